What follows belongs to an exercise in optimizing a design on an open flow for small area; a production flow would make more cautious choices. Only simulation tests tie the RTL to the original design; equivalence was not proved. Order is by start time. A run may have started before the one above it ended, and the first run may already hold edits. Some runs may be left out. An edit can pass the tests and still lose a function that they never use. Power and IR drop assume default switching activity.

==> design/flow/design.v <==
package csr_pkg;
    typedef enum logic [2:0] {
        NONE    = 3'd0,
        CSRRD   = 3'd1,
        CSRWR   = 3'd2,
        CSRXCHG = 3'd3,
        ERTN    = 3'd4,
        EXCP    = 3'd5,
        INTE    = 3'd6   
    } csr_op_e;
    typedef enum logic [14-1:0] {
        CSR_CRMD   = 14'('h00),
        CSR_PRMD   = 14'('h01),
        CSR_ECFG   = 14'('h04),
        CSR_ESTAT  = 14'('h05),
        CSR_ERA    = 14'('h06),
        CSR_BADV   = 14'('h07),
        CSR_EENTRY = 14'('h0c),
        CSR_SAVE0  = 14'('h30),
        CSR_SAVE1  = 14'('h31),
        CSR_SAVE2  = 14'('h32),
        CSR_SAVE3  = 14'('h33),
        CSR_TID    = 14'('h40),
        CSR_TCFG   = 14'('h41),
        CSR_TVAL   = 14'('h42),
        CSR_TICLR  = 14'('h44)
    } csr_addr_e;
    typedef struct packed {
        logic        valid;
        csr_op_e     op;
        csr_addr_e   num;
        logic [31:0] wdata;
        logic [31:0] wmask;
        logic [31:0] pc;
        logic [5:0]  ecode;
        logic [8:0]  esubcode;
        logic [31:0] badv;
    } csr_req_t;
    typedef struct packed {
        csr_op_e     op;
        csr_addr_e   num;
        logic [31:0] wdata;   
        logic [31:0] pc;
        logic [5:0]  ecode;
        logic [8:0]  esubcode;
        logic [31:0] badv;
    } csr_cmd_t;
    typedef struct packed {
        logic        flush;
        logic [31:0] pc;
        logic [31:0] rdata;
    } csr_resp_t;
    typedef struct packed {
        logic [8:0]             crmd;
        logic [2:0]             prmd;
        logic [13-1:0]  ecfg_lie;
        logic [1:0]             estat_is;
        logic [5:0]             estat_ecode;
        logic [8:0]             estat_esubcode;
        logic [31:0]            era;
        logic [31:0]            badv;
        logic [31:0]            eentry;
        logic [3:0][31:0]       save;
        logic [31:0]            tid;
        logic [32-1:0] tcfg;
    } csr_state_t;
    typedef struct packed {
        logic [32-1:0] tval;
        logic                    ti;
    } tmr_status_t;
    typedef struct packed {
        logic [32-1:0] tcfg;
        logic                    wr;
        logic                    clr;
    } tmr_ctrl_t;
    localparam int CMD_W  = 3 + 14 + 32 + 32 + 6 + 9 + 32;
    localparam int RESP_W = 1 + 32 + 32;
endpackage
module csr_decode (
    input  csr_pkg::csr_req_t    req,
    input  csr_pkg::csr_state_t  state,
    input  csr_pkg::tmr_status_t tmr,
    input  logic [7:0]           hw_int,
    output csr_pkg::csr_cmd_t    cmd,
    output csr_pkg::csr_resp_t   resp,
    output logic                 cmd_valid
);
    logic [13-1:0] int_vec;
    logic                  inte;
    csr_pkg::csr_op_e               op;
    logic [31:0]           estat;
    logic [31:0]           rdata;
    logic [31:0]           mask;
    assign int_vec = {1'b0, tmr.ti, 1'b0, hw_int, state.estat_is};
    assign inte = req.valid && state.crmd[2] && (|(int_vec & state.ecfg_lie));
    assign op = inte ? csr_pkg::INTE : req.op;
    assign cmd_valid = req.valid && (op != csr_pkg::NONE);
    assign estat = {1'b0, state.estat_esubcode, state.estat_ecode, 3'b0, int_vec};
    always_comb
    begin
        case (req.num)
            csr_pkg::CSR_CRMD:   rdata = {23'b0, state.crmd};
            csr_pkg::CSR_PRMD:   rdata = {29'b0, state.prmd};
            csr_pkg::CSR_ECFG:   rdata = 32'(state.ecfg_lie);
            csr_pkg::CSR_ESTAT:  rdata = estat;
            csr_pkg::CSR_ERA:    rdata = state.era;
            csr_pkg::CSR_BADV:   rdata = state.badv;
            csr_pkg::CSR_EENTRY: rdata = state.eentry;
            csr_pkg::CSR_SAVE0,
            csr_pkg::CSR_SAVE1,
            csr_pkg::CSR_SAVE2,
            csr_pkg::CSR_SAVE3:  rdata = state.save[req.num[1:0]];
            csr_pkg::CSR_TID:    rdata = state.tid;
            csr_pkg::CSR_TCFG:   rdata = 32'(state.tcfg);
            csr_pkg::CSR_TVAL:   rdata = 32'(tmr.tval);
            default:    rdata = '0;   
        endcase
    end
    assign mask = (op == csr_pkg::CSRXCHG) ? req.wmask : '1;
    always_comb
    begin
        cmd.op    = op;
        cmd.num   = req.num;
        cmd.wdata = (rdata & ~mask) | (req.wdata & mask);
        cmd.pc    = req.pc;
        cmd.badv  = req.badv;
        if (inte)
        begin
            cmd.ecode    = 6'd0;   
            cmd.esubcode = 9'd0;
        end
        else
        begin
            cmd.ecode    = req.ecode;
            cmd.esubcode = req.esubcode;
        end
    end
    always_comb
    begin
        resp.rdata = rdata;
        resp.flush = req.valid && (op != csr_pkg::NONE) && (op != csr_pkg::CSRRD);
        case (op)
            csr_pkg::ERTN:       resp.pc = state.era;
            csr_pkg::EXCP, csr_pkg::INTE: resp.pc = state.eentry;
            default:    resp.pc = req.pc + 32'd4;
        endcase
    end
endmodule
module csr_stage_reg #(
    parameter int W = 1
) (
    input  logic         clk,
    input  logic         rstn,
    input  logic         stall,
    input  logic         flush,
    input  logic         valid_in,
    input  logic [W-1:0] d,
    output logic         valid_out,
    output logic [W-1:0] q
);
    always_ff @(posedge clk)
    begin
        if (!rstn || (flush && !stall))
        begin
            valid_out <= 1'b0;
            q         <= '0;   
        end
        else if (!stall)
        begin
            valid_out <= valid_in;
            q         <= d;
        end
    end
endmodule
module csr_commit (
    input  logic                 clk,
    input  logic                 rstn,
    input  logic                 stall,
    input  logic                 cmd_valid,
    input  csr_pkg::csr_cmd_t    cmd,
    input  csr_pkg::tmr_status_t tmr,
    output csr_pkg::csr_state_t  state,
    output csr_pkg::tmr_ctrl_t   tctl,
    output logic                 excp_flush,
    output logic                 ertn_flush
);
    localparam logic [5:0] ECODE_ADE = 6'h08;
    localparam logic [5:0] ECODE_ALE = 6'h09;
    localparam logic [13-1:0] LIE_WMASK = 13'h1bff;   
    logic commit_en;
    logic wr_en;
    logic tcfg_wr;
    assign commit_en = cmd_valid && !stall;
    assign wr_en     = commit_en && (cmd.op == csr_pkg::CSRWR || cmd.op == csr_pkg::CSRXCHG);
    assign tcfg_wr   = wr_en && (cmd.num == csr_pkg::CSR_TCFG);
    always_comb
    begin
        tctl.wr   = tcfg_wr;
        tctl.tcfg = tcfg_wr ? cmd.wdata[32-1:0] : state.tcfg;
        tctl.clr  = wr_en && (cmd.num == csr_pkg::CSR_TICLR) && cmd.wdata[0] && tmr.ti;
    end
    always_ff @(posedge clk)
    begin
        if (!rstn)
        begin
            state      <= '0;
            state.crmd <= 9'h008;
            excp_flush <= 1'b0;
            ertn_flush <= 1'b0;
        end
        else
        begin
            excp_flush <= 1'b0;
            ertn_flush <= 1'b0;
            if (commit_en)
            begin
                case (cmd.op)
                    csr_pkg::EXCP, csr_pkg::INTE:
                    begin
                        state.prmd           <= state.crmd[2:0];   
                        state.crmd[2:0]      <= 3'b0;
                        state.era            <= cmd.pc;
                        state.estat_ecode    <= cmd.ecode;
                        state.estat_esubcode <= cmd.esubcode;
                        if (cmd.ecode == ECODE_ADE || cmd.ecode == ECODE_ALE)
                            state.badv <= cmd.badv;
                        excp_flush <= 1'b1;
                    end
                    csr_pkg::ERTN:
                    begin
                        state.crmd[2:0] <= state.prmd;
                        ertn_flush      <= 1'b1;
                    end
                    csr_pkg::CSRWR, csr_pkg::CSRXCHG:
                    begin
                        case (cmd.num)
                            csr_pkg::CSR_CRMD:
                            begin
                                state.crmd[2:0] <= cmd.wdata[2:0];
                                state.crmd[8:5] <= cmd.wdata[8:5];
                                if (cmd.wdata[4] ^ cmd.wdata[3])
                                    state.crmd[4:3] <= cmd.wdata[4:3];
                            end
                            csr_pkg::CSR_PRMD:   state.prmd     <= cmd.wdata[2:0];
                            csr_pkg::CSR_ECFG:   state.ecfg_lie <= cmd.wdata[13-1:0] & LIE_WMASK;
                            csr_pkg::CSR_ESTAT:  state.estat_is <= cmd.wdata[1:0];   
                            csr_pkg::CSR_ERA:    state.era      <= cmd.wdata;
                            csr_pkg::CSR_BADV:   state.badv     <= cmd.wdata;
                            csr_pkg::CSR_EENTRY: state.eentry   <= {cmd.wdata[31:6], 6'b0};
                            csr_pkg::CSR_SAVE0,
                            csr_pkg::CSR_SAVE1,
                            csr_pkg::CSR_SAVE2,
                            csr_pkg::CSR_SAVE3:  state.save[cmd.num[1:0]] <= cmd.wdata;
                            csr_pkg::CSR_TID:    state.tid      <= cmd.wdata;
                            csr_pkg::CSR_TCFG:   state.tcfg     <= cmd.wdata[32-1:0];
                            default:    ;   
                        endcase
                    end
                    default: ;
                endcase
            end
        end
    end
endmodule
module csr_timer (
    input  logic                 clk,
    input  logic                 rstn,
    input  csr_pkg::tmr_ctrl_t   tctl,
    output csr_pkg::tmr_status_t tmr
);
    logic                    en;
    logic                    periodic;
    logic                    at_zero;
    logic [32-1:0] init_val;
    assign en       = tctl.tcfg[0];
    assign periodic = tctl.tcfg[1];
    assign at_zero  = (tmr.tval == '0);
    assign init_val = {tctl.tcfg[32-1:2], 2'b00};
    always_ff @(posedge clk)
    begin
        if (!rstn)
        begin
            tmr <= '0;
        end
        else
        begin
            if (tctl.clr)
                tmr.ti <= 1'b0;
            else if (en && !tctl.wr && at_zero)
                tmr.ti <= 1'b1;
            if (tctl.wr && en)
                tmr.tval <= init_val;
            else if (en && at_zero && periodic)
                tmr.tval <= init_val;
            else if (en && tmr.tval != '1)
                tmr.tval <= tmr.tval - 1'b1;   
        end
    end
endmodule
module csr_unit (
    input  logic        clk,
    input  logic        rstn,
    input  logic        stall,
    input  logic        flush,
    input  logic        req_valid,
    input  logic [2:0]  req_op,
    input  logic [13:0] req_num,
    input  logic [31:0] req_wdata,
    input  logic [31:0] req_wmask,
    input  logic [31:0] req_pc,
    input  logic [5:0]  req_ecode,
    input  logic [8:0]  req_esubcode,
    input  logic [31:0] req_badv,
    input  logic [7:0]  hw_int,
    output logic        resp_flush,
    output logic [31:0] resp_pc,
    output logic [31:0] resp_rdata,
    output logic        excp_flush,
    output logic        ertn_flush,
    output logic [8:0]  crmd
);
    csr_pkg::csr_req_t    req;
    csr_pkg::csr_resp_t   resp;
    csr_pkg::csr_cmd_t    cmd_d;
    csr_pkg::csr_cmd_t    cmd_q;
    csr_pkg::csr_resp_t   resp_d;
    logic        cmd_valid_d;
    logic        cmd_valid_q;
    csr_pkg::csr_state_t  state;
    csr_pkg::tmr_status_t tmr;
    csr_pkg::tmr_ctrl_t   tctl;
    assign req.valid    = req_valid;
    assign req.op       = csr_pkg::csr_op_e'(req_op);
    assign req.num      = csr_pkg::csr_addr_e'(req_num);
    assign req.wdata    = req_wdata;
    assign req.wmask    = req_wmask;
    assign req.pc       = req_pc;
    assign req.ecode    = req_ecode;
    assign req.esubcode = req_esubcode;
    assign req.badv     = req_badv;
    assign resp_flush = resp.flush;
    assign resp_pc    = resp.pc;
    assign resp_rdata = resp.rdata;
    assign crmd = state.crmd;
    csr_decode u_decode (
        .req       (req),
        .state     (state),
        .tmr       (tmr),
        .hw_int    (hw_int),
        .cmd       (cmd_d),
        .resp      (resp_d),
        .cmd_valid (cmd_valid_d)
    );
    csr_stage_reg #(.W(csr_pkg::CMD_W)) u_cmd_reg (
        .clk       (clk),
        .rstn      (rstn),
        .stall     (stall),
        .flush     (flush),
        .valid_in  (cmd_valid_d),
        .d         (cmd_d),
        .valid_out (cmd_valid_q),
        .q         (cmd_q)
    );
    csr_stage_reg #(.W(csr_pkg::RESP_W)) u_resp_reg (
        .clk       (clk),
        .rstn      (rstn),
        .stall     (stall),
        .flush     (flush),
        .valid_in  (req.valid),
        .d         (resp_d),
        .valid_out (),
        .q         (resp)
    );
    csr_commit u_commit (
        .clk        (clk),
        .rstn       (rstn),
        .stall      (stall),
        .cmd_valid  (cmd_valid_q),
        .cmd        (cmd_q),
        .tmr        (tmr),
        .state      (state),
        .tctl       (tctl),
        .excp_flush (excp_flush),
        .ertn_flush (ertn_flush)
    );
    csr_timer u_timer (
        .clk  (clk),
        .rstn (rstn),
        .tctl (tctl),
        .tmr  (tmr)
    );
endmodule
==> design/flow/run.sh <==
#!/bin/bash
# synth_recipe.tcl (not shown) runs the flow's synth.tcl, then flattens the netlist and writes it again
# the make line also repeats each setting of config.mk as NAME=value (left out here)
make -C /OpenROAD-flow-scripts/flow DESIGN_CONFIG=/design/flow/config.mk WORK_HOME=/design/flow/orfs CLKGATE_MAP_FILE= SYNTH_SCRIPT=/design/flow/synth_recipe.tcl finish
==> design/flow/config.mk <==
export PLATFORM = sky130hd
export DESIGN_NAME = csr_unit
export DESIGN_NICKNAME = csr_unit
export VERILOG_FILES = /design/flow/design.v
export SDC_FILE = /design/flow/constraint.sdc
export NUM_CORES = 4
export LEC_CHECK = 0
export CAP_MARGIN = 20
export CORE_MARGIN = 2
export CORE_UTILIZATION = 40
export SLEW_MARGIN = 20
==> design/flow/constraint.sdc <==
create_clock -name core_clock -period 5.0 [get_ports {clk}]
set_input_delay 1.0000 -clock core_clock [delete_from_list [all_inputs] [get_ports {clk}]]
set_output_delay 1.0000 -clock core_clock [all_outputs]
set_load 0.01 [all_outputs]
==> results.ini, run 1 <==
[hold_path]
hold_path_class = flip-flop to flip-flop
worstHoldPathCells = 2
min_to = u_commit.state[81]
hold_start = u_commit.state[81]

[power]
power_leakage_uw = 0.0110
vdd_ir_drop_max_uv = 262
powerDensity_nw_per_um2 = 322

[detailed_routing]
detail_route.iter0.violations = 2712
drc = 0
dr_total_vias = 23656
ant_nets = 0
drt-total-wl_um = 98000
first_pass_iters = 8
wl_per_cell_um = 25.2
vias_per_cell = 6.08

[timing]
worst_slack_ns = 1.29
slew_headroom_pct = 22.5
fmax_mhz = 270
skew_ns = 0.0311
hold_viol_final = 0
setup_tns_ns = 0
rsz0062_at_grt = no
setup_violations = 0
period_share_pct = 74.1
period_needed_ns = 3.71
max_slew.worst_pin.slew_ns = 1.16
report.final.slew_viol_count = 0

[clocking]
cts_sinks = 552
cts_made_buffers = 58
hold_buffers = 0
path_clk_slew_ns = 0.06
cts_resized = 0
cts_tree = built
post_cts_buffers = 0
clockBufferDepth = 3
cts_root_buf = clkbuf_16
h-tree-depth = 2
insertion_delay_ns = 0.64

[finish]
drive_above_1_share_pct = 8.90
nets = 3182
finalInstanceArea_um2 = 30400
syn2layout_area_growth_pct = 18.0
fillers = 6062

[synth]
async_flop_share_pct = 0
synth-seq-cells = 552
ys.warnings.count = 5
ys_seq_area_share_pct = 43.0
synth-main-ff-cell = dfxtp_1
ys_types = 95
syn_inst = 2929
syn-num-nets = 3112
synth_edf_count = 0
syn_area_um2 = 25700
avgSynthCellArea_um2 = 8.78

[grt]
track_usage_pct = 28.4
grt_max_degree = 180
grt_pass1_wl_um = 145000
globalRoute.totalOverflow = 0
antenna_found_initial = 0
grt_pass1_vias = 22439

[placement]
dp_slack_ns = 0.852
io_buffers = 248
gp_congestion = 0.915
dpl_cell_area_um2 = 28400
hpwl_um = 67700

[setup_path]
crit_required_ns = 5.56
cp_max_fo = 11
worstReg2RegStart = u_cmd_reg.q[111]
cp-start-kind = input port
end_kind = flip-flop
r2r_setup_slack_ns = 1.68
r2r.worst_path.cells = 8
crit_arrival_ns = 4.27
criticalPathCategory = input port to flip-flop
r2r_end = u_commit.state[105]

[floorplanning]
die_y_um = 258
initial_core_util_pct = 40.6
rows = 92
dieArea_um2 = 66300
pin_count = 249
die_w_um = 258
core-area_um2 = 63300

[run_status]
run_status = finished clean

[job]
max-cap-violations = 0

[state kept, by name, indices dropped and copies added, names as in the netlist]
name / cells
u_commit.excp_flush: 1
u_commit.state: 323
u_cmd_reg.q: 128
u_cmd_reg.valid_out: 1
u_resp_reg.q: 65
u_commit.ertn_flush: 1
u_timer.tmr: 33
[worst max-delay path, stage by stage]
cell             delay (ns)
clkdlybuf4s50_1        0.67
nor4_1                 0.59
nand2_1                0.48
nor4_1                 0.73
buf_4                  0.27
a21oi_1                0.07
and3_1                 0.25
a211oi_2               0.20
[layout by cell type (no fill, tap or decap), types with 47 or more instances in the layout]
cell and count:
a21oi_1 248, nor3_1 60, dfxtp_1 552, clkdlybuf4s50_1 245
nor2_1 391, o21ai_0 75, a22oi_1 124, a211oi_1 90
clkbuf_16 59, nand3_1 73, mux2i_1 151, nand2_1 288
a221oi_1 47
[layer usage]
layer / global-route usage, % / vias up / part of all wire [%]
li1: - / 10712 / -
met2: 43.6 / 1229 / 44
met1: 41.0 / 11577 / 44
met5: 0 / - / 0
met3: 4.99 / 138 / 9.3
met4: 7.95 / 0 / 2.5
[Yosys cell counts (6+ instances only)]
cell type	n	share of area (%)
nor2_1	392	5.7
mux2_2	26	1.1
xnor2_1	25	0.85
o211a_1	13	0.51
and3_1	36	0.88
a222oi_1	12	0.47
nand2_1	293	4.3
a21boi_0	14	0.41
o311a_1	11	0.43
a221oi_1	47	1.6
nand4_1	20	0.49
xor2_1	32	1.1
a22oi_1	124	3.6
inv_1	36	0.53
a211oi_1	90	2.6
ha_1	10	0.49
a22o_1	18	0.61
mux2i_1	151	5.9
a221o_2	8	0.35
o22ai_1	7	0.17
buf_4	20	0.58
o21a_1	12	0.35
a21oi_1	249	4.8
nor2b_1	8	0.19
o21ai_0	75	1.5
nand3_1	74	1.4
clkbuf_1	178	2.6
buf_2	69	1.3
or3_1	8	0.19
buf_6	7	0.31
and4_1	7	0.24
mux4_2	33	2.9
a221o_1	6	0.23
nor3_1	60	1.2
nor4_1	21	0.51
nand2b_1	7	0.17
nand3b_1	9	0.26
and2_1	35	0.85
a211oi_2	10	0.49
dfxtp_1	552	43
a32oi_1	8	0.27
[how the worst max path moves through the flow]
stage                       endpoint       start
global placement     u_cmd_reg.q[95]  req_num[2]
detailed placement   u_cmd_reg.q[95]  req_num[2]
global route        u_resp_reg.q[57]   hw_int[0]
CTS                  u_cmd_reg.q[95]  req_num[2]
floorplan            u_cmd_reg.q[87]  req_num[0]
finish               u_cmd_reg.q[95]  req_num[2]
[layout make-up]
class | instances | area [um^2] | share of cell area, %
Clock inverter | 14 | 143 | 0.470
Timing Repair Buffer | 293 | 2890 | 9.52
Multi-Input combinational cell | 2057 | 13300 | 43.8
Sequential cell | 552 | 11100 | 36.4
Inverter | 37 | 148 | 0.486
Clock buffer | 92 | 1760 | 5.80
Tap cell | 846 | 1060 | 3.49
Antenna cell | 1 | 2.50 | 0.00824
[kinds of logic after synthesis]
| family | after synthesis | share of synthesized area (%) |
|---|---|---|
| simple gates | 1018 | 18.5 |
| buf+inv | 320 | 5.60 |
| compound gates | 761 | 20.5 |
| xor+xnor | 57 | 1.94 |
| fa+ha+maj | 10 | 0.486 |
| mux | 211 | 10.0 |
| flops | 552 | 43.0 |
[power by group]
part | leakage [uW] | total (uW) | internal, uW | switching, uW
combinational | 0.00561 | 821 | 350 | 471
sequential | 0.00447 | 4610 | 4480 | 129
clock | 0.000943 | 4360 | 2500 | 1850
total | 0.0110 | 9790 | 7340 | 2450
[metrics by stage]
step,utilization [%],power (uW),hold slack [ns],std cells
final,47.9,9790,0.454,3892
after global routing,47.9,10000,0.472,3891
after CTS,47.9,9810,0.453,3890
after detailed placement,44.9,5510,0.444,3784
after global placement,44.9,5500,0.435,3784
after floorplan,-,5090,0.429,2929
==> run 2: changes to the inputs <==
==> design/flow/design.v (replaced) <==
module csr_unit (
    input  logic        clk,
    input  logic        rstn,
    input  logic        stall,
    input  logic        flush,
    input  logic        req_valid,
    input  logic [2:0]  req_op,
    input  logic [13:0] req_num,
    input  logic [31:0] req_wdata,
    input  logic [31:0] req_wmask,
    input  logic [31:0] req_pc,
    input  logic [5:0]  req_ecode,
    input  logic [8:0]  req_esubcode,
    input  logic [31:0] req_badv,
    input  logic [7:0]  hw_int,
    output logic        resp_flush,
    output logic [31:0] resp_pc,
    output logic [31:0] resp_rdata,
    output logic        excp_flush,
    output logic        ertn_flush,
    output logic [8:0]  crmd
);
    localparam logic [3:0] T_CRMD   = 4'd0;
    localparam logic [3:0] T_PRMD   = 4'd1;
    localparam logic [3:0] T_EENTRY = 4'd2;
    localparam logic [3:0] T_TICLR  = 4'd3;
    localparam logic [3:0] T_ECFG   = 4'd4;
    localparam logic [3:0] T_ESTAT  = 4'd5;
    localparam logic [3:0] T_ERA    = 4'd6;
    localparam logic [3:0] T_BADV   = 4'd7;
    localparam logic [3:0] T_SAVE0  = 4'd8;
    localparam logic [3:0] T_SAVE1  = 4'd9;
    localparam logic [3:0] T_SAVE2  = 4'd10;
    localparam logic [3:0] T_SAVE3  = 4'd11;
    localparam logic [3:0] T_TID    = 4'd12;
    localparam logic [3:0] T_TCFG   = 4'd13;
    logic [8:0]  crmd_q;
    logic [2:0]  prmd_q;
    logic [12:0] lie_q;
    logic [1:0]  is_q;
    logic        ti_q;
    logic [5:0]  ecode_q;
    logic [8:0]  esub_q;
    logic [31:0] era_q;
    logic [31:0] badv_q;
    logic [31:6] eentry_q;
    logic [31:0] save0_q, save1_q, save2_q, save3_q;
    logic [31:0] tid_q;
    logic [31:0] tcfg_q;
    logic [31:0] tval_q;
    logic f_exc, f_era, f_badv, f_eentry, f_tid, f_tcfg, f_tval;
    logic [3:0] f_save;
    logic        k_excp, k_ertn, k_wr;
    logic [31:0] a_q;
    logic [31:0] b_q;
    logic [14:0] c_q;
    logic        resp_flush_q;
    logic [31:0] resp_pc_q;
    logic [31:0] resp_rdata_q;
    logic        excp_q, ertn_q;
    assign resp_flush = resp_flush_q;
    assign resp_pc    = resp_pc_q;
    assign resp_rdata = resp_rdata_q;
    assign excp_flush = excp_q;
    assign ertn_flush = ertn_q;
    assign crmd       = crmd_q;
    wire [5:0]  ecode_v  = f_exc    ? ecode_q  : 6'd0;
    wire [8:0]  esub_v   = f_exc    ? esub_q   : 9'd0;
    wire [31:0] era_v    = f_era    ? era_q    : 32'd0;
    wire [31:0] badv_v   = f_badv   ? badv_q   : 32'd0;
    wire [31:0] eentry_v = f_eentry ? {eentry_q, 6'd0} : 32'd0;
    wire [31:0] save0_v  = f_save[0] ? save0_q : 32'd0;
    wire [31:0] save1_v  = f_save[1] ? save1_q : 32'd0;
    wire [31:0] save2_v  = f_save[2] ? save2_q : 32'd0;
    wire [31:0] save3_v  = f_save[3] ? save3_q : 32'd0;
    wire [31:0] tid_v    = f_tid    ? tid_q    : 32'd0;
    wire [31:0] tcfg_v   = f_tcfg   ? tcfg_q   : 32'd0;
    wire [31:0] tval_v   = f_tval   ? tval_q   : 32'd0;
    wire [12:0] int_vec = {1'b0, ti_q, 1'b0, hw_int, is_q};
    wire        inte    = req_valid && crmd_q[2] && (|(int_vec & lie_q));
    wire op_ertn = !inte && (req_op == 3'd4);
    wire op_exc  = inte || (req_op == 3'd5) || (req_op == 3'd6);
    wire op_wr   = !inte && (req_op == 3'd2 || req_op == 3'd3);
    wire op_xchg = !inte && (req_op == 3'd3);
    wire op_rsp  = inte || (req_op != 3'd0 && req_op != 3'd1);
    wire       hi0 = (req_num[13:7] == 7'd0);
    wire [6:0] lo  = req_num[6:0];
    wire s_crmd   = hi0 && lo == 7'h00;
    wire s_prmd   = hi0 && lo == 7'h01;
    wire s_ecfg   = hi0 && lo == 7'h04;
    wire s_estat  = hi0 && lo == 7'h05;
    wire s_era    = hi0 && lo == 7'h06;
    wire s_badv   = hi0 && lo == 7'h07;
    wire s_eentry = hi0 && lo == 7'h0c;
    wire s_save0  = hi0 && lo == 7'h30;
    wire s_save1  = hi0 && lo == 7'h31;
    wire s_save2  = hi0 && lo == 7'h32;
    wire s_save3  = hi0 && lo == 7'h33;
    wire s_tid    = hi0 && lo == 7'h40;
    wire s_tcfg   = hi0 && lo == 7'h41;
    wire s_tval   = hi0 && lo == 7'h42;
    wire s_ticlr  = hi0 && lo == 7'h44;
    wire [31:0] estat = {1'b0, esub_v, ecode_v, 3'b0, int_vec};
    wire [31:0] rdata =
          ({32{s_crmd}}   & {23'd0, crmd_q})
        | ({32{s_prmd}}   & {29'd0, prmd_q})
        | ({32{s_ecfg}}   & {19'd0, lie_q})
        | ({32{s_estat}}  & estat)
        | ({32{s_era}}    & era_v)
        | ({32{s_badv}}   & badv_v)
        | ({32{s_eentry}} & eentry_v)
        | ({32{s_save0}}  & save0_v)
        | ({32{s_save1}}  & save1_v)
        | ({32{s_save2}}  & save2_v)
        | ({32{s_save3}}  & save3_v)
        | ({32{s_tid}}    & tid_v)
        | ({32{s_tcfg}}   & tcfg_v)
        | ({32{s_tval}}   & tval_v);
    logic [3:0] wcode;
    logic       wok;
    always_comb
    begin
        wok   = 1'b1;
        wcode = 4'd0;
        case (1'b1)
            s_crmd:   wcode = T_CRMD;
            s_prmd:   wcode = T_PRMD;
            s_ecfg:   wcode = T_ECFG;
            s_estat:  wcode = T_ESTAT;
            s_era:    wcode = T_ERA;
            s_badv:   wcode = T_BADV;
            s_eentry: wcode = T_EENTRY;
            s_save0:  wcode = T_SAVE0;
            s_save1:  wcode = T_SAVE1;
            s_save2:  wcode = T_SAVE2;
            s_save3:  wcode = T_SAVE3;
            s_tid:    wcode = T_TID;
            s_tcfg:   wcode = T_TCFG;
            s_ticlr:  wcode = T_TICLR;
            default:  wok = 1'b0;
        endcase
    end
    wire [31:0] wmerged = op_xchg ? ((rdata & ~req_wmask) | (req_wdata & req_wmask)) : req_wdata;
    wire [31:0] a_d     = op_exc ? req_pc : wmerged;
    wire [14:0] codes   = inte ? 15'd0 : {req_esubcode, req_ecode};
    wire [14:0] c_d     = op_exc ? codes : {11'd0, wcode};
    wire [31:0] rpc_d = op_ertn ? era_v : (op_exc ? eentry_v : req_pc + 32'd4);
    wire drop = !rstn || (flush && !stall);
    always_ff @(posedge clk)
    begin
        if (drop)
        begin
            resp_flush_q <= 1'b0;
            resp_pc_q    <= 32'd0;
            resp_rdata_q <= 32'd0;
            k_excp       <= 1'b0;
            k_ertn       <= 1'b0;
            k_wr         <= 1'b0;
        end
        else if (!stall)
        begin
            resp_flush_q <= req_valid && op_rsp;
            resp_pc_q    <= rpc_d;
            resp_rdata_q <= rdata;
            k_excp       <= req_valid && op_exc;
            k_ertn       <= req_valid && op_ertn;
            k_wr         <= req_valid && op_wr && wok;
        end
    end
    always_ff @(posedge clk)
    begin
        if (!stall)
        begin
            a_q <= a_d;
            b_q <= req_badv;
            c_q <= c_d;
        end
    end
    wire ce = k_excp && !stall;
    wire cr = k_ertn && !stall;
    wire cw = k_wr && !stall;
    wire w_crmd   = cw && c_q[3:0] == T_CRMD;
    wire w_prmd   = cw && c_q[3:0] == T_PRMD;
    wire w_ecfg   = cw && c_q[3:0] == T_ECFG;
    wire w_estat  = cw && c_q[3:0] == T_ESTAT;
    wire w_era    = cw && c_q[3:0] == T_ERA;
    wire w_badv   = cw && c_q[3:0] == T_BADV;
    wire w_eentry = cw && c_q[3:0] == T_EENTRY;
    wire w_save0  = cw && c_q[3:0] == T_SAVE0;
    wire w_save1  = cw && c_q[3:0] == T_SAVE1;
    wire w_save2  = cw && c_q[3:0] == T_SAVE2;
    wire w_save3  = cw && c_q[3:0] == T_SAVE3;
    wire w_tid    = cw && c_q[3:0] == T_TID;
    wire w_tcfg   = cw && c_q[3:0] == T_TCFG;
    wire w_ticlr  = cw && c_q[3:0] == T_TICLR;
    wire e_badv   = ce && (c_q[5:1] == 5'b00100);   
    wire we_era   = ce || w_era;
    wire we_badv  = e_badv || w_badv;
    always_ff @(posedge clk)
    begin
        if (!rstn)
        begin
            crmd_q <= 9'h008;
            prmd_q <= 3'd0;
            lie_q  <= 13'd0;
            is_q   <= 2'd0;
            excp_q <= 1'b0;
            ertn_q <= 1'b0;
        end
        else
        begin
            excp_q <= ce;
            ertn_q <= cr;
            if (ce)
                crmd_q[2:0] <= 3'd0;
            else if (cr)
                crmd_q[2:0] <= prmd_q;
            else if (w_crmd)
                crmd_q[2:0] <= a_q[2:0];
            if (w_crmd)
            begin
                crmd_q[8:5] <= a_q[8:5];
                if (a_q[4] ^ a_q[3])
                    crmd_q[4:3] <= a_q[4:3];
            end
            if (ce)
                prmd_q <= crmd_q[2:0];
            else if (w_prmd)
                prmd_q <= a_q[2:0];
            if (w_ecfg)
                lie_q <= a_q[12:0] & 13'h1bff;
            if (w_estat)
                is_q <= a_q[1:0];
        end
    end
    always_ff @(posedge clk)
    begin
        if (ce)       {esub_q, ecode_q} <= c_q;
        if (we_era)   era_q    <= a_q;
        if (w_badv)   badv_q   <= a_q;
        else if (e_badv) badv_q <= b_q;
        if (w_eentry) eentry_q <= a_q[31:6];
        if (w_save0)  save0_q  <= a_q;
        if (w_save1)  save1_q  <= a_q;
        if (w_save2)  save2_q  <= a_q;
        if (w_save3)  save3_q  <= a_q;
        if (w_tid)    tid_q    <= a_q;
        if (w_tcfg)   tcfg_q   <= a_q;
    end
    wire [31:0] tcfg_n   = w_tcfg ? a_q : tcfg_q;
    wire        en       = w_tcfg ? a_q[0] : (f_tcfg && tcfg_q[0]);
    wire        at_zero  = (tval_q == 32'd0);
    wire        load     = en && (w_tcfg || (at_zero && tcfg_n[1]));
    wire        dec      = en && (tval_q != 32'hffff_ffff);
    wire        ti_clr   = w_ticlr && a_q[0] && ti_q;
    always_ff @(posedge clk)
    begin
        if (load)
            tval_q <= {tcfg_n[31:2], 2'b00};
        else if (dec)
            tval_q <= tval_q - 32'd1;
    end
    always_ff @(posedge clk)
    begin
        if (!rstn)
        begin
            ti_q     <= 1'b0;
            f_exc    <= 1'b0;
            f_era    <= 1'b0;
            f_badv   <= 1'b0;
            f_eentry <= 1'b0;
            f_save   <= 4'd0;
            f_tid    <= 1'b0;
            f_tcfg   <= 1'b0;
            f_tval   <= 1'b0;
        end
        else
        begin
            if (ti_clr)
                ti_q <= 1'b0;
            else if (en && !w_tcfg && at_zero)
                ti_q <= 1'b1;
            f_exc    <= f_exc    || ce;
            f_era    <= f_era    || we_era;
            f_badv   <= f_badv   || we_badv;
            f_eentry <= f_eentry || w_eentry;
            f_save   <= f_save   | {w_save3, w_save2, w_save1, w_save0};
            f_tid    <= f_tid    || w_tid;
            f_tcfg   <= f_tcfg   || w_tcfg;
            f_tval   <= f_tval   || load;
        end
    end
endmodule
==> results.ini, run 2 <==
[setup_path]
criticalPathCategory = input port to flip-flop  ; unchanged
crit_required_ns = 5.37  ; was 5.56 ns
cp-start-kind = input port  ; unchanged
r2r_setup_slack_ns = 1.44  ; was 1.68 ns
crit_arrival_ns = 4.58  ; was 4.27 ns
r2r_end = tval_q[10]  ; was u_commit.state[105]
cp_max_fo = 14  ; was 11
worstReg2RegStart = c_q[1]  ; was u_cmd_reg.q[111]
r2r.worst_path.cells = 7  ; was 8
end_kind = flip-flop  ; unchanged

[clocking]
path_clk_slew_ns = 0.06  ; about the same
post_cts_buffers = 0  ; unchanged
cts_resized = 0  ; unchanged
h-tree-depth = 2  ; unchanged
clockBufferDepth = 3  ; unchanged
cts_root_buf = clkbuf_16  ; unchanged
cts_tree = built  ; unchanged
cts_made_buffers = 55  ; was 58
hold_buffers = 0  ; unchanged
insertion_delay_ns = 0.64  ; about the same
cts_sinks = 516  ; was 552

[floorplanning]
dieArea_um2 = 60200  ; was 66,300 um^2
die_y_um = 245  ; was 258 um
initial_core_util_pct = 40.4  ; was 40.6%
pin_count = 249  ; unchanged
core-area_um2 = 57600  ; was 63,300 um^2
rows = 88  ; was 92
die_w_um = 245  ; was 258 um

[synth]
synth_edf_count = 375  ; was 0
syn_inst = 2047  ; was 2,929
avgSynthCellArea_um2 = 11.4  ; was 8.78 um^2
yosys.area_share.simple_pct = 17.3  ; was 18.5%
synth_comb_area_leader = simple AND/OR/NAND/NOR gates  ; was compound AO/OA/AOI/OAI gates
synthDominantCellAreaShare_pct = 48.4  ; was 43.0%
synth-seq-cells = 516  ; was 552
synth-adder-area-share_pct = 0.161  ; was 0.486%
muxShareOfSynthArea_pct = 2.36  ; was 10.0%
synth-main-ff-cell = edfxtp_1  ; was dfxtp_1
synthTopCellsByCount = 375 x edfxtp_1, 231 x nand2_1, 160 x nor2_1, 141 x dfxtp_1, 109 x a21oi_1  ; was 552 x dfxtp_1, 392 x nor2_1, 293 x nand2_1, 249 x a21oi_1, 178 x clkbuf_1
synth_top_area_cell = edfxtp_1  ; was dfxtp_1
ys.warnings.count = 1  ; was 5
synth_compound_area_share_pct = 14.5  ; was 20.5%
synth_xor_area_share_pct = 2.07  ; was 1.94%
syn_area_um2 = 23300  ; was 25,700 um^2
yosysMostFrequentCell = edfxtp_1  ; was dfxtp_1
async_flop_share_pct = 0  ; unchanged
ys_types = 85  ; was 95
synth_area_leaders = edfxtp_1 48%, dfxtp_1 12%, nand2_1 3.7%  ; was dfxtp_1 43%, mux2i_1 5.9%, nor2_1 5.7%
ys_seq_area_share_pct = 60.5  ; was 43.0%
syn-num-nets = 2223  ; was 3,112

[power]
power_leakage_uw = 0.0101  ; was 0.0110 uW
vdd_ir_drop_max_uv = 338  ; was 262 uV
powerDensity_nw_per_um2 = 347  ; was 322 nW/um^2

[timing]
period_share_pct = 84.3  ; was 74.1%
period_needed_ns = 4.22  ; was 3.71 ns
setup_violations = 0  ; unchanged
report.final.slew_viol_count = 0  ; unchanged
worst_slack_ns = 0.784  ; was 1.29 ns
rsz0062_at_grt = no  ; unchanged
slew_headroom_pct = 30.6  ; was 22.5%
skew_ns = 0.0149  ; was 0.0311 ns
holdWs_ns = 0.420  ; was 0.454 ns
max_slew.worst_pin.slew_ns = 1.03  ; was 1.16 ns
fmax_mhz = 237  ; was 270 MHz
hold_viol_final = 0  ; unchanged

[detailed_routing]
drt-total-wl_um = 98800  ; was 98,000 um
vias_per_cell = 6.39  ; was 6.08
dr_total_vias = 19921  ; was 23,656
ant_nets = 0  ; unchanged
wl_per_cell_um = 31.7  ; was 25.2 um
first_pass_iters = 7  ; was 8
detail_route.iter0.violations = 3056  ; was 2,712
drc = 0  ; unchanged

[job]
max-cap-violations = 0  ; unchanged

[grt]
grt_pass1_vias = 18539  ; was 22,439
antenna_found_initial = 1  ; was 0
grt_max_degree = 59  ; was 180
grt_pass1_wl_um = 139000  ; was 145,000 um
track_usage_pct = 32.3  ; was 28.4%
globalRoute.totalOverflow = 0  ; unchanged

[finish]
mostFrequentLayoutCell = edfxtp_1  ; was dfxtp_1
layout_common_cells = 375 x edfxtp_1, 247 x clkdlybuf4s50_1, 230 x nand2_1  ; was 552 x dfxtp_1, 391 x nor2_1, 288 x nand2_1
antenna_cells = 0  ; was 1
syn2layout_area_growth_pct = 24.5  ; was 18.0%
nets = 2480  ; was 3,182
drive_above_1_share_pct = 12.2  ; was 8.90%

[hold_path]
hold_start = c_q[6]  ; was u_commit.state[81]
hold_path_class = flip-flop to flip-flop  ; unchanged
min_to = esub_q[0]  ; was u_commit.state[81]
worstHoldPathCells = 0  ; was 2

[placement]
io_buffers = 248  ; unchanged
dp_slack_ns = 0.292  ; was 0.852 ns
gp_congestion = 0.969  ; was 0.915
hpwl_um = 71900  ; was 67,700 um

[run_status]
run_status = finished clean  ; unchanged

run 2: cell types whose count changed after synthesis, sizes merged, moves of 34 or more:
| cell | previous run | this run |
|---|---|---|
| dfxtp | 552 | 141 |
| mux2i | 151 | 19 |
| a221oi | 47 | 10 |
| a21oi | 251 | 109 |
| nand2 | 293 | 231 |
| nor2 | 392 | 161 |
| a32oi | 8 | 61 |
| a211oi | 100 | 12 |
| edfxtp | 0 | 375 |
| clkbuf | 179 | 105 |
| a22oi | 124 | 44 |
| buf | 102 | 37 |
| mux4 | 34 | 0 |
run 2: cell type report:
cell class | count | area [um^2]
clock buffer | 74 | 1560
inverter | 29 | 114
fill | 5061 | 28600
tap | 765 | 957
sequential | 516 | 14100
clock inverter | 30 | 407
timing repair buffer | 342 | 3250
multi-input combinational | 1360 | 8620
run 2: critical path, stage by stage:
cell	delay (ns)
clkdlybuf4s50_1	0.84
or3_1	0.52
or3_1	0.51
a21oi_1	0.22
a221o_1	0.32
a2111oi_2	0.83
buf_4	0.26
o41ai_1	0.06
run 2: metal layers:
layer	track usage (%)	up-vias	part of all wire, %
met1	48.1	9856	42
met2	45.5	1508	41
met4	9.20	0	3.0
li1	-	8383	-
met3	8.94	174	14
met5	0	-	0
run 2: worst max-delay path by stage:
stage	from	endpoint	slack, ns
CTS	req_num[4]	a_q[4]	0.95
floorplan	stall	save0_q[0]	0.52
detailed placement	req_num[4]	a_q[4]	0.29
finish	req_num[4]	a_q[4]	0.78
global route	req_num[4]	a_q[4]	0.82
global placement	req_num[4]	a_q[4]	-0.59
run 2: report_power, final:
part,internal (uW),switching [uW]
clock,2660,1820
sequential,4720,165
combinational,298,381
run 2: cells by family (layout without fill, tap and decap cells):
logic type | after synthesis | count (layout)
buf+inv | 171 | 475
compound gates | 477 | 477
fa+ha+maj | 3 | 3
mux | 51 | 51
flops | 516 | 516
xor+xnor | 55 | 55
simple gates | 774 | 774
run 2: per-stage QoR:
stage          power, uW  utilization (%)  setup TNS [ns]  area (um^2)  instances
6_report           10000             50.3               0        29000       3116
5_1_grt            10300             50.3               0        29000       3116
4_1_cts            10000             50.3               0        29000       3116
3_5_place_dp        5630             46.9               0        27000       3012
3_3_place_gp        5630             46.9           -1.06        27000       3012
2_1_floorplan       5150                -               0        23300       2047
==> run 3: changes to the inputs <==
--- a/design/flow/design.v
+++ b/design/flow/design.v
@@ -84,5 +84,6 @@
     wire op_xchg = !inte && (req_op == 3'd3);
     wire op_rsp  = inte || (req_op != 3'd0 && req_op != 3'd1);
-    wire       hi0 = (req_num[13:7] == 7'd0);
+    wire       rsel = rstn && !flush;
+    wire       hi0  = rsel && (req_num[13:7] == 7'd0);
     wire [6:0] lo  = req_num[6:0];
     wire s_crmd   = hi0 && lo == 7'h00;
@@ -145,25 +146,39 @@
     wire [14:0] codes   = inte ? 15'd0 : {req_esubcode, req_ecode};
     wire [14:0] c_d     = op_exc ? codes : {11'd0, wcode};
-    wire [31:0] rpc_d = op_ertn ? era_v : (op_exc ? eentry_v : req_pc + 32'd4);
-    wire drop = !rstn || (flush && !stall);
-    always_ff @(posedge clk)
+    logic [7:0]  pc_g;    
+    logic [7:0]  pc_p;    
+    logic [31:0] pc4;
+    always_comb
     begin
-        if (drop)
+        for (int k = 0; k < 8; k++)
+            pc_g[k] = (k == 7) ? &req_pc[31:30] : &req_pc[4*k+2 +: 4];
+        pc_p[0] = 1'b1;
+        for (int k = 1; k < 8; k++)
+            pc_p[k] = pc_p[k-1] & pc_g[k-1];
+        pc4[1:0] = req_pc[1:0];
+        for (int i = 2; i < 32; i++)
         begin
-            resp_flush_q <= 1'b0;
-            resp_pc_q    <= 32'd0;
-            resp_rdata_q <= 32'd0;
-            k_excp       <= 1'b0;
-            k_ertn       <= 1'b0;
-            k_wr         <= 1'b0;
+            logic c;
+            c = pc_p[(i-2)/4];
+            for (int j = 2 + 4*((i-2)/4); j < i; j++)
+                c = c & req_pc[j];
+            pc4[i] = req_pc[i] ^ c;
         end
-        else if (!stall)
+    end
+    wire p_era = rsel && op_ertn;
+    wire p_een = rsel && !op_ertn && op_exc;
+    wire p_pc4 = rsel && !op_ertn && !op_exc;
+    wire [31:0] rpc_d = ({32{p_era}} & era_v) | ({32{p_een}} & eentry_v) | ({32{p_pc4}} & pc4);
+    wire v = rsel && req_valid;
+    always_ff @(posedge clk)
+    begin
+        if (!rstn || !stall)
         begin
-            resp_flush_q <= req_valid && op_rsp;
+            resp_flush_q <= v && op_rsp;
             resp_pc_q    <= rpc_d;
             resp_rdata_q <= rdata;
-            k_excp       <= req_valid && op_exc;
-            k_ertn       <= req_valid && op_ertn;
-            k_wr         <= req_valid && op_wr && wok;
+            k_excp       <= v && op_exc;
+            k_ertn       <= v && op_ertn;
+            k_wr         <= v && op_wr && wok;
         end
     end
@@ -250,5 +265,24 @@
     wire [31:0] tcfg_n   = w_tcfg ? a_q : tcfg_q;
     wire        en       = w_tcfg ? a_q[0] : (f_tcfg && tcfg_q[0]);
-    wire        at_zero  = (tval_q == 32'd0);
+    logic [7:0]  tz_g;    
+    logic [7:0]  tz_p;    
+    logic [31:0] tval_m1;
+    always_comb
+    begin
+        for (int k = 0; k < 8; k++)
+            tz_g[k] = ~|tval_q[4*k +: 4];
+        tz_p[0] = 1'b1;
+        for (int k = 1; k < 8; k++)
+            tz_p[k] = tz_p[k-1] & tz_g[k-1];
+        for (int i = 0; i < 32; i++)
+        begin
+            logic b;
+            b = tz_p[i/4];
+            for (int j = 4*(i/4); j < i; j++)
+                b = b & !tval_q[j];
+            tval_m1[i] = tval_q[i] ^ b;
+        end
+    end
+    wire        at_zero  = &tz_g;
     wire        load     = en && (w_tcfg || (at_zero && tcfg_n[1]));
     wire        dec      = en && (tval_q != 32'hffff_ffff);
@@ -259,5 +293,5 @@
             tval_q <= {tcfg_n[31:2], 2'b00};
         else if (dec)
-            tval_q <= tval_q - 32'd1;
+            tval_q <= tval_m1;
     end
     always_ff @(posedge clk)
==> design/flow/flow/run.sh (new file) <==
#!/bin/bash
# The standard layout (standard.sh) with these changes to how it is built:
#  - synthesis maps the logic with an area-oriented ABC script (abc.script here)
#    in place of ORFS's speed script; flip-flop mapping and everything else
#    in the synthesis are unchanged
#  - the port buffers are the smallest buffer, sky130_fd_sc_hd__buf_1
#  - clock tree synthesis clusters up to 25 sinks per clkbuf_16, no dummy loads
# Each step's full output goes to a log file in this folder.
set -euo pipefail
here=$(pwd)
rm -rf "$here/scripts_abc"
cp -r "$FLOW_HOME/scripts" "$here/scripts_abc"
cp "$here/flow/abc.script" "$here/scripts_abc/abc_area.script"
bash standard.sh synth ABC_AREA=1 SCRIPTS_DIR="$here/scripts_abc" > synth.log 2>&1
export BUFFER_PORTS_ARGS="-buffer_cell sky130_fd_sc_hd__buf_1"
export CTS_ARGS="-sink_clustering_enable -repair_clock_nets -dont_use_dummy_load -sink_clustering_size 25 -sink_clustering_max_diameter 80 -buf_list {sky130_fd_sc_hd__clkbuf_16}"
bash standard.sh > standard.log 2>&1
==> design/flow/flow/abc.script (new file) <==
&get -n
&st
&syn2
&dch
&nf -R 1000
&put
==> design/flow/standard.sh (new file) <==
#!/bin/bash
# synth_recipe.tcl (not shown) runs the flow's synth.tcl, then flattens the netlist and writes it again
# the make line also repeats each setting of config.mk as NAME=value (left out here)
make -C /OpenROAD-flow-scripts/flow DESIGN_CONFIG=/design/flow/config.mk WORK_HOME=/design/flow/orfs CLKGATE_MAP_FILE= SYNTH_SCRIPT=/design/flow/synth_recipe.tcl "${@:-finish}"
removed: design/flow/run.sh
==> results.ini, run 3 <==
[run_status]
run_status = finished clean  ; unchanged

[hold_path]
hold_path_class = flip-flop to flip-flop  ; unchanged
hold_start = c_q[8]  ; was c_q[6]
worstHoldPathCells = 0  ; unchanged

[timing]
rsz0062_at_grt = no  ; unchanged
holdWs_ns = 0.422  ; was 0.420 ns
fmax_mhz = 253  ; was 237 MHz
setup_violations = 0  ; unchanged
max_slew.worst_pin.slew_ns = 1.14  ; was 1.03 ns
setup_tns_ns = 0  ; unchanged
report.final.slew_viol_count = 0  ; unchanged
period_share_pct = 79.2  ; was 84.3%
worst_slack_ns = 1.04  ; was 0.784 ns
hold_viol_final = 0  ; unchanged
slew_headroom_pct = 24.2  ; was 30.6%
skew_ns = 0.0322  ; was 0.0149 ns
period_needed_ns = 3.96  ; was 4.22 ns

[detailed_routing]
first_pass_iters = 6  ; was 7
dr_total_vias = 14836  ; was 19,921
drc = 0  ; unchanged
vias_per_cell = 5.96  ; was 6.39
detail_route.iter0.violations = 1905  ; was 3,056
wl_per_cell_um = 26.6  ; was 31.7 um
drt-total-wl_um = 66400  ; was 98,800 um
ant_nets = 0  ; unchanged

[setup_path]
critPathLaunch = tval_q[0]  ; was req_num[4]
crit_required_ns = 5.36  ; was 5.37 ns
cp.depth = 15  ; was 8
cp-start-kind = flip-flop  ; was input port
crit_end = tval_q[20]  ; was a_q[4]
crit_arrival_ns = 4.31  ; was 4.58 ns
r2r.worst_path.cells = 15  ; was 7
path_buf_inv = 2  ; unchanged
worstReg2RegStart = tval_q[0]  ; was c_q[1]
r2r_end = tval_q[20]  ; was tval_q[10]
crit_path_cell_trace = clkinv_1 -> ha_1 -> nor3b_1 -> nand4_1 -> nor2_1 -> and3_1 -> and3_1 -> and3_1 -> and4_1 -> and3_1 -> and4_1 -> a21oi_1 -> nand2_1 -> buf_4 -> o2bb2ai_1  ; was clkdlybuf4s50_1 -> or3_1 -> or3_1 -> a21oi_1 -> a221o_1 -> a2111oi_2 -> buf_4 -> o41ai_1
criticalPathCategory = flip-flop to flip-flop  ; was input port to flip-flop
critPathMostFrequentCell = and3_1  ; was or3_1
cp_slowest_stage_delay_ns = 0.44  ; was 0.84 ns
r2r_setup_slack_ns = 1.04  ; was 1.44 ns
cp_slowest_cell = nand2_1  ; was clkdlybuf4s50_1
cp_max_fo = 14  ; unchanged
end_kind = flip-flop  ; unchanged
cpLargestDelayFamily = simple AND/OR/NAND/NOR gates  ; was compound AO/OA/AOI/OAI gates

[finish]
mostFrequentLayoutCell = edfxtp_1  ; unchanged
final_cells = 2491  ; was 3,116
finalInstanceArea_um2 = 24200  ; was 29,000 um^2
layout_common_cells = 443 x edfxtp_1, 248 x buf_1, 146 x nand2_1  ; was 375 x edfxtp_1, 247 x clkdlybuf4s50_1, 230 x nand2_1
syn2layout_area_growth_pct = 14.7  ; was 24.5%
drive_above_1_share_pct = 6.28  ; was 12.2%
nets = 2019  ; was 2,480

[floorplanning]
initial_core_util_pct = 40.2  ; was 40.4%
pin_count = 249  ; unchanged
die_w_um = 233  ; was 245 um
core-area_um2 = 52300  ; was 57,600 um^2
rows = 84  ; was 88
dieArea_um2 = 54500  ; was 60,200 um^2
die_y_um = 233  ; was 245 um

[power]
p_clk_share_pct = 29.9  ; was 44.6%
powerDensity_nw_per_um2 = 321  ; was 347 nW/um^2
power_leakage_uw = 0.00802  ; was 0.0101 uW
pwr-share-comb_pct = 5.4  ; was 6.8%
vdd_ir_drop_max_uv = 226  ; was 338 uV
p_seq_share_pct = 64.6  ; was 48.6%
switching_share_pct = 22.7  ; was 23.5%
power_switching_uw = 1760  ; was 2360 uW
internal-power_uw = 6000  ; was 7680 uW

[synth]
syn_area_um2 = 21100  ; was 23,300 um^2
avgSynthCellArea_um2 = 14.4  ; was 11.4 um^2
synth-seq-cells = 516  ; unchanged
syn_inst = 1462  ; was 2,047
syn-num-nets = 1680  ; was 2,223
synthDominantCellAreaShare_pct = 63.2  ; was 48.4%
ys_seq_area_share_pct = 70.1  ; was 60.5%
synth_top_area_cell = edfxtp_1  ; unchanged
synth_edf_count = 443  ; was 375
synth_area_leaders = edfxtp_1 63%, dfxtp_1 6.9%, mux2_1 3.4%  ; was edfxtp_1 48%, dfxtp_1 12%, nand2_1 3.7%
ys.warnings.count = 1  ; unchanged
synth-main-ff-cell = edfxtp_1  ; unchanged
synthTopCellsByCount = 443 x edfxtp_1, 148 x nand2_1, 129 x nor2_1, 92 x o21ai_0, 73 x dfxtp_1  ; was 375 x edfxtp_1, 231 x nand2_1, 160 x nor2_1, 141 x dfxtp_1, 109 x a21oi_1
async_flop_share_pct = 0  ; unchanged
yosysMostFrequentCell = edfxtp_1  ; unchanged
ys_types = 45  ; was 85

[clocking]
cts_resized = 0  ; unchanged
path_clk_slew_ns = 0.10  ; was 0.06 ns
cts_root_buf = clkbuf_16  ; unchanged
cts_tree = built  ; unchanged
cts_made_buffers = 28  ; was 55
clockBufferDepth = 3  ; unchanged
insertion_delay_ns = 0.60  ; was 0.64 ns
cts_sinks = 516  ; unchanged
h-tree-depth = 1  ; was 2
hold_buffers = 0  ; unchanged
post_cts_buffers = 0  ; unchanged

[grt]
grt_max_degree = 56  ; was 59
grt_pass1_vias = 14522  ; was 18,539
track_usage_pct = 24.1  ; was 32.3%
antenna_found_initial = 3  ; was 1
grt_pass1_wl_um = 96300  ; was 139,000 um
globalRoute.totalOverflow = 0  ; unchanged

[placement]
placedCellCount = 2458  ; was 3,012
hpwl_um = 44900  ; was 71,900 um
io_buffers = 248  ; unchanged
dpl_cell_area_um2 = 23400  ; was 27,000 um^2
gp_congestion = 0.904  ; was 0.969
dp_slack_ns = 0.687  ; was 0.292 ns

[job]
max-cap-violations = 0  ; unchanged

## run 3: cell families (layout without fill, tap and decap cells)
| kind of cell | after synthesis | count (layout) | synth area share, % |
|---|---|---|---|
| multiplexers | 96 | 96 | 4.94 |
| AO/OA/AOI/OAI | 349 | 349 | 12.4 |
| AND/OR/NAND/NOR | 407 | 407 | 8.69 |
| flip-flops | 516 | 516 | 70.1 |
| other | 0 | 4 | 0 |
| XOR/XNOR | 13 | 13 | 0.541 |
| adder cells (fa/ha/maj) | 45 | 45 | 2.67 |
| buffers and inverters | 36 | 373 | 0.642 |
## run 3: final cells by class
class	count	area (um^2)
timing repair buffer	309	1420
clock buffer	28	701
sequential	516	14800
tap	688	861
inverter	36	136
antenna	4	10.0
fill	4778	28200
multi-input combinational	910	6260
## run 3: worst min-delay path by stage
stage | to | slack, ns
floorplan | esub_q[0] | 0.40
global placement | esub_q[2] | 0.41
global route | esub_q[5] | 0.43
finish | esub_q[2] | 0.42
CTS | esub_q[2] | 0.42
detailed placement | esub_q[0] | 0.41
## run 3: routing by layer
metal	share of wire, %	vias up	GRT usage [%]
li1	-	6599	-
met1	43	7448	34.4
met2	46	690	37.8
met3	8.4	99	3.86
met4	2.9	0	7.26
met5	0	-	0
## run 3: stage by stage
stage / power, uW / utilization, %
after detailed placement: 5530 / 44.7
final: 7760 / 46.2
after CTS: 7800 / 46.1
after global placement: 5520 / 44.7
after global routing: 8000 / 46.1
after floorplan: 5250 / -
## run 3: power groups by stage
| stage | registers (uW) | clock network (uW) | logic [uW] |
|---|---|---|---|
| 2_1_floorplan | 5070 | 0 | 185 |
| 5_1_grt | 5040 | 2500 | 462 |
| 4_1_cts | 5020 | 2360 | 422 |
| 6_report | 5020 | 2320 | 420 |
| 3_3_place_gp | 5110 | 0 | 411 |
| 3_5_place_dp | 5110 | 0 | 419 |
## run 3: worst reg2reg max path, cell delays in order (launching register included)
cell and delay [ns]:
dfxtp_1 0.38, clkinv_1 0.07, ha_1 0.16, nor3b_1 0.31, nand4_1 0.13, nor2_1 0.18
and3_1 0.22, and3_1 0.22, and3_1 0.24, and4_1 0.25, and3_1 0.22, and4_1 0.31
a21oi_1 0.14, nand2_1 0.44, buf_4 0.32, o2bb2ai_1 0.12
==> run 4: changes to the inputs <==
--- a/design/flow/flow/run.sh
+++ b/design/flow/flow/run.sh
@@ -5,5 +5,5 @@
 #    in the synthesis are unchanged
 #  - the port buffers are the smallest buffer, sky130_fd_sc_hd__buf_1
-#  - clock tree synthesis clusters up to 25 sinks per clkbuf_16, no dummy loads
+#  - clock tree synthesis clusters up to 15 sinks per clkbuf_8, no dummy loads
 # Each step's full output goes to a log file in this folder.
 set -euo pipefail
@@ -14,4 +14,4 @@
 bash standard.sh synth ABC_AREA=1 SCRIPTS_DIR="$here/scripts_abc" > synth.log 2>&1
 export BUFFER_PORTS_ARGS="-buffer_cell sky130_fd_sc_hd__buf_1"
-export CTS_ARGS="-sink_clustering_enable -repair_clock_nets -dont_use_dummy_load -sink_clustering_size 25 -sink_clustering_max_diameter 80 -buf_list {sky130_fd_sc_hd__clkbuf_16}"
+export CTS_ARGS="-sink_clustering_enable -repair_clock_nets -dont_use_dummy_load -sink_clustering_size 15 -sink_clustering_max_diameter 60 -buf_list {sky130_fd_sc_hd__clkbuf_8}"
 bash standard.sh > standard.log 2>&1
==> results.ini, run 4 <==
[run_status]
run_status = finished clean  ; unchanged

[detailed_routing]
dr_total_vias = 14946  ; was 14,836
wl_per_cell_um = 26.6  ; about the same
drt-total-wl_um = 66800  ; was 66,400 um
drc = 0  ; unchanged
detail_route.iter0.violations = 1850  ; was 1,905
first_pass_iters = 7  ; was 6
ant_nets = 0  ; unchanged
vias_per_cell = 5.96  ; about the same

[placement]
dpl_cell_area_um2 = 23400  ; unchanged
gp_congestion = 0.904  ; unchanged
hpwl_um = 44900  ; unchanged
placedCellCount = 2458  ; unchanged
io_buffers = 248  ; unchanged

[hold_path]
hold_path_class = flip-flop to flip-flop  ; unchanged

[setup_path]
cp-start-kind = flip-flop  ; unchanged
criticalPathCategory = flip-flop to flip-flop  ; unchanged
cp_slowest_stage_delay_ns = 0.43  ; was 0.44 ns
crit_arrival_ns = 4.32  ; was 4.31 ns
cp_max_fo = 14  ; unchanged
r2r_setup_slack_ns = 1.07  ; was 1.04 ns
end_kind = flip-flop  ; unchanged
critPathMostFrequentCell = and3_1  ; unchanged
crit_required_ns = 5.39  ; was 5.36 ns
crit_path_cell_trace = clkinv_1 -> ha_1 -> nor3b_1 -> nand4_1 -> nor2_1 -> and3_1 -> and3_1 -> and3_1 -> and4_1 -> and3_1 -> and4_1 -> a21oi_1 -> nand2_1 -> buf_4 -> o2bb2ai_1  ; unchanged
cp_slowest_cell = nand2_1  ; unchanged

[finish]
final_cells = 2508  ; was 2,491
layout_common_cells = 443 x edfxtp_1, 248 x buf_1, 146 x nand2_1  ; unchanged
finalInstanceArea_um2 = 24100  ; was 24,200 um^2
mostFrequentLayoutCell = edfxtp_1  ; unchanged
drive_above_1_share_pct = 7.11  ; was 6.28%
nets = 2035  ; was 2,019
syn2layout_area_growth_pct = 14.3  ; was 14.7%

[clocking]
post_cts_buffers = 0  ; unchanged
cts_resized = 0  ; unchanged
insertion_delay_ns = 0.65  ; was 0.60 ns
cts_root_buf = clkbuf_8  ; was clkbuf_16
cts_sinks = 516  ; unchanged
path_clk_slew_ns = 0.10  ; about the same
h-tree-depth = 2  ; was 1
clockBufferDepth = 3  ; unchanged
cts_tree = built  ; unchanged
hold_buffers = 0  ; unchanged
cts_made_buffers = 44  ; was 28

[synth]
synthTopCellsByCount = 443 x edfxtp_1, 148 x nand2_1, 129 x nor2_1, 92 x o21ai_0, 73 x dfxtp_1  ; unchanged
synthDominantCellAreaShare_pct = 63.2  ; unchanged
synth-main-ff-cell = edfxtp_1  ; unchanged
avgSynthCellArea_um2 = 14.4  ; unchanged
async_flop_share_pct = 0  ; unchanged
syn_area_um2 = 21100  ; unchanged
ys_seq_area_share_pct = 70.1  ; unchanged
yosysMostFrequentCell = edfxtp_1  ; unchanged
syn_inst = 1462  ; unchanged
ys.warnings.count = 1  ; unchanged
synth-seq-cells = 516  ; unchanged
synth_top_area_cell = edfxtp_1  ; unchanged
syn-num-nets = 1680  ; unchanged
synth_area_leaders = edfxtp_1 63%, dfxtp_1 6.9%, mux2_1 3.4%  ; unchanged
synth_edf_count = 443  ; unchanged
ys_types = 45  ; unchanged

[floorplanning]
core-area_um2 = 52300  ; unchanged
die_w_um = 233  ; unchanged
rows = 84  ; unchanged
die_y_um = 233  ; unchanged
initial_core_util_pct = 40.2  ; unchanged
dieArea_um2 = 54500  ; unchanged
pin_count = 249  ; unchanged

[timing]
hold_viol_final = 0  ; unchanged
rsz0062_at_grt = no  ; unchanged
holdWs_ns = 0.424  ; was 0.422 ns
setup_violations = 0  ; unchanged
report.final.slew_viol_count = 0  ; unchanged
slew_headroom_pct = 28.2  ; was 24.2%
period_share_pct = 78.7  ; was 79.2%
fmax_mhz = 254  ; was 253 MHz
max_slew.worst_pin.slew_ns = 1.08  ; was 1.14 ns
period_needed_ns = 3.93  ; was 3.96 ns
setup_tns_ns = 0  ; unchanged
skew_ns = 0.0598  ; was 0.0322 ns

[grt]
grt_pass1_vias = 14642  ; was 14,522
antenna_found_initial = 5  ; was 3
grt_max_degree = 56  ; unchanged
met1_usage_pct = 33.9  ; was 34.4%
grt.busiest_layer = met2  ; unchanged
track_usage_pct = 24.3  ; was 24.1%
grt_pass1_wl_um = 96300  ; about the same
grt_use_met2_pct = 37.6  ; was 37.8%
use_met3_pct = 5.00  ; was 3.86%
globalRoute.totalOverflow = 0  ; unchanged

[power]
vdd_ir_drop_max_uv = 185  ; was 226 uV
power.total_uw = 7580  ; was 7760 uW
powerDensity_nw_per_um2 = 315  ; was 321 nW/um^2
power_leakage_uw = 0.00799  ; was 0.00802 uW

[job]
max-cap-violations = 0  ; unchanged

run 4: cell counts after synthesis:
No cell type changed its count.
run 4: layout make-up:
class / count / area, um^2
multi-input cells: 910 / 6260
repair buffers: 309 / 1420
inverters: 36 / 136
well taps: 688 / 861
flip-flops and latches: 516 / 14800
fillers: 4794 / 28300
diodes: 5 / 12.5
clock buffers: 44 / 606
run 4: worst paths after layout:
check / startpoint / endpoint / cells after the start
worst max-delay path: tval_q[0] / tval_q[25] / 15
worst min-delay path: c_q[10] / esub_q[4] / 0
worst max register to register: tval_q[0] / tval_q[25] / 15
worst min register to register: c_q[10] / esub_q[4] / 0
run 4: worst max-delay path: cells and delay by family (launching register included):
kind,cells,cell delay [ns]
adders and majority gates,1,0.16
and+or+nand+nor,10,2.49
AOI/OAI and AO/OA,2,0.25
DFF,1,0.38
buffers and inverters,2,0.39
run 4: cell families after synthesis:
group                      share of synthesized area, %
xor gates and xnor gates                          0.541
muxes                                              4.94
and+or+nand+nor                                    8.69
DFF                                                70.1
AOI/OAI and AO/OA                                  12.4
adders and majority gates                          2.67
buffers and inverters                             0.642
run 4: per-stage QoR:
stage,utilization [%],worst slack [ns]
after floorplan,-,0.253
after global placement,44.7,0.877
after detailed placement,44.7,0.687
after CTS,45.9,1.09
after global routing,46.0,0.854
final,46.0,1.07
run 4: power by group:
| part | total [uW] | internal (uW) | switching, uW |
|---|---|---|---|
| registers | 5020 | 4870 | 150 |
| logic | 421 | 141 | 280 |
| clock network | 2140 | 788 | 1350 |
| total | 7580 | 5800 | 1780 |
run 4: routing by layer:
layer  wire length [um]  vias to the layer above
met2              30300                      803
met5                  0                        -
met4               2230                        0
li1                   -                     6613
met1              27800                     7413
met3               6450                      117
==> run 5: changes to the inputs <==
--- a/design/flow/config.mk
+++ b/design/flow/config.mk
@@ -8,4 +8,5 @@
 export CAP_MARGIN = 20
 export CORE_MARGIN = 2
-export CORE_UTILIZATION = 40
+export CORE_UTILIZATION = 65
+export PLACE_DENSITY = 0.75
 export SLEW_MARGIN = 20
==> results.ini, run 5 <==
[clocking]
insertion_delay_ns = 0.59  ; was 0.65 ns
hold_buffers = 0  ; unchanged
cts_root_buf = clkbuf_8  ; unchanged
cts_made_buffers = 41  ; was 44
cts_resized = 0  ; unchanged
cts_tree = built  ; unchanged
path_clk_slew_ns = 0.09  ; was 0.10 ns
h-tree-depth = 2  ; unchanged
clockBufferDepth = 3  ; unchanged
cts_sinks = 516  ; unchanged
post_cts_buffers = 0  ; unchanged

[placement]
dpl_cell_area_um2 = 23000  ; was 23,400 um^2
gp_congestion = 0.916  ; was 0.904
hpwl_um = 39700  ; was 44,900 um
io_buffers = 248  ; unchanged
dp_slack_ns = 0.464  ; was 0.687 ns

[setup_path]
worstReg2RegStart = tval_q[0]  ; unchanged
crit_path_cell_trace = clkinv_1 -> ha_1 -> nor3b_1 -> nand4_1 -> nor2_1 -> and3_1 -> and3_1 -> and3_1 -> and4_1 -> and3_1 -> and4_1 -> a21oi_1 -> nor2_2 -> or2_1 -> buf_4  ; was clkinv_1 -> ha_1 -> nor3b_1 -> nand4_1 -> nor2_1 -> and3_1 -> and3_1 -> and3_1 -> and4_1 -> and3_1 -> and4_1 -> a21oi_1 -> nand2_1 -> buf_4 -> o2bb2ai_1
critPathMostFrequentCell = and3_1  ; unchanged
cpLargestDelayFamily = simple AND/OR/NAND/NOR gates  ; unchanged
path_buf_inv = 2  ; unchanged
end_kind = flip-flop  ; unchanged
critPathLaunch = tval_q[0]  ; unchanged
r2r_setup_slack_ns = 0.75  ; was 1.07 ns
cp_slowest_stage_delay_ns = 0.42  ; was 0.43 ns
cp-start-kind = flip-flop  ; unchanged
r2r_end = tval_q[26]  ; was tval_q[25]
cp_slowest_cell = or2_1  ; was nand2_1
crit_arrival_ns = 4.48  ; was 4.32 ns
cp_max_fo = 21  ; was 14
r2r.worst_path.cells = 15  ; unchanged
cp.depth = 15  ; unchanged
crit_required_ns = 5.23  ; was 5.39 ns
criticalPathCategory = flip-flop to flip-flop  ; unchanged

[synth]
avgSynthCellArea_um2 = 14.4  ; unchanged
syn_area_um2 = 21100  ; unchanged
synthTopCellsByCount = 443 x edfxtp_1, 148 x nand2_1, 129 x nor2_1, 92 x o21ai_0, 73 x dfxtp_1  ; unchanged
synth_top_area_cell = edfxtp_1  ; unchanged
async_flop_share_pct = 0  ; unchanged
ys_seq_area_share_pct = 70.1  ; unchanged
ys_types = 45  ; unchanged
syn_inst = 1462  ; unchanged
synth-main-ff-cell = edfxtp_1  ; unchanged
synth-seq-cells = 516  ; unchanged
yosysMostFrequentCell = edfxtp_1  ; unchanged
syn-num-nets = 1680  ; unchanged
ys.warnings.count = 1  ; unchanged
synth_edf_count = 443  ; unchanged
synthDominantCellAreaShare_pct = 63.2  ; unchanged
synth_area_leaders = edfxtp_1 63%, dfxtp_1 6.9%, mux2_1 3.4%  ; unchanged

[timing]
slew_headroom_pct = 25.6  ; was 28.2%
period_share_pct = 85.0  ; was 78.7%
skew_ns = 0.0419  ; was 0.0598 ns
setup_violations = 0  ; unchanged
period_needed_ns = 4.25  ; was 3.93 ns
max_slew.worst_pin.slew_ns = 1.11  ; was 1.08 ns
setup_tns_ns = 0  ; unchanged
report.final.slew_viol_count = 0  ; unchanged
rsz0062_at_grt = no  ; unchanged
worst_slack_ns = 0.751  ; was 1.07 ns
hold_viol_final = 0  ; unchanged
fmax_mhz = 235  ; was 254 MHz

[hold_path]
hold_path_class = flip-flop to flip-flop  ; unchanged
min_to = esub_q[1]  ; was esub_q[4]
worstHoldPathCells = 0  ; unchanged
hold_start = c_q[7]  ; was c_q[10]

[floorplanning]
rows = 65  ; was 84
dieArea_um2 = 33900  ; was 54,500 um^2
core-area_um2 = 31700  ; was 52,300 um^2
die_w_um = 184  ; was 233 um
initial_core_util_pct = 66.4  ; was 40.2%
die_y_um = 184  ; was 233 um
pin_count = 249  ; unchanged

[grt]
grt_pass1_vias = 15278  ; was 14,642
grt_pass1_wl_um = 90600  ; was 96,300 um
track_usage_pct = 36.5  ; was 24.3%
antenna_found_initial = 1  ; was 5
grt_max_degree = 69  ; was 56
globalRoute.totalOverflow = 0  ; unchanged

[finish]
syn2layout_area_growth_pct = 11.9  ; was 14.3%
layout_common_cells = 443 x edfxtp_1, 248 x buf_1, 146 x nand2_1  ; unchanged
mostFrequentLayoutCell = edfxtp_1  ; unchanged
nets = 2021  ; was 2,035
finalInstanceArea_um2 = 23600  ; was 24,100 um^2
drive_above_1_share_pct = 6.44  ; was 7.11%

[run_status]
run_status = finished clean  ; unchanged

[detailed_routing]
detail_route.iter0.violations = 2279  ; was 1,850
dr_total_vias = 15503  ; was 14,946
wl_per_cell_um = 27.9  ; was 26.6 um
ant_nets = 0  ; unchanged
first_pass_iters = 9  ; was 7
vias_per_cell = 7.03  ; was 5.96
drc = 0  ; unchanged
drt-total-wl_um = 61500  ; was 66,800 um

[power]
vdd_ir_drop_max_uv = 211  ; was 185 uV
power.total_uw = 7450  ; was 7580 uW
power_leakage_uw = 0.00790  ; was 0.00799 uW
powerDensity_nw_per_um2 = 316  ; was 315 nW/um^2

[job]
max-cap-violations = 0  ; unchanged

-- run 5: worst max path at each step --
stage,endpoint
6_report,tval_q[26]
2_1_floorplan,a_q[16]
4_1_cts,tval_q[26]
3_3_place_gp,a_q[22]
3_5_place_dp,a_q[3]
5_1_grt,tval_q[22]
-- run 5: area by class of cell --
class	instances	area, um^2
inverter	36	136
clock buffer	41	564
antenna	1	2.50
fill	2122	8160
multi-input combinational	910	6280
sequential	516	14800
timing repair buffer	298	1310
tap	402	503
-- run 5: logic make-up (layout without fill, tap and decap cells) --
group / count (synthesis) / in the layout / synth area share [%]
flops: 516 / 516 / 70.1
simple gates: 407 / 407 / 8.69
compound gates: 349 / 349 / 12.4
mux: 96 / 96 / 4.94
fa+ha+maj: 45 / 45 / 2.67
buf+inv: 36 / 375 / 0.642
xor+xnor: 13 / 13 / 0.541
other cells: 0 / 1 / 0
-- run 5: report_power, final --
part           switching, uW  total [uW]  internal (uW)
registers                148        5010           4870
logic                    270         409            140
clock network           1290        2030            738
-- run 5: per-layer routing --
layer  global-route usage (%)  vias to the layer above  share of wire [%]
met5                        0                        -                  0
li1                         -                     6583                  -
met4                     12.7                        0                3.3
met2                     56.4                     1202                 45
met3                     8.52                      165                 13
met1                     51.5                     7553                 38
-- run 5: stage by stage --
stage / hold slack (ns) / instances / util, %
after floorplan: 0.400 / 1462 / -
after global placement: 0.401 / 2162 / 72.5
after detailed placement: 0.405 / 2162 / 72.5
after CTS: 0.413 / 2203 / 74.2
after global routing: 0.417 / 2204 / 74.3
final: 0.408 / 2204 / 74.3
-- run 5: worst register-to-register path, cell delays in order, from the launching register on --
cell and delay [ns]:
dfxtp_1 0.39, clkinv_1 0.08, ha_1 0.17, nor3b_1 0.34
nand4_1 0.14, nor2_1 0.20, and3_1 0.22, and3_1 0.21
and3_1 0.25, and4_1 0.27, and3_1 0.22, and4_1 0.30
a21oi_1 0.14, nor2_2 0.13, or2_1 0.42, buf_4 0.42
==> run 6: changes to the inputs <==
--- a/design/flow/design.v
+++ b/design/flow/design.v
@@ -49,6 +49,4 @@
     logic [31:0] tcfg_q;
     logic [31:0] tval_q;
-    logic f_exc, f_era, f_badv, f_eentry, f_tid, f_tcfg, f_tval;
-    logic [3:0] f_save;
     logic        k_excp, k_ertn, k_wr;
     logic [31:0] a_q;
@@ -65,16 +63,4 @@
     assign ertn_flush = ertn_q;
     assign crmd       = crmd_q;
-    wire [5:0]  ecode_v  = f_exc    ? ecode_q  : 6'd0;
-    wire [8:0]  esub_v   = f_exc    ? esub_q   : 9'd0;
-    wire [31:0] era_v    = f_era    ? era_q    : 32'd0;
-    wire [31:0] badv_v   = f_badv   ? badv_q   : 32'd0;
-    wire [31:0] eentry_v = f_eentry ? {eentry_q, 6'd0} : 32'd0;
-    wire [31:0] save0_v  = f_save[0] ? save0_q : 32'd0;
-    wire [31:0] save1_v  = f_save[1] ? save1_q : 32'd0;
-    wire [31:0] save2_v  = f_save[2] ? save2_q : 32'd0;
-    wire [31:0] save3_v  = f_save[3] ? save3_q : 32'd0;
-    wire [31:0] tid_v    = f_tid    ? tid_q    : 32'd0;
-    wire [31:0] tcfg_v   = f_tcfg   ? tcfg_q   : 32'd0;
-    wire [31:0] tval_v   = f_tval   ? tval_q   : 32'd0;
     wire [12:0] int_vec = {1'b0, ti_q, 1'b0, hw_int, is_q};
     wire        inte    = req_valid && crmd_q[2] && (|(int_vec & lie_q));
@@ -102,5 +88,5 @@
     wire s_tval   = hi0 && lo == 7'h42;
     wire s_ticlr  = hi0 && lo == 7'h44;
-    wire [31:0] estat = {1'b0, esub_v, ecode_v, 3'b0, int_vec};
+    wire [31:0] estat = {1'b0, esub_q, ecode_q, 3'b0, int_vec};
     wire [31:0] rdata =
           ({32{s_crmd}}   & {23'd0, crmd_q})
@@ -108,14 +94,14 @@
         | ({32{s_ecfg}}   & {19'd0, lie_q})
         | ({32{s_estat}}  & estat)
-        | ({32{s_era}}    & era_v)
-        | ({32{s_badv}}   & badv_v)
-        | ({32{s_eentry}} & eentry_v)
-        | ({32{s_save0}}  & save0_v)
-        | ({32{s_save1}}  & save1_v)
-        | ({32{s_save2}}  & save2_v)
-        | ({32{s_save3}}  & save3_v)
-        | ({32{s_tid}}    & tid_v)
-        | ({32{s_tcfg}}   & tcfg_v)
-        | ({32{s_tval}}   & tval_v);
+        | ({32{s_era}}    & era_q)
+        | ({32{s_badv}}   & badv_q)
+        | ({32{s_eentry}} & {eentry_q, 6'd0})
+        | ({32{s_save0}}  & save0_q)
+        | ({32{s_save1}}  & save1_q)
+        | ({32{s_save2}}  & save2_q)
+        | ({32{s_save3}}  & save3_q)
+        | ({32{s_tid}}    & tid_q)
+        | ({32{s_tcfg}}   & tcfg_q)
+        | ({32{s_tval}}   & tval_q);
     logic [3:0] wcode;
     logic       wok;
@@ -169,5 +155,5 @@
     wire p_een = rsel && !op_ertn && op_exc;
     wire p_pc4 = rsel && !op_ertn && !op_exc;
-    wire [31:0] rpc_d = ({32{p_era}} & era_v) | ({32{p_een}} & eentry_v) | ({32{p_pc4}} & pc4);
+    wire [31:0] rpc_d = ({32{p_era}} & era_q) | ({32{p_een}} & {eentry_q, 6'd0}) | ({32{p_pc4}} & pc4);
     wire v = rsel && req_valid;
     always_ff @(posedge clk)
@@ -249,20 +235,25 @@
         end
     end
-    always_ff @(posedge clk)
-    begin
-        if (ce)       {esub_q, ecode_q} <= c_q;
-        if (we_era)   era_q    <= a_q;
-        if (w_badv)   badv_q   <= a_q;
-        else if (e_badv) badv_q <= b_q;
-        if (w_eentry) eentry_q <= a_q[31:6];
-        if (w_save0)  save0_q  <= a_q;
-        if (w_save1)  save1_q  <= a_q;
-        if (w_save2)  save2_q  <= a_q;
-        if (w_save3)  save3_q  <= a_q;
-        if (w_tid)    tid_q    <= a_q;
-        if (w_tcfg)   tcfg_q   <= a_q;
+    wire [31:0] a_z = a_q & {32{rstn}};
+    wire [31:0] b_z = b_q & {32{rstn}};
+    wire [14:0] c_z = c_q & {15{rstn}};
+    always_ff @(posedge clk)
+    begin
+        if (ce || !rstn)       {esub_q, ecode_q} <= c_z;
+        if (we_era || !rstn)   era_q    <= a_z;
+        if (w_badv || !rstn)   badv_q   <= a_z;
+        else if (e_badv)       badv_q   <= b_z;
+        if (w_eentry || !rstn) eentry_q <= a_z[31:6];
+        if (w_save0 || !rstn)  save0_q  <= a_z;
+        if (w_save1 || !rstn)  save1_q  <= a_z;
+        if (w_save2 || !rstn)  save2_q  <= a_z;
+        if (w_save3 || !rstn)  save3_q  <= a_z;
+        if (w_tid || !rstn)    tid_q    <= a_z;
     end
-    wire [31:0] tcfg_n   = w_tcfg ? a_q : tcfg_q;
-    wire        en       = w_tcfg ? a_q[0] : (f_tcfg && tcfg_q[0]);
+    wire        tcfg_we  = w_tcfg || !rstn;
+    wire [31:0] tcfg_n   = (a_z & {32{tcfg_we}}) | (tcfg_q & {32{!tcfg_we}});
+    always_ff @(posedge clk)
+        tcfg_q <= tcfg_n;
+    wire        en       = tcfg_n[0];
     logic [7:0]  tz_g;    
     logic [7:0]  tz_p;    
@@ -288,10 +279,9 @@
     wire        dec      = en && (tval_q != 32'hffff_ffff);
     wire        ti_clr   = w_ticlr && a_q[0] && ti_q;
+    wire [31:0] tval_d = load ? {tcfg_n[31:2], 2'b00} : tval_m1;
     always_ff @(posedge clk)
     begin
-        if (load)
-            tval_q <= {tcfg_n[31:2], 2'b00};
-        else if (dec)
-            tval_q <= tval_m1;
+        if (load || dec || !rstn)
+            tval_q <= tval_d & {32{rstn}};
     end
     always_ff @(posedge clk)
@@ -300,12 +290,4 @@
         begin
             ti_q     <= 1'b0;
-            f_exc    <= 1'b0;
-            f_era    <= 1'b0;
-            f_badv   <= 1'b0;
-            f_eentry <= 1'b0;
-            f_save   <= 4'd0;
-            f_tid    <= 1'b0;
-            f_tcfg   <= 1'b0;
-            f_tval   <= 1'b0;
         end
         else
@@ -315,12 +297,4 @@
             else if (en && !w_tcfg && at_zero)
                 ti_q <= 1'b1;
-            f_exc    <= f_exc    || ce;
-            f_era    <= f_era    || we_era;
-            f_badv   <= f_badv   || we_badv;
-            f_eentry <= f_eentry || w_eentry;
-            f_save   <= f_save   | {w_save3, w_save2, w_save1, w_save0};
-            f_tid    <= f_tid    || w_tid;
-            f_tcfg   <= f_tcfg   || w_tcfg;
-            f_tval   <= f_tval   || load;
         end
     end
--- a/design/flow/config.mk
+++ b/design/flow/config.mk
@@ -6,7 +6,7 @@
 export NUM_CORES = 4
 export LEC_CHECK = 0
-export CAP_MARGIN = 20
+export CAP_MARGIN = 10
 export CORE_MARGIN = 2
 export CORE_UTILIZATION = 65
 export PLACE_DENSITY = 0.75
-export SLEW_MARGIN = 20
+export SLEW_MARGIN = 10
==> results.ini, run 6 <==
[run_status]
run_status = finished clean  ; unchanged

[setup_path]
r2r_setup_slack_ns = 0.78  ; was 0.75 ns
cp_slowest_stage_delay_ns = 0.53  ; was 0.42 ns
crit_path_cell_trace = clkinv_1 -> ha_1 -> nor3b_1 -> nand2_1 -> nor3_1 -> and4_1 -> and4_1 -> and4_1 -> and4_1 -> and4_1 -> nor2b_1 -> o21ai_4 -> nand2_1 -> a21o_1 -> buf_4  ; was clkinv_1 -> ha_1 -> nor3b_1 -> nand4_1 -> nor2_1 -> and3_1 -> and3_1 -> and3_1 -> and4_1 -> and3_1 -> and4_1 -> a21oi_1 -> nor2_2 -> or2_1 -> buf_4
r2r_end = tval_q[2]  ; was tval_q[26]
r2r.worst_path.cells = 15  ; unchanged
cpLargestDelayFamily = simple AND/OR/NAND/NOR gates  ; unchanged
path_buf_inv = 2  ; unchanged
worstReg2RegStart = tval_q[0]  ; unchanged
end_kind = flip-flop  ; unchanged
cp-start-kind = flip-flop  ; unchanged
crit_required_ns = 5.19  ; was 5.23 ns
critPathMostFrequentCell = and4_1  ; was and3_1
cp_slowest_cell = edfxtp_1  ; was or2_1
crit_arrival_ns = 4.41  ; was 4.48 ns
criticalPathCategory = flip-flop to flip-flop  ; unchanged
cp_max_fo = 32  ; was 21

[timing]
max_slew.worst_pin.slew_ns = 1.14  ; was 1.11 ns
skew_ns = 0.0677  ; was 0.0419 ns
hold_viol_final = 0  ; unchanged
report.final.slew_viol_count = 0  ; unchanged
fmax_mhz = 237  ; was 235 MHz
rsz0062_at_grt = no  ; unchanged
setup_tns_ns = 0  ; unchanged
slew_headroom_pct = 24.1  ; was 25.6%
period_needed_ns = 4.22  ; was 4.25 ns
holdWs_ns = 0.508  ; was 0.408 ns
setup_violations = 0  ; unchanged
period_share_pct = 84.5  ; was 85.0%

[hold_path]
hold_path_class = flip-flop to flip-flop  ; unchanged
hold_start = tcfg_q[30]  ; was c_q[7]
worstHoldPathCells = 2  ; was 0
min_to = tcfg_q[30]  ; was esub_q[1]

[floorplanning]
die_y_um = 182  ; was 184 um
dieArea_um2 = 33100  ; was 33,900 um^2
initial_core_util_pct = 65.5  ; was 66.4%
rows = 65  ; unchanged
die_w_um = 182  ; was 184 um
pin_count = 249  ; unchanged
core-area_um2 = 31400  ; was 31,700 um^2

[detailed_routing]
ant_nets = 0  ; unchanged
wl_per_cell_um = 28.0  ; was 27.9 um
first_pass_iters = 7  ; was 9
dr_total_vias = 15620  ; was 15,503
drc = 0  ; unchanged
detail_route.iter0.violations = 2835  ; was 2,279
drt-total-wl_um = 62600  ; was 61,500 um
vias_per_cell = 6.98  ; was 7.03

[synth]
synth_top_area_cell = edfxtp_1  ; unchanged
synth-main-ff-cell = edfxtp_1  ; unchanged
ys_types = 38  ; was 45
synth_area_leaders = edfxtp_1 65%, dfxtp_1 5.9%, a222oi_1 4.2%  ; was edfxtp_1 63%, dfxtp_1 6.9%, mux2_1 3.4%
async_flop_share_pct = 0  ; unchanged
syn_inst = 1502  ; was 1,462
synth_edf_count = 444  ; was 443
ys_seq_area_share_pct = 70.8  ; was 70.1%
synthTopCellsByCount = 444 x edfxtp_1, 190 x nand2_1, 165 x o21ai_0, 111 x nor2_1, 86 x a222oi_1  ; was 443 x edfxtp_1, 148 x nand2_1, 129 x nor2_1, 92 x o21ai_0, 73 x dfxtp_1
synth-seq-cells = 505  ; was 516
syn-num-nets = 1720  ; was 1,680
synthDominantCellAreaShare_pct = 64.8  ; was 63.2%
ys.warnings.count = 1  ; unchanged
yosysMostFrequentCell = edfxtp_1  ; unchanged
syn_area_um2 = 20600  ; was 21,100 um^2
avgSynthCellArea_um2 = 13.7  ; was 14.4 um^2

[grt]
antenna_found_initial = 0  ; was 1
grt_max_degree = 69  ; unchanged
grt_pass1_vias = 15164  ; was 15,278
globalRoute.totalOverflow = 0  ; unchanged
grt_pass1_wl_um = 91700  ; was 90,600 um
track_usage_pct = 37.8  ; was 36.5%

[clocking]
cts_sinks = 505  ; was 516
cts_made_buffers = 41  ; unchanged
hold_buffers = 0  ; unchanged
post_cts_buffers = 0  ; unchanged
cts_resized = 0  ; unchanged
path_clk_slew_ns = 0.10  ; was 0.09 ns
h-tree-depth = 2  ; unchanged
cts_root_buf = clkbuf_8  ; unchanged
insertion_delay_ns = 0.59  ; about the same
cts_tree = built  ; unchanged
clockBufferDepth = 3  ; unchanged

[finish]
syn2layout_area_growth_pct = 12.2  ; was 11.9%
final_cells = 2238  ; was 2,204
drive_above_1_share_pct = 6.38  ; was 6.44%
finalInstanceArea_um2 = 23100  ; was 23,600 um^2
fillers = 2138  ; was 2,122
nets = 2055  ; was 2,021
mostFrequentLayoutCell = edfxtp_1  ; unchanged
layout_common_cells = 444 x edfxtp_1, 247 x buf_1, 188 x nand2_1  ; was 443 x edfxtp_1, 248 x buf_1, 146 x nand2_1

[placement]
gp_congestion = 0.906  ; was 0.916
io_buffers = 248  ; unchanged
placedCellCount = 2196  ; was 2,162
hpwl_um = 38300  ; was 39,700 um
dpl_cell_area_um2 = 22500  ; was 23,000 um^2

[power]
powerDensity_nw_per_um2 = 335  ; was 316 nW/um^2
vdd_ir_drop_max_uv = 260  ; was 211 uV
power_leakage_uw = 0.00805  ; was 0.00790 uW

[job]
max-cap-violations = 0  ; unchanged

## run 6: cell types whose count changed after synthesis, moves of 18 or more
cell / previous run / this run
o21ai_0: 92 / 165
a32oi_1: 69 / 0
mux2_1: 64 / 0
a222oi_1: 27 / 86
nand2_1: 148 / 190
a22oi_1: 20 / 55
clkinv_1: 36 / 71
o2bb2ai_1: 26 / 0
and2_0: 3 / 28
and3_1: 21 / 2
a221oi_1: 35 / 17
nor2_1: 129 / 111
## run 6: worst max-delay path by stage
stage               startpoint             to  slack [ns]  cells past startpoint
floorplan                 rstn         a_q[0]        0.17                      9
global placement     req_pc[2]  resp_pc_q[30]       -0.08                     10
detailed placement   req_pc[2]  resp_pc_q[30]       -0.05                     10
CTS                  req_pc[2]  resp_pc_q[30]        0.57                     10
global route         tval_q[0]      tval_q[2]        0.52                     15
finish               tval_q[0]      tval_q[2]        0.78                     15
## run 6: layer usage
metal	up-vias	GRT usage (%)	share of wire [%]
met5	-	0	0
met4	0	14.7	3.9
met3	185	9.07	16
met2	1342	57.3	44
met1	7474	54.0	36
li1	6619	-	-
## run 6: area by class of cell
cell class	instances	area, um^2	area share, %
inverter	71	268	1.16
tap	402	503	2.18
timing repair buffer	292	1280	5.53
sequential	505	14600	63.1
antenna	1	2.50	0.0108
multi-input combinational	926	5910	25.6
clock buffer	41	564	2.44
## run 6: cells by family (layout without fill, tap and decap cells)
logic type	count (synthesis)	after routing	synth area share [%]
flip-flops	505	505	70.8
XOR/XNOR	16	16	0.681
multiplexers	32	32	1.56
other	0	1	0
AND/OR/NAND/NOR	435	435	9.52
AO/OA/AOI/OAI	398	398	13.4
buffers and inverters	71	404	1.30
adder cells (fa/ha/maj)	45	45	2.74
## run 6: worst reg2reg max path, delay by kind of cell (launching register included)
family | cells | cell delay (ns)
compound gates | 2 | 0.17
fa+ha+maj | 1 | 0.17
buf+inv | 2 | 0.48
flops | 1 | 0.53
simple gates | 10 | 2.49
## run 6: through the flow
stage | worst slack, ns | power [uW] | util (%)
detailed placement | -0.0512 | 5810 | 71.7
floorplan | 0.173 | 5460 | -
global placement | -0.0770 | 5780 | 71.7
CTS | 0.568 | 7700 | 73.5
global route | 0.518 | 7940 | 73.5
finish | 0.777 | 7730 | 73.5
## run 6: power breakdown
| group | switching (uW) | internal (uW) | total (uW) |
|---|---|---|---|
| Clock | 1250 | 737 | 1990 |
| Combinational | 444 | 168 | 612 |
| Sequential | 173 | 4960 | 5130 |
| Total | 1870 | 5860 | 7730 |
==> run 7: changes to the inputs <==
--- a/design/flow/design.v
+++ b/design/flow/design.v
@@ -236,5 +236,4 @@
     end
     wire [31:0] a_z = a_q & {32{rstn}};
-    wire [31:0] b_z = b_q & {32{rstn}};
     wire [14:0] c_z = c_q & {15{rstn}};
     always_ff @(posedge clk)
@@ -243,5 +242,5 @@
         if (we_era || !rstn)   era_q    <= a_z;
         if (w_badv || !rstn)   badv_q   <= a_z;
-        else if (e_badv)       badv_q   <= b_z;
+        else if (e_badv)       badv_q   <= b_q;
         if (w_eentry || !rstn) eentry_q <= a_z[31:6];
         if (w_save0 || !rstn)  save0_q  <= a_z;
@@ -279,9 +278,10 @@
     wire        dec      = en && (tval_q != 32'hffff_ffff);
     wire        ti_clr   = w_ticlr && a_q[0] && ti_q;
-    wire [31:0] tval_d = load ? {tcfg_n[31:2], 2'b00} : tval_m1;
+    wire        tld    = load || !rstn;
+    wire [31:0] tval_d = tld ? {tcfg_n[31:2], 2'b00} : tval_m1;
     always_ff @(posedge clk)
     begin
-        if (load || dec || !rstn)
-            tval_q <= tval_d & {32{rstn}};
+        if (tld || dec)
+            tval_q <= tval_d;
     end
     always_ff @(posedge clk)
--- a/design/flow/config.mk
+++ b/design/flow/config.mk
@@ -8,5 +8,5 @@
 export CAP_MARGIN = 10
 export CORE_MARGIN = 2
-export CORE_UTILIZATION = 65
-export PLACE_DENSITY = 0.75
+export CORE_UTILIZATION = 50
+export PLACE_DENSITY = 0.7
 export SLEW_MARGIN = 10
==> results.ini, run 7 <==
[clocking]
post_cts_buffers = 0  ; unchanged
cts_sinks = 505  ; unchanged
cts_root_buf = clkbuf_8  ; unchanged
path_clk_slew_ns = 0.10  ; about the same
h-tree-depth = 2  ; unchanged
cts_resized = 0  ; unchanged
clockBufferDepth = 3  ; unchanged
cts_made_buffers = 42  ; was 41
insertion_delay_ns = 0.63  ; was 0.59 ns
hold_buffers = 0  ; unchanged
cts_tree = built  ; unchanged

[timing]
setup_violations = 0  ; unchanged
max_slew.worst_pin.slew_ns = 1.26  ; was 1.14 ns
slew_headroom_pct = 15.8  ; was 24.1%
rsz0062_at_grt = no  ; unchanged
period_needed_ns = 3.99  ; was 4.22 ns
setup_tns_ns = 0  ; unchanged
skew_ns = 0.0573  ; was 0.0677 ns
fmax_mhz = 251  ; was 237 MHz
period_share_pct = 79.7  ; was 84.5%
hold_viol_final = 0  ; unchanged
report.final.slew_viol_count = 0  ; unchanged

[synth]
avgSynthCellArea_um2 = 13.6  ; was 13.7 um^2
syn-num-nets = 1724  ; was 1,720
synth-main-ff-cell = edfxtp_1  ; unchanged
synthDominantCellAreaShare_pct = 64.9  ; was 64.8%
synth_area_leaders = edfxtp_1 65%, dfxtp_1 5.9%, a222oi_1 4.1%  ; was edfxtp_1 65%, dfxtp_1 5.9%, a222oi_1 4.2%
ys.warnings.count = 1  ; unchanged
synth_edf_count = 444  ; unchanged
synth-seq-cells = 505  ; unchanged
synthTopCellsByCount = 444 x edfxtp_1, 194 x nand2_1, 137 x o21ai_0, 135 x nor2_1, 84 x a222oi_1  ; was 444 x edfxtp_1, 190 x nand2_1, 165 x o21ai_0, 111 x nor2_1, 86 x a222oi_1
ys_seq_area_share_pct = 70.9  ; was 70.8%
async_flop_share_pct = 0  ; unchanged
synth_top_area_cell = edfxtp_1  ; unchanged
syn_area_um2 = 20500  ; was 20,600 um^2
syn_inst = 1506  ; was 1,502
yosysMostFrequentCell = edfxtp_1  ; unchanged
ys_types = 36  ; was 38

[detailed_routing]
first_pass_iters = 7  ; unchanged
drt-total-wl_um = 64800  ; was 62,600 um
ant_nets = 0  ; unchanged
wl_per_cell_um = 27.2  ; was 28.0 um
drc = 0  ; unchanged
detail_route.iter0.violations = 2589  ; was 2,835
dr_total_vias = 15305  ; was 15,620
vias_per_cell = 6.42  ; was 6.98

[floorplanning]
dieArea_um2 = 42700  ; was 33,100 um^2
rows = 74  ; was 65
die_y_um = 207  ; was 182 um
core-area_um2 = 40600  ; was 31,400 um^2
die_w_um = 207  ; was 182 um
initial_core_util_pct = 50.5  ; was 65.5%
pin_count = 249  ; unchanged

[placement]
io_buffers = 248  ; unchanged
hpwl_um = 41700  ; was 38,300 um
gp_congestion = 0.916  ; was 0.906

[grt]
grt_max_degree = 69  ; unchanged
track_usage_pct = 30.2  ; was 37.8%
globalRoute.totalOverflow = 0  ; unchanged
grt_pass1_wl_um = 93300  ; was 91,700 um
grt_pass1_vias = 14841  ; was 15,164
antenna_found_initial = 2  ; was 0

[setup_path]
cp_slowest_stage_delay_ns = 0.48  ; was 0.53 ns
cpLargestDelayFamily = simple AND/OR/NAND/NOR gates  ; unchanged
cp_max_fo = 62  ; was 32
criticalPathCategory = flip-flop to flip-flop  ; unchanged
end_kind = flip-flop  ; unchanged
crit_required_ns = 5.33  ; was 5.19 ns
cp-start-kind = flip-flop  ; unchanged
crit_arrival_ns = 4.32  ; was 4.41 ns
crit_path_cell_trace = clkinv_1 -> ha_1 -> nor3b_1 -> nand2_1 -> nor3_1 -> nand2_1 -> nor3_1 -> and4_1 -> nand2_1 -> nor2_1 -> nand2_1 -> nand2_1 -> o21ai_4 -> buf_4 -> nor2_1 -> a21oi_1  ; was clkinv_1 -> ha_1 -> nor3b_1 -> nand2_1 -> nor3_1 -> and4_1 -> and4_1 -> and4_1 -> and4_1 -> and4_1 -> nor2b_1 -> o21ai_4 -> nand2_1 -> a21o_1 -> buf_4
path_buf_inv = 2  ; unchanged
critPathMostFrequentCell = nand2_1  ; was and4_1
cp_slowest_cell = edfxtp_1  ; unchanged

[finish]
layout_common_cells = 444 x edfxtp_1, 247 x buf_1, 192 x nand2_1  ; was 444 x edfxtp_1, 247 x buf_1, 188 x nand2_1
ff_latch_area_um2 = 14600  ; unchanged
multi_input_area_um2 = 5890  ; was 5910 um^2
fillers = 3355  ; was 2,138
syn2layout_area_growth_pct = 13.6  ; was 12.2%
drive_above_1_share_pct = 6.92  ; was 6.38%
nets = 2069  ; was 2,055
mostFrequentLayoutCell = edfxtp_1  ; unchanged

[power]
power.total_uw = 7860  ; was 7730 uW
p_seq_share_pct = 65.6  ; was 66.3%
internal-power_uw = 5920  ; was 5860 uW
p_clk_share_pct = 26.0  ; was 25.7%
power_switching_uw = 1940  ; was 1870 uW
vdd_ir_drop_max_uv = 205  ; was 260 uV
power_leakage_uw = 0.00810  ; was 0.00805 uW
switching_share_pct = 24.7  ; was 24.2%
pwr-share-comb_pct = 8.4  ; was 7.9%
powerDensity_nw_per_um2 = 337  ; was 335 nW/um^2

[job]
max-cap-violations = 0  ; unchanged

[run_status]
run_status = finished clean  ; unchanged

[hold_path]
hold_path_class = flip-flop to flip-flop  ; unchanged

## run 7: changes by cell type in the layout (fill, tap and decap cells not counted), moves of 4 or more
cell,delta
nor2_1,+25
o21ai_0,-29
and4_1,-4
nand2_1,+4
buf_4,+8
## run 7: path summary, 6_finish.rpt
kind | cells past startpoint | endpoint | slack, ns | startpoint
hold reg to reg | 2 | badv_q[13] | 0.51 | b_q[13]
setup / recovery | 16 | tval_q[8] | 1.01 | tval_q[0]
hold / removal | 2 | badv_q[13] | 0.51 | b_q[13]
setup reg to reg | 16 | tval_q[8] | 1.01 | tval_q[0]
## run 7: tightest hold or removal path, cell delays in order (launching register included)
cell and delay [ns]:
edfxtp_1 0.34, nand2_1 0.05, o21ai_0 0.06
## run 7: metrics by stage
step	instances	util (%)	hold slack [ns]	worst slack (ns)	area (um^2)
after floorplan	1506	-	0.456	-0.208	20600
after CTS	2381	57.3	0.501	0.870	23300
final	2384	57.4	0.506	1.01	23300
after global placement	2339	55.9	0.480	0.900	22700
after global routing	2383	57.4	0.528	0.796	23300
after detailed placement	2339	55.9	0.483	0.839	22700
## run 7: layout make-up
cell class                 instances  area share, %
antenna                            3         0.0322
clock buffer                      42           2.48
inverter                          72           1.17
multi-input combinational        929           25.2
sequential                       505           62.4
tap                              532           2.85
timing repair buffer             301           5.81
## run 7: power groups by stage
stage / sequential (uW) / clock [uW] / combinational, uW
after floorplan: 5200 / 0 / 319
after global placement: 5230 / 0 / 634
after detailed placement: 5240 / 0 / 654
after CTS: 5150 / 2060 / 655
after global routing: 5180 / 2180 / 724
final: 5160 / 2040 / 664
## run 7: cell families after synthesis
kind of cell	count (synthesis)	share of synthesized area, %
flops	505	70.9
buf+inv	72	1.32
mux	32	1.56
xor+xnor	16	0.683
compound gates	368	12.6
fa+ha+maj	45	2.74
simple gates	468	10.2
## run 7: layer usage
metal	GRT usage (%)	wire length, um	vias to the layer above
met5	0	0	-
met4	13.5	2820	0
met3	5.65	7510	203
met2	47.9	29900	1033
met1	40.9	24600	7459
li1	-	-	6610
==> run 8: changes to the inputs <==
==> design/flow/config.mk (replaced) <==
export PLATFORM = sky130hd
export DESIGN_NAME = csr_unit
export DESIGN_NICKNAME = csr_unit
export VERILOG_FILES = /design/flow/design.v
export SDC_FILE = /design/flow/constraint.sdc
export NUM_CORES = 4
export LEC_CHECK = 0
export CAP_MARGIN = 0
export CORE_MARGIN = 2
export CORE_UTILIZATION = 65
export PLACE_DENSITY = 0.75
export SLEW_MARGIN = 0
==> results.ini, run 8 <==
[run_status]
run_status = finished clean  ; unchanged

[clocking]
post_cts_buffers = 0  ; unchanged
path_clk_slew_ns = 0.10  ; about the same
cts_tree = built  ; unchanged
cts_resized = 0  ; unchanged
clockBufferDepth = 3  ; unchanged
h-tree-depth = 2  ; unchanged
insertion_delay_ns = 0.58  ; was 0.63 ns
hold_buffers = 0  ; unchanged
cts_made_buffers = 41  ; was 42
cts_root_buf = clkbuf_8  ; unchanged
cts_sinks = 505  ; unchanged

[floorplanning]
rows = 65  ; was 74
core-area_um2 = 31300  ; was 40,600 um^2
pin_count = 249  ; unchanged
die_w_um = 182  ; was 207 um
initial_core_util_pct = 65.6  ; was 50.5%
die_y_um = 182  ; was 207 um
dieArea_um2 = 33000  ; was 42,700 um^2

[setup_path]
path_buf_inv = 2  ; unchanged
crit_required_ns = 5.32  ; was 5.33 ns
cpLargestDelayFamily = simple AND/OR/NAND/NOR gates  ; unchanged
crit_path_cell_trace = buf_1 -> ha_1 -> nand3_1 -> nor3_1 -> nand4_1 -> nor3_1 -> and3_1 -> ha_1 -> a222oi_1 -> clkinv_1  ; was clkinv_1 -> ha_1 -> nor3b_1 -> nand2_1 -> nor3_1 -> nand2_1 -> nor3_1 -> and4_1 -> nand2_1 -> nor2_1 -> nand2_1 -> nand2_1 -> o21ai_4 -> buf_4 -> nor2_1 -> a21oi_1
cp_slowest_cell = nor3_1  ; was edfxtp_1
criticalPathCategory = input port to flip-flop  ; was flip-flop to flip-flop
end_kind = flip-flop  ; unchanged
crit_arrival_ns = 4.31  ; was 4.32 ns
cp-start-kind = input port  ; was flip-flop
cp_slowest_stage_delay_ns = 0.75  ; was 0.48 ns
cp_max_fo = 3  ; was 62

[timing]
holdWs_ns = 0.510  ; was 0.506 ns
slew_headroom_pct = 20.0  ; was 15.8%
period_share_pct = 79.7  ; about the same
report.final.slew_viol_count = 0  ; unchanged
skew_ns = 0.0313  ; was 0.0573 ns
setup_violations = 0  ; unchanged
max_slew.worst_pin.slew_ns = 1.20  ; was 1.26 ns
rsz0062_at_grt = no  ; unchanged
worst_slack_ns = 1.01  ; about the same
fmax_mhz = 251  ; about the same
period_needed_ns = 3.99  ; about the same
hold_viol_final = 0  ; unchanged

[grt]
antenna_found_initial = 3  ; was 2
grt_pass1_wl_um = 90300  ; was 93,300 um
grt_pass1_vias = 15113  ; was 14,841
grt_max_degree = 69  ; unchanged
track_usage_pct = 37.1  ; was 30.2%
globalRoute.totalOverflow = 0  ; unchanged

[power]
power.total_uw = 7800  ; was 7860 uW
vdd_ir_drop_max_uv = 245  ; was 205 uV
powerDensity_nw_per_um2 = 336  ; was 337 nW/um^2
power_leakage_uw = 0.00812  ; was 0.00810 uW

[placement]
placedCellCount = 2213  ; was 2,339
io_buffers = 248  ; unchanged
gp_congestion = 0.941  ; was 0.916
hpwl_um = 40300  ; was 41,700 um
dpl_cell_area_um2 = 22600  ; was 22,700 um^2
dp_slack_ns = 0.581  ; was 0.839 ns

[finish]
nets = 2072  ; was 2,069
finalInstanceArea_um2 = 23200  ; was 23,300 um^2
layout_common_cells = 444 x edfxtp_1, 247 x buf_1, 192 x nand2_1  ; unchanged
drive_above_1_share_pct = 7.07  ; was 6.92%
syn2layout_area_growth_pct = 12.9  ; was 13.6%
fillers = 2086  ; was 3,355
mostFrequentLayoutCell = edfxtp_1  ; unchanged
final_cells = 2257  ; was 2,384

[detailed_routing]
dr_total_vias = 15402  ; was 15,305
drt-total-wl_um = 61300  ; was 64,800 um
wl_per_cell_um = 27.2  ; about the same
ant_nets = 0  ; unchanged
first_pass_iters = 8  ; was 7
detail_route.iter0.violations = 2704  ; was 2,589
drc = 0  ; unchanged
vias_per_cell = 6.82  ; was 6.42

[synth]
ys_types = 36  ; unchanged
syn_area_um2 = 20500  ; unchanged
synth_top_area_cell = edfxtp_1  ; unchanged
synth_edf_count = 444  ; unchanged
ys.warnings.count = 1  ; unchanged
synth-main-ff-cell = edfxtp_1  ; unchanged
async_flop_share_pct = 0  ; unchanged
syn_inst = 1506  ; unchanged
synthTopCellsByCount = 444 x edfxtp_1, 194 x nand2_1, 137 x o21ai_0, 135 x nor2_1, 84 x a222oi_1  ; unchanged
syn-num-nets = 1724  ; unchanged
ys_seq_area_share_pct = 70.9  ; unchanged
synth_area_leaders = edfxtp_1 65%, dfxtp_1 5.9%, a222oi_1 4.1%  ; unchanged
avgSynthCellArea_um2 = 13.6  ; unchanged
synth-seq-cells = 505  ; unchanged
synthDominantCellAreaShare_pct = 64.9  ; unchanged
yosysMostFrequentCell = edfxtp_1  ; unchanged

[hold_path]
hold_path_class = flip-flop to flip-flop  ; unchanged

[job]
max-cap-violations = 0  ; unchanged

run 8: cell counts after synthesis:
No cell type changed its count.
run 8: worst paths after layout:
check | from | end | slack [ns] | cells after the start
worst max-delay path | req_pc[2] | resp_pc_q[30] | 1.01 | 10
worst min-delay path | tcfg_q[9] | tcfg_q[9] | 0.51 | 2
worst max register to register | tval_q[0] | tval_q[22] | 1.05 | 15
worst min register to register | tcfg_q[9] | tcfg_q[9] | 0.51 | 2
run 8: where the power goes:
group / total [uW] / switching [uW] / internal, uW / leakage [uW]
registers: 5150 / 179 / 4980 / 0.00507
clock network: 1990 / 1250 / 737 / 0.000295
logic: 655 / 468 / 188 / 0.00276
run 8: metal layers:
| metal | up-vias | GRT usage (%) | share of wire [%] |
|---|---|---|---|
| li1 | 6628 | - | - |
| met1 | 7374 | 52.2 | 37 |
| met2 | 1216 | 56.7 | 45 |
| met3 | 184 | 8.90 | 13 |
| met4 | 0 | 15.0 | 4.1 |
| met5 | - | 0 | 0 |
run 8: cells by family (layout without fill, tap and decap cells):
| kind of cell | after synthesis | count (layout) | share of synthesized area, % |
|---|---|---|---|
| flops | 505 | 505 | 70.9 |
| buf+inv | 72 | 418 | 1.32 |
| mux | 32 | 32 | 1.56 |
| other cells | 0 | 3 | 0 |
| simple gates | 468 | 468 | 10.2 |
| fa+ha+maj | 45 | 45 | 2.74 |
| compound gates | 368 | 368 | 12.6 |
| xor+xnor | 16 | 16 | 0.683 |
run 8: tightest hold or removal path: stages, from the launching register on:
cell and delay [ns]:
dfxtp_1 0.34, nand2_1 0.04, o21ai_0 0.09
run 8: layout make-up:
cell class	instances	area, um^2	share of cell area, %
Antenna cell	3	7.51	0.0324
Sequential cell	505	14600	62.8
Tap cell	402	503	2.17
Multi-Input combinational cell	929	5870	25.3
Timing Repair Buffer	305	1400	6.03
Clock buffer	41	564	2.44
Inverter	72	273	1.18
run 8: per-stage QoR:
step | setup TNS, ns | util, %
floorplan | -19.94 | -
global placement | 0 | 72.2
detailed placement | 0 | 72.2
CTS | 0 | 74.0
global route | 0 | 74.0
finish | 0 | 74.0
==> run 9: changes to the inputs <==
--- a/design/flow/design.v
+++ b/design/flow/design.v
@@ -255,12 +255,16 @@
         tcfg_q <= tcfg_n;
     wire        en       = tcfg_n[0];
+    wire        at_zero  = (tval_q == 32'd0);
+    wire        load     = en && (w_tcfg || (at_zero && tcfg_n[1]));
+    wire        dec      = en && (tval_q != 32'hffff_ffff);
+    wire        ti_clr   = w_ticlr && a_q[0] && ti_q;
     logic [7:0]  tz_g;    
     logic [7:0]  tz_p;    
-    logic [31:0] tval_m1;
+    logic [31:0] tval_nx;
     always_comb
     begin
         for (int k = 0; k < 8; k++)
             tz_g[k] = ~|tval_q[4*k +: 4];
-        tz_p[0] = 1'b1;
+        tz_p[0] = dec;
         for (int k = 1; k < 8; k++)
             tz_p[k] = tz_p[k-1] & tz_g[k-1];
@@ -271,18 +275,10 @@
             for (int j = 4*(i/4); j < i; j++)
                 b = b & !tval_q[j];
-            tval_m1[i] = tval_q[i] ^ b;
-        end
-    end
-    wire        at_zero  = &tz_g;
-    wire        load     = en && (w_tcfg || (at_zero && tcfg_n[1]));
-    wire        dec      = en && (tval_q != 32'hffff_ffff);
-    wire        ti_clr   = w_ticlr && a_q[0] && ti_q;
+            tval_nx[i] = tval_q[i] ^ b;
+        end
+    end
     wire        tld    = load || !rstn;
-    wire [31:0] tval_d = tld ? {tcfg_n[31:2], 2'b00} : tval_m1;
-    always_ff @(posedge clk)
-    begin
-        if (tld || dec)
-            tval_q <= tval_d;
-    end
+    always_ff @(posedge clk)
+        tval_q <= tld ? {tcfg_n[31:2], 2'b00} : tval_nx;
     always_ff @(posedge clk)
     begin
==> design/flow/config.mk (replaced) <==
export PLATFORM = sky130hd
export DESIGN_NAME = csr_unit
export DESIGN_NICKNAME = csr_unit
export VERILOG_FILES = /design/flow/design.v
export SDC_FILE = /design/flow/constraint.sdc
export NUM_CORES = 4
export LEC_CHECK = 0
export CAP_MARGIN = 10
export CORE_MARGIN = 2
export CORE_UTILIZATION = 50
export PLACE_DENSITY = 0.7
export SLEW_MARGIN = 10
==> results.ini, run 9 <==
[placement]
hpwl_um = 39600  ; was 40,300 um
gp_congestion = 0.864  ; was 0.941
dp_slack_ns = 0.448  ; was 0.581 ns
io_buffers = 248  ; unchanged
dpl_cell_area_um2 = 22400  ; was 22,600 um^2

[clocking]
cts_resized = 0  ; unchanged
cts_sinks = 505  ; unchanged
clockBufferDepth = 3  ; unchanged
h-tree-depth = 2  ; unchanged
cts_tree = built  ; unchanged
insertion_delay_ns = 0.64  ; was 0.58 ns
path_clk_slew_ns = 0.09  ; was 0.10 ns
hold_buffers = 0  ; unchanged
cts_made_buffers = 42  ; was 41
cts_root_buf = clkbuf_8  ; unchanged
post_cts_buffers = 0  ; unchanged

[timing]
worst_slack_ns = 1.03  ; was 1.01 ns
hold_viol_final = 0  ; unchanged
period_share_pct = 79.4  ; was 79.7%
setup_tns_ns = 0  ; unchanged
fmax_mhz = 252  ; was 251 MHz
report.final.slew_viol_count = 0  ; unchanged
period_needed_ns = 3.97  ; was 3.99 ns
max_slew.worst_pin.slew_ns = 1.17  ; was 1.20 ns
rsz0062_at_grt = no  ; unchanged
skew_ns = 0.0507  ; was 0.0313 ns
setup_violations = 0  ; unchanged
slew_headroom_pct = 21.7  ; was 20.0%

[grt]
globalRoute.totalOverflow = 0  ; unchanged
grt_pass1_vias = 14528  ; was 15,113
grt_pass1_wl_um = 92200  ; was 90,300 um
grt_max_degree = 69  ; unchanged
antenna_found_initial = 1  ; was 3
track_usage_pct = 30.1  ; was 37.1%

[floorplanning]
die_w_um = 205  ; was 182 um
die_y_um = 205  ; was 182 um
rows = 73  ; was 65
initial_core_util_pct = 50.8  ; was 65.6%
pin_count = 249  ; unchanged
core-area_um2 = 39800  ; was 31,300 um^2
dieArea_um2 = 42100  ; was 33,000 um^2

[setup_path]
cp_max_fo = 22  ; was 3
cp-start-kind = input port  ; unchanged
crit_arrival_ns = 4.39  ; was 4.31 ns
end_kind = flip-flop  ; unchanged
criticalPathCategory = input port to flip-flop  ; unchanged
crit_required_ns = 5.42  ; was 5.32 ns

[detailed_routing]
met1_length_um = 25600  ; was 22,900 um
dr_total_vias = 15165  ; was 15,402
drc = 0  ; unchanged
vias_per_cell = 6.39  ; was 6.82
detail_route.iter0.violations = 2391  ; was 2,704
ant_nets = 0  ; unchanged
first_pass_iters = 7  ; was 8
wl_per_cell_um = 26.7  ; was 27.2 um
dr_wl_met2_um = 28200  ; was 27,700 um
top_layer = met4  ; unchanged
drt-total-wl_um = 63300  ; was 61,300 um
wl_met3_um = 7630  ; was 8220 um

[power]
vdd_ir_drop_max_uv = 161  ; was 245 uV
powerDensity_nw_per_um2 = 342  ; was 336 nW/um^2
power_leakage_uw = 0.00808  ; was 0.00812 uW
power.total_uw = 7860  ; was 7800 uW

[job]
max-cap-violations = 0  ; unchanged

[finish]
final_core_util_pct = 57.7  ; was 74.0%
nets = 2063  ; was 2,072
layout_common_cells = 412 x edfxtp_1, 247 x buf_1, 193 x nand2_1  ; was 444 x edfxtp_1, 247 x buf_1, 192 x nand2_1
finalInstanceArea_um2 = 23000  ; was 23,200 um^2
fillers = 3290  ; was 2,086
drive_above_1_share_pct = 6.51  ; was 7.07%
syn2layout_area_growth_pct = 13.6  ; was 12.9%
mostFrequentLayoutCell = edfxtp_1  ; unchanged

[hold_path]
hold_path_class = flip-flop to flip-flop  ; unchanged

[synth]
synth_top_area_cell = edfxtp_1  ; unchanged
async_flop_share_pct = 0  ; unchanged
synth-seq-cells = 505  ; unchanged
synthDominantCellAreaShare_pct = 61.1  ; was 64.9%
synth-main-ff-cell = edfxtp_1  ; unchanged
synthTopCellsByCount = 412 x edfxtp_1, 195 x nand2_1, 134 x o21ai_0, 132 x nor2_1, 93 x dfxtp_1  ; was 444 x edfxtp_1, 194 x nand2_1, 137 x o21ai_0, 135 x nor2_1, 84 x a222oi_1
ys.warnings.count = 1  ; unchanged
synth_edf_count = 412  ; was 444
yosysMostFrequentCell = edfxtp_1  ; unchanged
ys_seq_area_share_pct = 70.3  ; was 70.9%
synth_area_leaders = edfxtp_1 61%, dfxtp_1 9.2%, a222oi_1 3.9%  ; was edfxtp_1 65%, dfxtp_1 5.9%, a222oi_1 4.1%
avgSynthCellArea_um2 = 13.4  ; was 13.6 um^2
syn_inst = 1507  ; was 1,506
syn_area_um2 = 20200  ; was 20,500 um^2
ys_types = 38  ; was 36
syn-num-nets = 1725  ; was 1,724

[run_status]
run_status = finished clean  ; unchanged

## run 9: power breakdown
| group | leakage [uW] | total (uW) | internal [uW] | switching [uW] |
|---|---|---|---|---|
| Clock | 0.000302 | 2050 | 754 | 1300 |
| Sequential | 0.00503 | 5140 | 4930 | 210 |
| Combinational | 0.00275 | 661 | 196 | 464 |
| Total | 0.00808 | 7860 | 5880 | 1970 |
## run 9: worst paths after layout
check                                  end       start  slack (ns)  cells past startpoint
worst max-delay path               a_q[25]        rstn        1.03                     12
worst min register to register  tcfg_q[26]  tcfg_q[26]        0.50                      2
worst max register to register  tval_q[31]      c_q[1]        1.40                     15
worst min-delay path            tcfg_q[26]  tcfg_q[26]        0.50                      2
## run 9: kinds of logic (layout without fill, tap and decap cells)
| logic type | count (synthesis) | in the layout | synth area share [%] |
|---|---|---|---|
| multiplexers | 35 | 35 | 1.73 |
| buffers and inverters | 68 | 404 | 1.26 |
| adder cells (fa/ha/maj) | 45 | 45 | 2.78 |
| flip-flops | 505 | 505 | 70.3 |
| XOR/XNOR | 16 | 16 | 0.693 |
| other | 0 | 4 | 0 |
| AO/OA/AOI/OAI | 372 | 372 | 12.9 |
| AND/OR/NAND/NOR | 466 | 466 | 10.3 |
## run 9: through the flow
stage	hold WS, ns	cells
after CTS	0.483	2368
final	0.504	2372
after global routing	0.504	2369
after floorplan	0.456	1507
after detailed placement	0.482	2326
after global placement	0.472	2326
## run 9: cell type report
class	instances	area [um^2]	area share, %
antenna	4	10.0	0.0436
clock buffer	42	578	2.52
inverter	68	256	1.12
multi-input combinational	934	5900	25.7
sequential	505	14200	61.9
tap	525	657	2.86
timing repair buffer	294	1340	5.83
## run 9: worst max-delay path, cell delays in order
cell      delay [ns]
clkbuf_2        0.10
clkinv_1        0.26
nor2_1          0.39
nand3_1         0.28
or4_1           0.57
or3b_1          0.55
nor2_2          0.18
buf_4           0.40
a22oi_1         0.18
nand4_1         0.17
mux2i_1         0.09
o21ai_0         0.19
## run 9: metal layers
metal  vias up  GRT usage (%)
li1       6596              -
met1      7362           43.3
met2      1081           45.3
met3       126           6.65
met4         0           10.4
met5         -              0
==> run 10: changes to the inputs <==
--- a/design/flow/config.mk
+++ b/design/flow/config.mk
@@ -9,4 +9,4 @@
 export CORE_MARGIN = 2
 export CORE_UTILIZATION = 50
-export PLACE_DENSITY = 0.7
+export PLACE_DENSITY = 0.85
 export SLEW_MARGIN = 10
==> results.ini, run 10 <==
[setup_path]
r2r.worst_path.cells = 16  ; was 15
r2r_setup_slack_ns = 1.41  ; was 1.40 ns
crit_end = a_q[6]  ; was a_q[25]
worstReg2RegStart = c_q[1]  ; unchanged
crit_path_cell_trace = buf_1 -> nor4_1 -> nand3_1 -> or4_1 -> or3b_1 -> nor2_2 -> buf_4 -> a22oi_1 -> nand4_1 -> mux2i_1 -> o21ai_0  ; was clkbuf_2 -> clkinv_1 -> nor2_1 -> nand3_1 -> or4_1 -> or3b_1 -> nor2_2 -> buf_4 -> a22oi_1 -> nand4_1 -> mux2i_1 -> o21ai_0
cp.depth = 11  ; was 12
criticalPathCategory = input port to flip-flop  ; unchanged
critPathLaunch = req_num[8]  ; was rstn
crit_arrival_ns = 4.54  ; was 4.39 ns
cp_slowest_stage_delay_ns = 0.60  ; was 0.57 ns
path_buf_inv = 2  ; was 3
end_kind = flip-flop  ; unchanged
cpLargestDelayFamily = simple AND/OR/NAND/NOR gates  ; unchanged
cp-start-kind = input port  ; unchanged
r2r_end = tval_q[31]  ; unchanged
cp_max_fo = 7  ; was 22
cp_slowest_cell = nor2_2  ; was or4_1
crit_required_ns = 5.37  ; was 5.42 ns

[detailed_routing]
first_pass_iters = 9  ; was 7
drc = 0  ; unchanged
vias_per_cell = 6.66  ; was 6.39
dr_total_vias = 15834  ; was 15,165
wl_per_cell_um = 27.7  ; was 26.7 um
ant_nets = 0  ; unchanged
drt-total-wl_um = 65800  ; was 63,300 um
detail_route.iter0.violations = 2827  ; was 2,391

[finish]
drive_above_1_share_pct = 6.76  ; was 6.51%
syn2layout_area_growth_pct = 13.5  ; was 13.6%
layout_common_cells = 412 x edfxtp_1, 247 x buf_1, 193 x nand2_1  ; unchanged
finalInstanceArea_um2 = 23000  ; about the same
fillers = 3127  ; was 3,290
mostFrequentLayoutCell = edfxtp_1  ; unchanged
final_cells = 2376  ; was 2,372
nets = 2069  ; was 2,063

[job]
max-cap-violations = 0  ; unchanged

[synth]
async_flop_share_pct = 0  ; unchanged
synthDominantCellAreaShare_pct = 61.1  ; unchanged
syn-num-nets = 1725  ; unchanged
synth_edf_count = 412  ; unchanged
synth-main-ff-cell = edfxtp_1  ; unchanged
syn_area_um2 = 20200  ; unchanged
synthTopCellsByCount = 412 x edfxtp_1, 195 x nand2_1, 134 x o21ai_0, 132 x nor2_1, 93 x dfxtp_1  ; unchanged
syn_inst = 1507  ; unchanged
avgSynthCellArea_um2 = 13.4  ; unchanged
synth_area_leaders = edfxtp_1 61%, dfxtp_1 9.2%, a222oi_1 3.9%  ; unchanged
ys_seq_area_share_pct = 70.3  ; unchanged
yosysMostFrequentCell = edfxtp_1  ; unchanged
synth-seq-cells = 505  ; unchanged
synth_top_area_cell = edfxtp_1  ; unchanged
ys.warnings.count = 1  ; unchanged
ys_types = 38  ; unchanged

[clocking]
post_cts_buffers = 0  ; unchanged
cts_tree = built  ; unchanged
insertion_delay_ns = 0.61  ; was 0.64 ns
cts_made_buffers = 41  ; was 42
h-tree-depth = 2  ; unchanged
path_clk_slew_ns = 0.09  ; about the same
hold_buffers = 0  ; unchanged
clockBufferDepth = 3  ; unchanged
cts_root_buf = clkbuf_8  ; unchanged
cts_sinks = 505  ; unchanged
cts_resized = 0  ; unchanged

[grt]
grt_pass1_wl_um = 95800  ; was 92,200 um
use_met3_pct = 8.36  ; was 6.65%
grt_pass1_vias = 15621  ; was 14,528
grt_max_degree = 69  ; unchanged
grt.busiest_layer = met2  ; unchanged
track_usage_pct = 30.8  ; was 30.1%
grt_use_met2_pct = 46.5  ; was 45.3%
globalRoute.totalOverflow = 0  ; unchanged
met1_usage_pct = 41.6  ; was 43.3%
antenna_found_initial = 2  ; was 1

[timing]
period_share_pct = 83.5  ; was 79.4%
fmax_mhz = 240  ; was 252 MHz
skew_ns = 0.0462  ; was 0.0507 ns
period_needed_ns = 4.17  ; was 3.97 ns
setup_tns_ns = 0  ; unchanged
max_slew.worst_pin.slew_ns = 1.22  ; was 1.17 ns
setup_violations = 0  ; unchanged
slew_headroom_pct = 18.8  ; was 21.7%
rsz0062_at_grt = no  ; unchanged
report.final.slew_viol_count = 0  ; unchanged
hold_viol_final = 0  ; unchanged

[placement]
placedCellCount = 2333  ; was 2,326
gp_congestion = 0.938  ; was 0.864
io_buffers = 248  ; unchanged
dpl_cell_area_um2 = 22400  ; about the same
hpwl_um = 42200  ; was 39,600 um

[power]
power_leakage_uw = 0.00810  ; was 0.00808 uW
vdd_ir_drop_max_uv = 195  ; was 161 uV
powerDensity_nw_per_um2 = 342  ; about the same

[floorplanning]
pin_count = 249  ; unchanged
core-area_um2 = 39800  ; unchanged
die_y_um = 205  ; unchanged
rows = 73  ; unchanged
dieArea_um2 = 42100  ; unchanged
die_w_um = 205  ; unchanged
initial_core_util_pct = 50.8  ; unchanged

[hold_path]
hold_path_class = flip-flop to flip-flop  ; unchanged
worstHoldPathCells = 2  ; unchanged

[run_status]
run_status = finished clean  ; unchanged

## run 10: layout make-up
| type | instances | area [um^2] | area share (%) |
|---|---|---|---|
| well taps | 525 | 657 | 2.86 |
| inverters | 68 | 256 | 1.12 |
| diodes | 2 | 5.00 | 0.0218 |
| multi-input cells | 934 | 5890 | 25.6 |
| clock buffers | 41 | 564 | 2.46 |
| flip-flops and latches | 505 | 14200 | 62.0 |
| repair buffers | 301 | 1370 | 5.95 |
## run 10: how the worst min path moves through the flow
stage	from	end	slack, ns
2_1_floorplan	tcfg_q[1]	tcfg_q[1]	0.46
3_3_place_gp	tcfg_q[7]	tcfg_q[7]	0.48
3_5_place_dp	tcfg_q[7]	tcfg_q[7]	0.49
4_1_cts	b_q[7]	badv_q[7]	0.51
5_1_grt	b_q[7]	badv_q[7]	0.53
6_report	b_q[7]	badv_q[7]	0.50
## run 10: cell families (layout without fill, tap and decap cells)
group	Yosys count	in the layout	synth area share, %
other cells	0	2	0
buf+inv	68	410	1.26
fa+ha+maj	45	45	2.78
simple gates	466	466	10.3
xor+xnor	16	16	0.693
flops	505	505	70.3
mux	35	35	1.73
compound gates	372	372	12.9
## run 10: power breakdown
part	internal, uW	switching, uW	total [uW]
clock	738	1270	2010
combinational	199	481	680
sequential	4930	222	5160
## run 10: worst register-to-register path: stages, from the launching register on
cell and delay [ns]:
edfxtp_1 0.61, nand2b_1 0.29, nor2_1 0.25, nor2_4 0.06
nor2_1 0.10, a21oi_1 0.09, a21oi_1 0.26, and3_1 0.24
nand2_1 0.09, nor2_1 0.26, and3_1 0.28, and2_0 0.17
ha_1 0.17, ha_1 0.17, ha_1 0.18, xnor2_1 0.13
a21oi_1 0.10
## run 10: layer usage
metal	share of wire, %	vias to the layer above
met5	0.017	-
met4	5.5	2
met3	16	287
met2	44	1534
met1	35	7411
li1	-	6600
## run 10: per-stage QoR
step	hold WS [ns]	power (uW)	setup WS, ns	utilization (%)
after detailed placement	0.487	5890	0.431	56.3
after CTS	0.507	7820	0.998	57.7
final	0.500	7850	0.825	57.7
after global routing	0.530	8060	0.745	57.7
after global placement	0.476	5840	0.579	56.3
after floorplan	0.456	5500	0.0951	-
==> run 11: changes to the inputs <==
--- a/design/flow/config.mk
+++ b/design/flow/config.mk
@@ -8,5 +8,5 @@
 export CAP_MARGIN = 10
 export CORE_MARGIN = 2
-export CORE_UTILIZATION = 50
-export PLACE_DENSITY = 0.85
+export CORE_UTILIZATION = 65
+export PLACE_DENSITY = 0.75
 export SLEW_MARGIN = 10
==> results.ini, run 11 <==
[run_status]
run_status = finished clean  ; unchanged

[synth]
ys_seq_area_share_pct = 70.3  ; unchanged
synthTopCellsByCount = 412 x edfxtp_1, 195 x nand2_1, 134 x o21ai_0, 132 x nor2_1, 93 x dfxtp_1  ; unchanged
synth-seq-cells = 505  ; unchanged
ys.warnings.count = 1  ; unchanged
yosysMostFrequentCell = edfxtp_1  ; unchanged
synth_area_leaders = edfxtp_1 61%, dfxtp_1 9.2%, a222oi_1 3.9%  ; unchanged
avgSynthCellArea_um2 = 13.4  ; unchanged
syn_inst = 1507  ; unchanged
synthDominantCellAreaShare_pct = 61.1  ; unchanged
syn-num-nets = 1725  ; unchanged
async_flop_share_pct = 0  ; unchanged
synth-main-ff-cell = edfxtp_1  ; unchanged
synth_top_area_cell = edfxtp_1  ; unchanged
ys_types = 38  ; unchanged
synth_edf_count = 412  ; unchanged
syn_area_um2 = 20200  ; unchanged

[detailed_routing]
detail_route.iter0.violations = 2871  ; was 2,827
ant_nets = 0  ; unchanged
dr_total_vias = 15613  ; was 15,834
vias_per_cell = 6.96  ; was 6.66
first_pass_iters = 9  ; unchanged
wl_per_cell_um = 27.9  ; was 27.7 um
drc = 0  ; unchanged
drt-total-wl_um = 62500  ; was 65,800 um

[floorplanning]
die_y_um = 180  ; was 205 um
initial_core_util_pct = 66.1  ; was 50.8%
pin_count = 249  ; unchanged
die_w_um = 180  ; was 205 um
dieArea_um2 = 32600  ; was 42,100 um^2
core-area_um2 = 30600  ; was 39,800 um^2
rows = 64  ; was 73

[timing]
report.final.slew_viol_count = 0  ; unchanged
slew_headroom_pct = 23.2  ; was 18.8%
setup_violations = 0  ; unchanged
holdWs_ns = 0.514  ; was 0.500 ns
setup_tns_ns = 0  ; unchanged
fmax_mhz = 250  ; was 240 MHz
period_needed_ns = 4.01  ; was 4.17 ns
max_slew.worst_pin.slew_ns = 1.15  ; was 1.22 ns
hold_viol_final = 0  ; unchanged
worst_slack_ns = 0.995  ; was 0.825 ns
period_share_pct = 80.1  ; was 83.5%
skew_ns = 0.0421  ; was 0.0462 ns
rsz0062_at_grt = no  ; unchanged

[grt]
globalRoute.totalOverflow = 0  ; unchanged
antenna_found_initial = 1  ; was 2
track_usage_pct = 38.1  ; was 30.8%
grt_max_degree = 78  ; was 69
grt_pass1_wl_um = 92400  ; was 95,800 um
grt_pass1_vias = 15090  ; was 15,621

[setup_path]
cp_slowest_stage_delay_ns = 0.57  ; was 0.60 ns
critPathMostFrequentCell = buf_4
cpLargestDelayFamily = simple AND/OR/NAND/NOR gates  ; unchanged
cp_slowest_cell = or4_1  ; was nor2_2
cp_max_fo = 24  ; was 7
crit_required_ns = 5.36  ; was 5.37 ns
crit_arrival_ns = 4.37  ; was 4.54 ns
end_kind = flip-flop  ; unchanged
cp-start-kind = input port  ; unchanged
path_buf_inv = 4  ; was 2
crit_path_cell_trace = clkbuf_2 -> clkinv_1 -> nor2_1 -> buf_4 -> nand3_1 -> or4_1 -> or3b_1 -> nor2_2 -> buf_4 -> a22o_1 -> a221oi_1 -> nand4_1 -> mux2i_1 -> o21ai_0  ; was buf_1 -> nor4_1 -> nand3_1 -> or4_1 -> or3b_1 -> nor2_2 -> buf_4 -> a22oi_1 -> nand4_1 -> mux2i_1 -> o21ai_0
criticalPathCategory = input port to flip-flop  ; unchanged

[job]
max-cap-violations = 0  ; unchanged

[clocking]
cts_resized = 0  ; unchanged
h-tree-depth = 2  ; unchanged
cts_root_buf = clkbuf_8  ; unchanged
hold_buffers = 0  ; unchanged
cts_made_buffers = 41  ; unchanged
clockBufferDepth = 3  ; unchanged
path_clk_slew_ns = 0.10  ; was 0.09 ns
post_cts_buffers = 0  ; unchanged
cts_tree = built  ; unchanged
cts_sinks = 505  ; unchanged
insertion_delay_ns = 0.59  ; was 0.61 ns

[placement]
gp_congestion = 0.909  ; was 0.938
io_buffers = 248  ; unchanged
dpl_cell_area_um2 = 22300  ; was 22,400 um^2
dp_slack_ns = 0.546  ; was 0.431 ns
hpwl_um = 38200  ; was 42,200 um

[power]
power_leakage_uw = 0.00811  ; was 0.00810 uW
power.total_uw = 7820  ; was 7850 uW
vdd_ir_drop_max_uv = 273  ; was 195 uV
powerDensity_nw_per_um2 = 342  ; about the same

[finish]
mostFrequentLayoutCell = edfxtp_1  ; unchanged
syn2layout_area_growth_pct = 13.0  ; was 13.5%
fillers = 2070  ; was 3,127
multi_input_area_um2 = 5900  ; was 5890 um^2
drive_above_1_share_pct = 6.66  ; was 6.76%
finalInstanceArea_um2 = 22900  ; was 23,000 um^2
ff_latch_area_um2 = 14200  ; unchanged
layout_common_cells = 412 x edfxtp_1, 247 x buf_1, 193 x nand2_1  ; unchanged
nets = 2066  ; was 2,069

[hold_path]
hold_path_class = flip-flop to flip-flop  ; unchanged

[run 11: cell counts after synthesis]
Identical to the previous run, type by type.
[run 11: final timing paths]
| path | startpoint | end | depth (start not counted) | slack (ns) |
|---|---|---|---|---|
| min | tcfg_q[11] | tcfg_q[11] | 2 | 0.51 |
| max | rstn | a_q[3] | 14 | 0.99 |
| min reg2reg | tcfg_q[11] | tcfg_q[11] | 2 | 0.51 |
| max reg2reg | c_q[1] | tval_q[31] | 15 | 1.28 |
[run 11: power breakdown]
| part | switching (uW) | internal [uW] |
|---|---|---|
| logic | 474 | 201 |
| registers | 210 | 4930 |
| clock network | 1260 | 737 |
| total | 1950 | 5870 |
[run 11: layout make-up]
class,instances,share of cell area (%)
Sequential cell,505,62.3
Multi-Input combinational cell,934,25.8
Timing Repair Buffer,298,6.16
Clock buffer,41,2.47
Tap cell,396,2.17
Inverter,68,1.12
Antenna cell,1,0.0109
[run 11: metal layers]
metal | GRT usage (%) | up-vias | wire [um]
li1 | - | 6588 | -
met1 | 55.0 | 7423 | 22800
met2 | 57.3 | 1410 | 27900
met3 | 9.20 | 192 | 9530
met4 | 13.8 | 0 | 2250
met5 | 0 | - | 0
[run 11: per-stage QoR]
stage | instances | utilization (%)
after floorplan | 1507 | -
after global routing | 2242 | 74.7
final | 2243 | 74.7
after CTS | 2242 | 74.7
after detailed placement | 2201 | 72.9
after global placement | 2201 | 72.9
[run 11: kinds of logic (layout without fill, tap and decap cells)]
group                    after synthesis  count (layout)  share of synthesized area (%)
other                                  0               1                              0
multiplexers                          35              35                           1.73
AND/OR/NAND/NOR                      466             466                           10.3
buffers and inverters                 68             407                           1.26
XOR/XNOR                              16              16                          0.693
flip-flops                           505             505                           70.3
AO/OA/AOI/OAI                        372             372                           12.9
adder cells (fa/ha/maj)               45              45                           2.78
[run 11: worst register-to-register path: stages, from the launching register on]
cell	delay, ns
edfxtp_1	0.70
nand2b_1	0.28
nor2_1	0.10
nor2_4	0.36
a21oi_1	0.20
a21oi_1	0.27
and3_1	0.24
nand2_1	0.10
nor2_1	0.23
and3_1	0.27
and2_0	0.18
ha_1	0.16
ha_1	0.14
ha_1	0.16
xnor2_1	0.13
a21oi_1	0.09
==> run 12: changes to the inputs <==
--- a/design/flow/design.v
+++ b/design/flow/design.v
@@ -204,6 +204,4 @@
             crmd_q <= 9'h008;
             prmd_q <= 3'd0;
-            lie_q  <= 13'd0;
-            is_q   <= 2'd0;
             excp_q <= 1'b0;
             ertn_q <= 1'b0;
@@ -229,8 +227,4 @@
             else if (w_prmd)
                 prmd_q <= a_q[2:0];
-            if (w_ecfg)
-                lie_q <= a_q[12:0] & 13'h1bff;
-            if (w_estat)
-                is_q <= a_q[1:0];
         end
     end
@@ -240,4 +234,6 @@
     begin
         if (ce || !rstn)       {esub_q, ecode_q} <= c_z;
+        if (w_ecfg || !rstn)   lie_q    <= a_z[12:0] & 13'h1bff;
+        if (w_estat || !rstn)  is_q     <= a_z[1:0];
         if (we_era || !rstn)   era_q    <= a_z;
         if (w_badv || !rstn)   badv_q   <= a_z;
--- a/design/flow/config.mk
+++ b/design/flow/config.mk
@@ -8,5 +8,5 @@
 export CAP_MARGIN = 10
 export CORE_MARGIN = 2
-export CORE_UTILIZATION = 65
-export PLACE_DENSITY = 0.75
+export CORE_UTILIZATION = 50
+export PLACE_DENSITY = 0.7
 export SLEW_MARGIN = 10
==> results.ini, run 12 <==
[run_status]
run_status = finished clean  ; unchanged

[grt]
antenna_found_initial = 0  ; was 1
globalRoute.totalOverflow = 0  ; unchanged
track_usage_pct = 30.1  ; was 38.1%
grt_pass1_wl_um = 92100  ; was 92,400 um
grt_pass1_vias = 14651  ; was 15,090
grt_max_degree = 69  ; was 78

[setup_path]
critPathLaunch = req_pc[2]  ; was rstn
crit_arrival_ns = 4.29  ; was 4.37 ns
r2r_setup_slack_ns = 1.60  ; was 1.28 ns
crit_end = resp_pc_q[28]  ; was a_q[3]
r2r.worst_path.cells = 17  ; was 15
criticalPathCategory = input port to flip-flop  ; unchanged
cp_max_fo = 3  ; was 24
cp-start-kind = input port  ; unchanged
crit_required_ns = 5.33  ; was 5.36 ns
r2r_end = tval_q[27]  ; was tval_q[31]
worstReg2RegStart = c_q[1]  ; unchanged
end_kind = flip-flop  ; unchanged

[clocking]
h-tree-depth = 2  ; unchanged
cts_sinks = 505  ; unchanged
cts_resized = 0  ; unchanged
cts_tree = built  ; unchanged
path_clk_slew_ns = 0.09  ; was 0.10 ns
post_cts_buffers = 0  ; unchanged
hold_buffers = 0  ; unchanged
cts_made_buffers = 42  ; was 41
clockBufferDepth = 3  ; unchanged
insertion_delay_ns = 0.62  ; was 0.59 ns
cts_root_buf = clkbuf_8  ; unchanged

[finish]
layout_common_cells = 426 x edfxtp_1, 247 x buf_1, 191 x nand2_1  ; was 412 x edfxtp_1, 247 x buf_1, 193 x nand2_1
mostFrequentLayoutCell = edfxtp_1  ; unchanged
drive_above_1_share_pct = 6.80  ; was 6.66%
antenna_cells = 0  ; was 1
nets = 2030  ; was 2,066
finalInstanceArea_um2 = 22900  ; about the same
syn2layout_area_growth_pct = 13.5  ; was 13.0%

[synth]
yosysMostFrequentCell = edfxtp_1  ; unchanged
ys_seq_area_share_pct = 71.2  ; was 70.3%
async_flop_share_pct = 0  ; unchanged
synth-adder-area-share_pct = 2.79  ; was 2.78%
synth_edf_count = 426  ; was 412
syn_inst = 1469  ; was 1,507
yosys.area_share.simple_pct = 9.90  ; was 10.3%
synthDominantCellAreaShare_pct = 63.3  ; was 61.1%
avgSynthCellArea_um2 = 13.8  ; was 13.4 um^2
synth_top_area_cell = edfxtp_1  ; unchanged
syn_area_um2 = 20200  ; about the same
synth-seq-cells = 505  ; unchanged
syn-num-nets = 1687  ; was 1,725
ys.warnings.count = 1  ; unchanged
synth_comb_area_leader = compound AO/OA/AOI/OAI gates  ; unchanged
synthTopCellsByCount = 426 x edfxtp_1, 193 x nand2_1, 127 x o21ai_0, 114 x nor2_1, 81 x a222oi_1  ; was 412 x edfxtp_1, 195 x nand2_1, 134 x o21ai_0, 132 x nor2_1, 93 x dfxtp_1
synth_compound_area_share_pct = 12.5  ; was 12.9%
synth_area_leaders = edfxtp_1 63%, dfxtp_1 7.8%, a222oi_1 4.0%  ; was edfxtp_1 61%, dfxtp_1 9.2%, a222oi_1 3.9%
muxShareOfSynthArea_pct = 1.73  ; about the same
synth_xor_area_share_pct = 0.694  ; was 0.693%
synth-main-ff-cell = edfxtp_1  ; unchanged
ys_types = 39  ; was 38

[timing]
period_needed_ns = 3.96  ; was 4.01 ns
max_slew.worst_pin.slew_ns = 1.16  ; was 1.15 ns
fmax_mhz = 253  ; was 250 MHz
period_share_pct = 79.1  ; was 80.1%
rsz0062_at_grt = no  ; unchanged
slew_headroom_pct = 22.7  ; was 23.2%
skew_ns = 0.0692  ; was 0.0421 ns
report.final.slew_viol_count = 0  ; unchanged
setup_tns_ns = 0  ; unchanged
holdWs_ns = 0.495  ; was 0.514 ns
setup_violations = 0  ; unchanged
hold_viol_final = 0  ; unchanged

[floorplanning]
rows = 73  ; was 64
initial_core_util_pct = 50.7  ; was 66.1%
pin_count = 249  ; unchanged
dieArea_um2 = 42000  ; was 32,600 um^2
core-area_um2 = 39800  ; was 30,600 um^2
die_y_um = 205  ; was 180 um
die_w_um = 205  ; was 180 um

[detailed_routing]
wl_per_cell_um = 27.1  ; was 27.9 um
dr_total_vias = 14856  ; was 15,613
ant_nets = 0  ; unchanged
detail_route.iter0.violations = 2479  ; was 2,871
vias_per_cell = 6.36  ; was 6.96
first_pass_iters = 7  ; was 9
drt-total-wl_um = 63300  ; was 62,500 um
drc = 0  ; unchanged

[placement]
io_buffers = 248  ; unchanged
dpl_cell_area_um2 = 22400  ; was 22,300 um^2
gp_congestion = 0.915  ; was 0.909
hpwl_um = 40900  ; was 38,200 um

[job]
max-cap-violations = 0  ; unchanged

[hold_path]
hold_path_class = flip-flop to flip-flop  ; unchanged

[power]
vdd_ir_drop_max_uv = 164  ; was 273 uV
powerDensity_nw_per_um2 = 341  ; was 342 nW/um^2
power_leakage_uw = 0.00803  ; was 0.00811 uW

## run 12: cell families after synthesis
logic type               Yosys count
AO/OA/AOI/OAI                    356
buffers and inverters             67
adder cells (fa/ha/maj)           45
flip-flops                       505
XOR/XNOR                          16
multiplexers                      35
AND/OR/NAND/NOR                  445
## run 12: metal layers
metal  share of wire (%)  vias to the layer above  track usage [%]  wire length, um
li1                    -                     6461                -                -
met4                 3.2                        0             10.0             2030
met2                  45                     1040             46.0            28400
met1                  39                     7227             43.0            24900
met3                  13                      128             6.52             7980
met5                   0                        -                0                0
## run 12: how the worst min path moves through the flow
stage,startpoint,endpoint,slack (ns),cells after the start
finish,c_q[11],esub_q[5],0.49,1
global route,req_badv[2],b_q[2],0.54,1
CTS,c_q[11],esub_q[5],0.50,1
detailed placement,tcfg_q[23],tcfg_q[23],0.49,2
global placement,tcfg_q[14],tcfg_q[14],0.47,2
floorplan,tcfg_q[1],tcfg_q[1],0.46,2
## run 12: worst max-delay path, cell delays in order
cell and delay [ns]:
buf_1 0.17, ha_1 0.26, nand3_1 0.23, nor3_1 0.55, nand4_1 0.51, nor3_1 0.48, ha_1 0.24, ha_1 0.16
ha_1 0.23, a222oi_1 0.32, clkinv_1 0.14
## run 12: area by class of cell
cell class	instances	area [um^2]
Fill cell	3322	16900
Sequential cell	505	14400
Multi-Input combinational cell	897	5710
Timing Repair Buffer	299	1350
Tap cell	525	657
Clock buffer	42	578
Inverter	67	253
## run 12: power breakdown
part / switching (uW) / internal, uW
clock network: 1280 / 755
registers: 196 / 4940
logic: 458 / 193
total: 1940 / 5880
## run 12: per-stage QoR
stage,utilization (%),total power (uW),setup slack [ns],cells
final,57.6,7820,1.04,2335
after global routing,57.6,8060,0.903,2335
after CTS,57.6,7820,1.05,2335
after detailed placement,56.1,5860,0.426,2293
after global placement,56.1,5840,0.496,2293
after floorplan,-,5490,0.0476,1469

-- afterwards: timing with drivers on the ports --
The flow's constraints put no driver on any port. The routed layouts listed below were extracted and timed again, unchanged, in two steps.
Step 1 assumes that a clkbuf_16 drives the clock port and a buf_2 every other input.
Step 2, shift: input delay + t, output delay - t, t = (earliest + latest rising clock arrival at the registers) / 2. This alone moves slack from input paths to output paths.
Three values: ideal, step 1, step 2; two values: the first two.
run | t, ns | slack for setup (ns) | pins driven straight from the clock port
run 1 | 0.690 | 1.294 / 1.334 / 0.644 | 1
run 2 | 0.697 | 0.784 / 0.830 / 0.133 | 1
run 3 | 0.643 | 1.041 / 1.041 / 0.621 | 1
run 4 | 0.670 | 1.067 / 1.067 / 0.607 | 1
run 5 | 0.621 | 0.751 / 0.751 / 0.255 | 1
run 6 | 0.603 | 0.777 / 0.777 / 0.244 | 1
run 7 | 0.663 | 1.013 / 1.013 / 0.768 | 1
run 8 | 0.617 | 1.014 / 1.042 / 0.425 | 1
run 9 | 0.664 | 1.030 / 1.057 / 0.393 | 1
run 10 | 0.635 | 0.825 / 0.856 / 0.221 | 1
run 11 | 0.615 | 0.995 / 1.020 / 0.405 | 1
run 12 | 0.633 | 1.043 / 1.071 / 0.437 | 1
After both steps every run listed still meets setup and hold. The setup slack of run 2, which loses most, moves by +0.046 ns with the drivers and by -0.651 ns with both steps.
